This design comes from an exercise in tuning for small area on the open sky130 flow, not from production work. RTL that was checked went through simulation tests only; none was proved equivalent to the original. Order is by start time. A run may have started before the one above it ended, and the first run may already hold edits. The series may have gaps, and a smaller design here may also do less where the tests do not look. The RTL of runs 1, 5 and 6 was laid out without a check of its function. No driver is modelled on the clock port, so clocking that relies on it looks cheaper here than on a real chip.

## flow/constraint.sdc

```tcl
create_clock -name core_clock -period 10.0 [get_ports {clk}]
set_input_delay 2.0000 -clock core_clock [delete_from_list [all_inputs] [get_ports {clk}]]
set_output_delay 2.0000 -clock core_clock [all_outputs]
set_load 0.01 [all_outputs]
```

## flow/run.sh

```bash
#!/bin/bash
# synth_recipe.tcl (not shown) runs the flow's synth.tcl, then flattens the netlist and writes it again
# the make line also repeats each setting of config.mk as NAME=value (left out here)
make -C /OpenROAD-flow-scripts/flow DESIGN_CONFIG=/design/flow/config.mk WORK_HOME=/design/flow/orfs CLKGATE_MAP_FILE= SYNTH_SCRIPT=/design/flow/synth_recipe.tcl finish
```

## flow/config.mk

```make
export PLATFORM = sky130hd
export DESIGN_NAME = robot_cfg_top
export DESIGN_NICKNAME = robot_cfg_top
export VERILOG_FILES = /design/flow/design.v
export SDC_FILE = /design/flow/constraint.sdc
export NUM_CORES = 4
export LEC_CHECK = 0
export CAP_MARGIN = 20
export CORE_MARGIN = 2
export CORE_UTILIZATION = 40
export SLEW_MARGIN = 20
```

## flow/design.v

```verilog
`timescale 1ns/10ps
module uart_byte_rx (
    input  logic       clk,
    input  logic       reset,
    input  logic       rxd,
    output logic       rx_valid,   
    output logic [7:0] rx_data
);
    localparam logic [7:0] IDLE = 8'h17;
    logic       rxd_meta;
    logic       rxd_s;
    logic [7:0] cnt;
    logic [7:0] shift_q;
    logic       samp;
    logic       idle;
    logic       back;
    always_ff @(posedge clk) begin
        rxd_meta <= rxd;
        rxd_s    <= rxd_meta;
    end
    assign samp = (cnt[3:0] == 4'hF);
    assign idle = (cnt == IDLE);
    assign back = idle ? rxd_s
                       : (samp && ((cnt[7:4] == 4'hA) || (cnt[7:4] == 4'h1 && rxd_s)));
    always_ff @(posedge clk or posedge reset) begin
        if (reset) cnt <= IDLE;
        else       cnt <= back ? IDLE : cnt + 1'b1;
    end
    always_ff @(posedge clk) begin
        if (samp && cnt[7:4] >= 4'h2 && cnt[7:4] <= 4'h9) shift_q <= {rxd_s, shift_q[7:1]};
    end
    assign rx_valid = samp && (cnt[7:4] == 4'hA) && rxd_s;
    assign rx_data  = shift_q;
endmodule
`timescale 1ns/10ps
module cfg_cmd_parser (
    input  logic       clk,
    input  logic       reset,
    input  logic       rx_valid,
    input  logic [7:0] rx_data,
    input  logic [4:0] phase,      
    output logic       wr_en,
    output logic       reload_req
);
    localparam logic [7:0] CMD_CANCEL     = 8'h18;
    localparam logic [7:0] CMD_PROGRAM    = 8'h24;
    localparam logic [7:0] CMD_SOFT_RESET = 8'h11;
    localparam logic [1:0] P_IDLE  = 2'd0;
    localparam logic [1:0] P_ADDR  = 2'd1;
    localparam logic [1:0] P_DATA  = 2'd2;
    localparam logic [1:0] P_WRITE = 2'd3;   
    logic [1:0] state;
    logic [4:0] addr_q;    
    logic       is_cancel;
    logic       hit;
    assign is_cancel = (rx_data == CMD_CANCEL);
    assign hit       = (phase == addr_q);
    always_ff @(posedge clk or posedge reset) begin
        if (reset) begin
            state <= P_IDLE;
        end else begin
            case (state)
                P_IDLE:  if (rx_valid && rx_data == CMD_PROGRAM) state <= P_ADDR;
                P_ADDR:  if (rx_valid) state <= is_cancel ? P_IDLE : P_DATA;
                P_DATA:  if (rx_valid) state <= is_cancel ? P_IDLE : P_WRITE;
                default: if (hit || addr_q == 5'd31) state <= P_IDLE;
            endcase
        end
    end
    always_ff @(posedge clk) begin
        if (state == P_ADDR && rx_valid) addr_q <= (rx_data < 8'd22) ? rx_data[4:0] : 5'd31;
    end
    assign wr_en      = (state == P_WRITE) && hit;
    assign reload_req = rx_valid && (state == P_IDLE) && (rx_data == CMD_SOFT_RESET);
endmodule
`timescale 1ns/10ps
module cfg_byte_ram #(
    parameter int DEPTH = 22
) (
    input  logic               clk,
    input  logic               reset,
    input  logic               wr_en,     
    input  logic [7:0]         wr_data,
    output logic [4:0]         phase,     
    output logic               ready,     
    output logic [DEPTH*8-1:0] bytes      
);
    logic [7:0] ring [DEPTH];
    logic       clr;
    logic       wrap;
    assign wrap = (phase == 5'(DEPTH - 1));
    always_ff @(posedge clk or posedge reset) begin
        if (reset) begin
            phase <= '0;
            clr   <= 1'b1;
        end else begin
            phase <= wrap ? '0 : phase + 1'b1;
            if (wrap) clr <= 1'b0;
        end
    end
    always_ff @(posedge clk) begin
        for (int k = 0; k < DEPTH - 1; k++) ring[k] <= ring[k+1];
        ring[DEPTH-1] <= wr_en ? wr_data : (clr ? 8'h00 : ring[0]);
    end
    assign ready = !clr;
    always_comb begin
        for (int k = 0; k < DEPTH; k++) bytes[8*k +: 8] = ring[k];
    end
endmodule
`timescale 1ns/10ps
module cfg_loader (
    input  logic         clk,
    input  logic         reset,
    input  logic         load_start,
    input  logic         reload_req,
    input  logic [4:0]   phase,
    input  logic         ready,
    input  logic [175:0] bytes,
    output logic [175:0] cfg,
    output logic         load_done
);
    logic         pend;
    logic         go;
    logic         hold;
    logic [175:0] rec;
    assign go = pend && ready && (phase == 5'd0);
    always_ff @(posedge clk or posedge reset) begin
        if (reset) begin
            pend      <= 1'b0;
            load_done <= 1'b0;
        end else begin
            pend      <= load_start || reload_req || (pend && !go);
            load_done <= go;
        end
    end
    assign rec = {bytes[  0 +: 32],    
                  bytes[ 32 +: 32],    
                  bytes[ 64 +: 32],    
                  bytes[ 96 +: 32],    
                  bytes[128 +: 16],    
                  bytes[144 +: 16],    
                  bytes[160 +:  8],    
                  bytes[168 +:  8]};   
    assign hold = !go && !reset;
    always_ff @(posedge clk) begin
        cfg <= ({176{go}} & rec) | ({176{hold}} & cfg);
    end
endmodule
`timescale 1ns/10ps
module robot_cfg_top (
    input  logic         clk,
    input  logic         reset,
    input  logic         uart_rxd,
    input  logic         load_start,
    output logic [175:0] cfg,
    output logic         load_done
);
    logic         rx_valid;
    logic [7:0]   rx_data;
    logic         wr_en;
    logic         reload_req;
    logic [4:0]   phase;
    logic         ready;
    logic [175:0] bytes;
    uart_byte_rx u_rx (
        .clk      (clk),
        .reset    (reset),
        .rxd      (uart_rxd),
        .rx_valid (rx_valid),
        .rx_data  (rx_data)
    );
    cfg_cmd_parser u_parser (
        .clk        (clk),
        .reset      (reset),
        .rx_valid   (rx_valid),
        .rx_data    (rx_data),
        .phase      (phase),
        .wr_en      (wr_en),
        .reload_req (reload_req)
    );
    cfg_byte_ram u_ram (
        .clk     (clk),
        .reset   (reset),
        .wr_en   (wr_en),
        .wr_data (rx_data),
        .phase   (phase),
        .ready   (ready),
        .bytes   (bytes)
    );
    cfg_loader u_loader (
        .clk        (clk),
        .reset      (reset),
        .load_start (load_start),
        .reload_req (reload_req),
        .phase      (phase),
        .ready      (ready),
        .bytes      (bytes),
        .cfg        (cfg),
        .load_done  (load_done)
    );
endmodule
```

==> results of run 1 <==
[routing by layer]
layer | track usage (%) | vias to the layer above | share of wire [%]
li1 | - | 3842 | -
met1 | 22.98 | 3519 | 47
met2 | 25.65 | 214 | 44
met3 | 4.005 | 39 | 6.1
met4 | 5.517 | 0 | 2.3
met5 | 0 | - | 0
[final timing paths]
| kind | cells after the start | startpoint | endpoint |
|---|---|---|---|
| min | 0 | u_rx.rxd_meta | u_rx.rxd_s |
| min in group asynchronous | 2 | reset | u_rx.cnt[7] |
| max reg2reg | 7 | u_ram.phase[0] | u_loader.cfg[137] |
| max | 5 | reset | u_loader.cfg[137] |
| max in group asynchronous | 3 | reset | u_loader.load_done |
| min reg2reg | 0 | u_rx.rxd_meta | u_rx.rxd_s |
[final cells by class]
| class | count | area share, % |
|---|---|---|
| clock buffers | 60 | 8.201 |
| multi-input cells | 631 | 20.42 |
| flip-flops and latches | 385 | 54.80 |
| clock inverters | 9 | 0.4148 |
| inverters | 6 | 0.2247 |
| well taps | 378 | 3.267 |
| repair buffers | 184 | 12.68 |
[cells in the final DEF, fill, tap and decap left out, types with 2 or more instances in the layout]
cell               n
xor2_1             4
nand4_1            2
xnor2_1            9
nand3_1          185
dfrtp_1           13
and2_1             2
clkinv_4           2
o21ai_0            6
buf_4              3
inv_1              4
mux2_2             7
clkbuf_16         41
clkbuf_1          10
nor4_1             3
inv_6              2
mux2i_1            2
nor2b_1            7
and4b_1            2
and3_1             3
dfxtp_1          354
a211oi_1           2
clkdlybuf4s50_1  180
nand2_1          359
clkinv_2           5
nor2_1             9
nand2b_1           4
dfstp_2            5
ha_1               4
clkbuf_8           9
nor3b_1            2
a21oi_1            2
edfxtp_1          13
[flip-flops by register name, indices dropped and copies added, names as in the netlist]
| name | flops |
|---|---|
| u_loader.cfg | 176 |
| u_ram.ring | 176 |
| u_rx.cnt | 8 |
| u_rx.shift_q | 8 |
| u_parser.addr_q | 5 |
| u_ram.phase | 5 |
| u_parser.state | 2 |
| u_loader.load_done | 1 |
| u_loader.pend | 1 |
| u_ram.clr | 1 |
| u_rx.rxd_meta | 1 |
| u_rx.rxd_s | 1 |
[kinds of logic after synthesis]
| group | count (synthesis) | synth area share (%) |
|---|---|---|
| and+or+nand+nor | 586 | 22.60 |
| DFF | 385 | 70.07 |
| buffers and inverters | 66 | 3.879 |
| AOI/OAI and AO/OA | 19 | 1.127 |
| xor gates and xnor gates | 13 | 1.006 |
| muxes | 9 | 0.8731 |
| adders and majority gates | 4 | 0.4421 |
[through the flow]
step	area, sq um	instances	worst slack [ps]
finish	14480	1653	6178
global route	14480	1653	6018
CTS	14480	1653	6138
detailed placement	13230	1584	5658
global placement	13230	1584	5659
floorplan	11320	1082	6898
==> impl_metrics.env, run 1 <==
export IMPL_ys_seq_elements=385
export IMPL_drt_iter0_drc=549
export IMPL_grt_overflow_total=0
export IMPL_cts_setup_buffers=0
export IMPL_finalMaxSlewViolations=0
export IMPL_cp_cell_sequence="clkdlybuf4s50_1 > inv_6 > buf_4 > nand3_1 > nand2_1"
export IMPL_drive_gt1_share_pct=6.353
export IMPL_slowest_stage="buf_4"
export IMPL_cts_buffers=40
export IMPL_port_buffers=180
export IMPL_synth_edf_count=13
export IMPL_grt_setup_unrepaired="no"
export IMPL_cts_sinks=385
export IMPL_ys_seq_area_share_pct=70.07
export IMPL_regArea_sq_um=7934
export IMPL_coreArea_sq_um=27860
export IMPL_wire_per_inst_um=15.08
export IMPL_diodes=0
export IMPL_fillers=2521
export IMPL_clockBufferDepth=3
export IMPL_synth_common_cells="359 x nand2_1, 354 x dfxtp_1, 185 x nand3_1"
export IMPL_max_stage_delay_ps=770
export IMPL_via_per_inst=4.606
export IMPL_critPathLaunchType="primary input"
export IMPL_layout_nets=1256
export IMPL_max_freq_ghz=0.2617
export IMPL_maxCapViolCount=0
export IMPL_final_setup_viol_count=0
export IMPL_fin_crit_ps=3822
export IMPL_area_growth_pct=27.88
export IMPL_grt_pass1_wl_um=39270
export IMPL_num_vias=7614
export IMPL_grt_util_all_layers_pct=16.62
export IMPL_drc=0
export IMPL_cts_tree="done"
export IMPL_ys_top_cells_by_area="dfxtp_1 63%, nand2_1 12%, nand3_1 8.2%"
export IMPL_clock_tree_root_cell="clkbuf_16"
export IMPL_outcome="complete, no violations"
export IMPL_async_flop_share_pct=4.675
export IMPL_final_period_utilization_pct=38.22
export IMPL_hold_buffers=0
export IMPL_crit_arrival_ps=4260
export IMPL_yosysUniqueCellTypes=49
export IMPL_ctsHtreeMaxLevel=2
export IMPL_clk_transition_reported_paths_ps=60
export IMPL_synth_cell_area_sq_um=11320
export IMPL_gp_congestion=0.7912
export IMPL_path_class="primary input to register"
export IMPL_critPathRequiredTime_ps=10440
export IMPL_post_route_util_pct=51.97
export IMPL_num_io_pins=181
export IMPL_worstSkewPairLatency_ps=510
export IMPL_dr_pass1_iters=4
export IMPL_worstPathMaxFanout=116
export IMPL_hold_slack_ps=329.8
export IMPL_fp_dieW_um=172.2
export IMPL_path_buf_inv=3
export IMPL_antenna_found_initial=0
export IMPL_hpwl_um=15530
export IMPL_yosys_most_used_dff="dfxtp_1"
export IMPL_cp_end_kind="register"
export IMPL_die_area_sq_um=29670
export IMPL_yosysMostFrequentCell="nand2_1"
export IMPL_syn_num_nets=1090
export IMPL_tns_ps=0
export IMPL_num_rows=61
export IMPL_grt_start_max_net_pins=117
export IMPL_start_util_pct=40.64
export IMPL_holdCritPathClass="register to register"
export IMPL_die_y_um=172.2
export IMPL_yosysTopAreaCell="dfxtp_1"
export IMPL_netlist_instances=1082
export IMPL_ant_nets=0
export IMPL_syn_avg_cell_area_sq_um=10.46
export IMPL_yosysWarnings=5
export IMPL_fin_worst_skew_ps=11.77
export IMPL_r2r_slack_ps=7070
export IMPL_wirelength_um=24920
export IMPL_worstMarginPinSlew_ps=1115
export IMPL_hold_viol_final=0
export IMPL_slew_headroom_pct=25.68
export IMPL_ctsResizeCount=0
export IMPL_cpLargestDelayFamily="buffers and inverters"
export IMPL_multi_input_area_sq_um=2957
export IMPL_grt_pass1_vias=7403
export IMPL_yosysTopAreaCellShare_pct=62.59
Power of run 1 is not shown: the default activity estimate is doubtful for this run.
==> run 2: changes to the inputs <==
--- a/flow/design.v
+++ b/flow/design.v
@@ -82,7 +82,6 @@
     input  logic               wr_en,     
     input  logic [7:0]         wr_data,
     output logic [4:0]         phase,     
-    output logic               ready,     
     output logic [DEPTH*8-1:0] bytes      
 );
     logic [7:0] ring [DEPTH];
@@ -102,7 +101,6 @@
         for (int k = 0; k < DEPTH - 1; k++) ring[k] <= ring[k+1];
         ring[DEPTH-1] <= wr_en ? wr_data : (clr ? 8'h00 : ring[0]);
     end
-    assign ready = !clr;
     always_comb begin
         for (int k = 0; k < DEPTH; k++) bytes[8*k +: 8] = ring[k];
     end
@@ -114,22 +112,26 @@
     input  logic         load_start,
     input  logic         reload_req,
     input  logic [4:0]   phase,
-    input  logic         ready,
     input  logic [175:0] bytes,
     output logic [175:0] cfg,
     output logic         load_done
 );
     logic         pend;
-    logic         go;
-    logic         hold;
+    logic         go;       
+    logic         hold;     
+    logic         want;
     logic [175:0] rec;
-    assign go = pend && ready && (phase == 5'd0);
+    assign want = load_start || reload_req || pend;
     always_ff @(posedge clk or posedge reset) begin
         if (reset) begin
             pend      <= 1'b0;
+            go        <= 1'b0;
+            hold      <= 1'b0;
             load_done <= 1'b0;
         end else begin
-            pend      <= load_start || reload_req || (pend && !go);
+            pend      <= want && !go;
+            go        <= want && (phase == 5'd21);
+            hold      <= !(want && (phase == 5'd21));
             load_done <= go;
         end
     end
@@ -141,7 +143,6 @@
                   bytes[144 +: 16],    
                   bytes[160 +:  8],    
                   bytes[168 +:  8]};   
-    assign hold = !go && !reset;
     always_ff @(posedge clk) begin
         cfg <= ({176{go}} & rec) | ({176{hold}} & cfg);
     end
@@ -160,7 +161,6 @@
     logic         wr_en;
     logic         reload_req;
     logic [4:0]   phase;
-    logic         ready;
     logic [175:0] bytes;
     uart_byte_rx u_rx (
         .clk      (clk),
@@ -184,7 +184,6 @@
         .wr_en   (wr_en),
         .wr_data (rx_data),
         .phase   (phase),
-        .ready   (ready),
         .bytes   (bytes)
     );
     cfg_loader u_loader (
@@ -193,7 +192,6 @@
         .load_start (load_start),
         .reload_req (reload_req),
         .phase      (phase),
-        .ready      (ready),
         .bytes      (bytes),
         .cfg        (cfg),
         .load_done  (load_done)
==> flow/flow/run.sh (new file) <==
#!/bin/bash
# Standard layout, with the port buffers made from the smallest buffer cell
set -euo pipefail
bash standard.sh "BUFFER_PORTS_ARGS=-buffer_cell sky130_fd_sc_hd__buf_1" finish > standard_flow.log 2>&1
==> flow/standard.sh (new file) <==
#!/bin/bash
# synth_recipe.tcl (not shown) runs the flow's synth.tcl, then flattens the netlist and writes it again
# the make line also repeats each setting of config.mk as NAME=value (left out here)
make -C /OpenROAD-flow-scripts/flow DESIGN_CONFIG=/design/flow/config.mk WORK_HOME=/design/flow/orfs CLKGATE_MAP_FILE= SYNTH_SCRIPT=/design/flow/synth_recipe.tcl "${@:-finish}"
--- a/flow/config.mk
+++ b/flow/config.mk
@@ -8,4 +8,5 @@
 export CAP_MARGIN = 20
 export CORE_MARGIN = 2
 export CORE_UTILIZATION = 40
+export CTS_BUF_LIST = sky130_fd_sc_hd__clkbuf_4
 export SLEW_MARGIN = 20
removed: flow/run.sh
==> impl_metrics.env, run 2 <==
export IMPL_fin_ws_ps=6751
export IMPL_critPathLaunchType="register"
export IMPL_ys_top_cells_by_area="dfxtp_1 68%, a22o_1 15%, edfxtp_1 3.7%"
export IMPL_grt_overflow_total=0
export IMPL_worstPathMaxFanout=2
export IMPL_drive_gt1_share_pct=17.14
export IMPL_cts_buffers=95
export IMPL_hold_viol_final=0
export IMPL_clock_tree_root_cell="clkbuf_4"
export IMPL_layout_nets=961
export IMPL_cts_setup_buffers=0
export IMPL_yosysWarnings=5
export IMPL_ant_nets=0
export IMPL_synth_cell_area_sq_um=10440
export IMPL_outcome="complete, no violations"
export IMPL_max_freq_ghz=0.3078
export IMPL_drc=0
export IMPL_yosysUniqueCellTypes=42
export IMPL_final_period_utilization_pct=32.49
export IMPL_reg_largest_list="u_loader.cfg: 176 flops, u_ram.ring: 176 flops"
export IMPL_yosysMostFrequentCell="dfxtp_1"
export IMPL_ctsResizeCount=0
export IMPL_hold_buffers=0
export IMPL_num_vias=6396
export IMPL_worstSkewPairLatency_ps=680
export IMPL_wirelength_um=21720
export IMPL_r2r_slack_ps=7630
export IMPL_yosysTopAreaCell="dfxtp_1"
export IMPL_clockBufferDepth=3
export IMPL_drt_iter0_drc=373
export IMPL_gp_congestion=0.7868
export IMPL_clk_transition_reported_paths_ps=70
export IMPL_area_growth_pct=21.08
export IMPL_finalMaxSlewViolations=0
export IMPL_num_rows=59
export IMPL_port_buffers=180
export IMPL_grt_pass1_wl_um=33760
export IMPL_cts_tree="done"
export IMPL_max_stage_delay_ps=340
export IMPL_fin_worst_skew_ps=44.90
export IMPL_critPathRequiredTime_ps=8000
export IMPL_synth_common_cells="354 x dfxtp_1, 177 x a22o_1, 35 x clkbuf_1"
export IMPL_synth_edf_count=13
export IMPL_antenna_found_initial=1
export IMPL_tns_ps=0
export IMPL_cp_end_kind="output port"
export IMPL_start_util_pct=40.40
export IMPL_holdPathEnd="u_ram.ring[4][0]"
export IMPL_async_flop_share_pct=5.168
export IMPL_die_area_sq_um=27410
export IMPL_coreArea_sq_um=25840
export IMPL_grt_util_all_layers_pct=15.60
export IMPL_final_common_cell="dfxtp_1"
export IMPL_final_setup_viol_count=0
export IMPL_slew_headroom_pct=28.11
export IMPL_netlist_instances=716
export IMPL_r2r_end="u_loader.cfg[96]"
export IMPL_r2r_start="u_loader.hold"
export IMPL_crit_arrival_ps=1250
export IMPL_wire_per_inst_um=15.92
export IMPL_holdPathStages=0
export IMPL_syn_avg_cell_area_sq_um=14.58
export IMPL_ff2ff_path_depth=2
export IMPL_hpwl_um=13540
export IMPL_fin_crit_ps=3249
export IMPL_path_class="register to output port"
export IMPL_via_per_inst=4.689
export IMPL_hp_start="u_ram.ring[5][0]"
export IMPL_post_place_ws_ps=7254
export IMPL_num_io_pins=181
export IMPL_ctsHtreeMaxLevel=3
export IMPL_grt_start_max_net_pins=96
export IMPL_slowest_stage="dfxtp_1"
export IMPL_worstMarginPinSlew_ps=1068
export IMPL_grt_pass1_vias=6352
export IMPL_die_y_um=165.5
export IMPL_yosys_most_used_dff="dfxtp_1"
export IMPL_yosysTopAreaCellShare_pct=67.89
export IMPL_holdCritPathClass="register to register"
export IMPL_final_cell_mix="354 x dfxtp_1, 180 x buf_1, 177 x a22o_1"
export IMPL_cpLargestDelayFamily="flip-flops"
export IMPL_dr_pass1_iters=4
export IMPL_path_buf_inv=1
export IMPL_syn_num_nets=723
export IMPL_fp_dieW_um=165.5
export IMPL_grt_setup_unrepaired="no"
export IMPL_maxCapViolCount=0
export IMPL_cp_cell_sequence="buf_1"
export IMPL_ys_seq_elements=387
export IMPL_ys_seq_area_share_pct=76.48
export IMPL_cts_sinks=387
## run 2: kinds of logic (layout without fill, tap and decap cells)
group,count (synthesis),in the layout,synth area share (%)
adder cells (fa/ha/maj),3,3,0.3596
flip-flops,387,387,76.48
XOR/XNOR,13,13,1.091
AO/OA/AOI/OAI,191,191,15.82
AND/OR/NAND/NOR,68,68,3.668
other,0,2,0
multiplexers,9,9,0.9470
buffers and inverters,45,356,1.630
## run 2: layout make-up
cell class,count,area [sq um]
fill,2365,13200
sequential,387,7991
multi-input combinational,284,2285
clock buffer,146,1096
timing repair buffer,182,690.7
tap,335,419.2
clock inverter,24,137.6
inverter,4,15.01
antenna,2,5.005
## run 2: worst max-delay path by stage
stage	from	end	slack, ps	cells after the start
floorplan	load_start	u_loader.pend	7600	3
global placement	reset	u_loader.hold	7280	2
detailed placement	reset	u_loader.hold	7250	2
CTS	u_loader.cfg[120]	cfg[120]	6670	1
global route	u_loader.cfg[120]	cfg[120]	6640	1
finish	u_loader.cfg[34]	cfg[34]	6750	1
## run 2: layer usage
metal  up-vias  GRT usage, %  part of all wire, %
li1       3136             -                    -
met1      3026         20.39                   47
met2       201         22.88                   43
met3        33         6.044                  7.8
met4         0         6.975                  1.9
met5         -             0                    0
## run 2: stage by stage
step / utilization [%] / std cells / hold WS [ps] / instance area [sq um]
finish: 48.92 / 1364 / 311.6 / 12640
global route: 48.92 / 1364 / 301.0 / 12640
CTS: 48.90 / 1362 / 304.8 / 12630
detailed placement: 44.13 / 1192 / 324.7 / 11400
global placement: 44.13 / 1192 / 317.8 / 11400
floorplan: - / 716 / 309.6 / 10440
Power of run 2 is not shown: the default activity estimate is doubtful for this run.
==> run 3: changes to the inputs <==
==> flow/run.sh (new file) <==
#!/bin/bash
# synth_recipe.tcl (not shown) runs the flow's synth.tcl, then flattens the netlist and writes it again
# the make line also repeats each setting of config.mk as NAME=value (left out here)
make -C /OpenROAD-flow-scripts/flow DESIGN_CONFIG=/design/flow/config.mk WORK_HOME=/design/flow/orfs CLKGATE_MAP_FILE= SYNTH_SCRIPT=/design/flow/synth_recipe.tcl finish
removed: flow/flow/run.sh
removed: flow/standard.sh
==> impl_metrics.env, run 3 <==
export IMPL_max_stage_delay_ps=580
export IMPL_grtUsageMet1_pct=21.59
export IMPL_tns_ps=0
export IMPL_ys_top_cells_by_area="dfxtp_1 68%, a22o_1 15%, edfxtp_1 3.7%"
export IMPL_grt_overflow_total=0
export IMPL_yosysTopAreaCellShare_pct=67.89
export IMPL_cts_buffers=94
export IMPL_grt_start_max_net_pins=99
export IMPL_coreArea_sq_um=25840
export IMPL_synth_edf_count=13
export IMPL_critPathLaunchType="register"
export IMPL_maxCapViolCount=0
export IMPL_fin_worst_skew_ps=45.96
export IMPL_ctsResizeCount=0
export IMPL_use_met3_pct=7.443
export IMPL_grt_pass1_vias=6394
export IMPL_clock_tree_root_cell="clkbuf_4"
export IMPL_num_rows=59
export IMPL_drive_gt1_share_pct=16.16
export IMPL_cp_end_kind="output port"
export IMPL_grt_setup_unrepaired="no"
export IMPL_placed_cells=1192
export IMPL_hpwl_um=14140
export IMPL_max_freq_ghz=0.2771
export IMPL_layout_nets=960
export IMPL_yosysUniqueCellTypes=42
export IMPL_yosys_most_used_dff="dfxtp_1"
export IMPL_worstSkewPairLatency_ps=690
export IMPL_die_y_um=165.5
export IMPL_finalNonFillerCells=1352
export IMPL_yosysTopAreaCell="dfxtp_1"
export IMPL_synth_common_cells="354 x dfxtp_1, 177 x a22o_1, 35 x clkbuf_1"
export IMPL_hold_viol_final=0
export IMPL_hold_buffers=0
export IMPL_fp_dieW_um=165.5
export IMPL_syn_avg_cell_area_sq_um=14.58
export IMPL_slowest_stage="clkdlybuf4s50_1"
export IMPL_holdCritPathClass="register to register"
export IMPL_syn_num_nets=723
export IMPL_cts_sinks=387
export IMPL_slew_headroom_pct=28.53
export IMPL_reg_largest_list="u_loader.cfg: 176 flops, u_ram.ring: 176 flops"
export IMPL_netlist_instances=716
export IMPL_clk_transition_reported_paths_ps=60
export IMPL_final_common_cell="dfxtp_1"
export IMPL_drc=0
export IMPL_die_area_sq_um=27410
export IMPL_grt_util_all_layers_pct=16.33
export IMPL_ys_seq_area_share_pct=76.48
export IMPL_final_cell_mix="354 x dfxtp_1, 180 x clkdlybuf4s50_1, 177 x a22o_1"
export IMPL_path_buf_inv=1
export IMPL_ys_seq_elements=387
export IMPL_ant_nets=0
export IMPL_dr_pass1_iters=4
export IMPL_drt_iter0_drc=355
export IMPL_final_period_utilization_pct=36.09
export IMPL_use_met2_pct=23.63
export IMPL_hold_slack_ps=333.8
export IMPL_final_setup_viol_count=0
export IMPL_num_vias=6400
export IMPL_path_class="register to output port"
export IMPL_clockBufferDepth=3
export IMPL_worstPathMaxFanout=2
export IMPL_area_growth_pct=31.26
export IMPL_grt_busiest_layer="met2"
export IMPL_grt_pass1_wl_um=34670
export IMPL_ctsHtreeMaxLevel=3
export IMPL_wire_per_inst_um=16.66
export IMPL_wirelength_um=22520
export IMPL_via_per_inst=4.734
export IMPL_async_flop_share_pct=5.168
export IMPL_fin_crit_ps=3609
export IMPL_outcome="complete, no violations"
export IMPL_finalMaxSlewViolations=0
export IMPL_cpLargestDelayFamily="buffers and inverters"
export IMPL_critPathRequiredTime_ps=8000
export IMPL_yosysWarnings=5
export IMPL_crit_arrival_ps=1610
export IMPL_cts_setup_buffers=0
export IMPL_start_util_pct=40.40
export IMPL_post_route_util_pct=53.03
export IMPL_port_buffers=180
export IMPL_yosysMostFrequentCell="dfxtp_1"
export IMPL_gp_congestion=0.7580
export IMPL_num_io_pins=181
export IMPL_cts_tree="done"
export IMPL_synth_cell_area_sq_um=10440
export IMPL_antenna_found_initial=1
export IMPL_cp_cell_sequence="clkdlybuf4s50_1"
export IMPL_worstMarginPinSlew_ps=1072
run 3: cell count changes in the layout (fill, tap and decap cells not counted):
cell	delta
nor4_2	+1
clkinv_2	+2
clkdlybuf4s50_1	+180
clkinv_4	-2
clkinv_1	+1
inv_2	-2
nor4_1	-1
clkbuf_4	-14
inv_6	+1
buf_1	-180
clkinvlp_4	+1
bufinv_16	+1
run 3: area by class of cell:
class	instances	area, sq um
Timing Repair Buffer	182	1817
Fill cell	2251	12140
Clock buffer	132	991.0
Inverter	4	15.01
Clock inverter	26	172.7
Tap cell	335	419.2
Antenna cell	2	5.005
Multi-Input combinational cell	284	2291
Sequential cell	387	7991
run 3: cells by family after synthesis:
group,after synthesis,share of synthesized area (%)
AOI/OAI and AO/OA,191,15.82
muxes,9,0.9470
xor gates and xnor gates,13,1.091
and+or+nand+nor,68,3.668
buffers and inverters,45,1.630
DFF,387,76.48
adders and majority gates,3,0.3596
run 3: per-stage QoR:
stage / setup WS [ps] / area [sq um]
floorplan: 7599 / 10440
global placement: 6917 / 12530
detailed placement: 6906 / 12530
CTS: 6315 / 13690
global route: 6264 / 13700
finish: 6391 / 13700
run 3: final timing paths:
path                                   from                to  slack, ps  depth (start not counted)
max                        u_loader.cfg[45]           cfg[45]       6390                          1
min                        u_ram.ring[1][0]  u_ram.ring[0][0]        330                          0
max reg2reg                     u_loader.go  u_loader.cfg[77]       7680                          2
min reg2reg                u_ram.ring[1][0]  u_ram.ring[0][0]        330                          0
max in group asynchronous             reset     u_loader.hold       7660                          2
min in group asynchronous             reset       u_rx.cnt[6]       1760                          2
run 3: per-layer routing:
| metal | routed length [um] | share of wire (%) |
|---|---|---|
| met4 | 325 | 1.4 |
| met3 | 1914 | 8.5 |
| met1 | 10440 | 46 |
| met2 | 9844 | 44 |
| met5 | 0 | 0 |
Power of run 3 is not shown: the default activity estimate is doubtful for this run.
==> run 4: changes to the inputs <==
==> flow/flow/run.sh (new file) <==
#!/bin/bash
# Standard layout, with the port buffers made from the smallest buffer cell
# and a clock tree of small clock buffers, without dummy loads
set -euo pipefail
bash standard.sh "BUFFER_PORTS_ARGS=-buffer_cell sky130_fd_sc_hd__buf_1" \
  "CTS_ARGS=-sink_clustering_enable -repair_clock_nets -dont_use_dummy_load -buf_list sky130_fd_sc_hd__clkbuf_4 -sink_clustering_size 10 -sink_clustering_max_diameter 40" \
  finish > standard_flow.log 2>&1
==> flow/standard.sh (new file) <==
#!/bin/bash
# synth_recipe.tcl (not shown) runs the flow's synth.tcl, then flattens the netlist and writes it again
# the make line also repeats each setting of config.mk as NAME=value (left out here)
make -C /OpenROAD-flow-scripts/flow DESIGN_CONFIG=/design/flow/config.mk WORK_HOME=/design/flow/orfs CLKGATE_MAP_FILE= SYNTH_SCRIPT=/design/flow/synth_recipe.tcl "${@:-finish}"
--- a/flow/config.mk
+++ b/flow/config.mk
@@ -8,5 +8,4 @@
 export CAP_MARGIN = 20
 export CORE_MARGIN = 2
 export CORE_UTILIZATION = 40
-export CTS_BUF_LIST = sky130_fd_sc_hd__clkbuf_4
 export SLEW_MARGIN = 20
removed: flow/run.sh
==> impl_metrics.env, run 4 <==
export IMPL_synth_edf_count=13
export IMPL_crit_arrival_ps=1230
export IMPL_tns_ps=0
export IMPL_syn_avg_cell_area_sq_um=14.58
export IMPL_yosys_most_used_dff="dfxtp_1"
export IMPL_drt_iter0_drc=436
export IMPL_via_per_inst=4.915
export IMPL_start_util_pct=40.40
export IMPL_finalMaxSlewViolations=0
export IMPL_clk_transition_reported_paths_ps=100
export IMPL_area_growth_pct=12.69
export IMPL_antenna_found_initial=1
export IMPL_grt_pass1_wl_um=32530
export IMPL_critPathRequiredTime_ps=8000
export IMPL_cts_sinks=387
export IMPL_cpLargestDelayFamily="flip-flops"
export IMPL_hold_buffers=0
export IMPL_drc=0
export IMPL_die_y_um=165.5
export IMPL_cp_end_kind="output port"
export IMPL_max_freq_ghz=0.3094
export IMPL_cts_setup_buffers=0
export IMPL_cts_tree="done"
export IMPL_worstPathMaxFanout=2
export IMPL_yosysWarnings=5
export IMPL_grt_setup_unrepaired="no"
export IMPL_cts_buffers=48
export IMPL_cp_cell_sequence="buf_1"
export IMPL_synth_cell_area_sq_um=10440
export IMPL_gp_congestion=0.7868
export IMPL_yosysTopAreaCell="dfxtp_1"
export IMPL_worstMarginPinSlew_ps=1072
export IMPL_fp_dieW_um=165.5
export IMPL_drive_gt1_share_pct=7.624
export IMPL_place_area_sq_um=11400
export IMPL_grt_start_max_net_pins=96
export IMPL_yosysUniqueCellTypes=42
export IMPL_final_common_cell="dfxtp_1"
export IMPL_r2r_start="u_loader.hold"
export IMPL_num_io_pins=181
export IMPL_clockBufferDepth=3
export IMPL_async_flop_share_pct=5.168
export IMPL_die_area_sq_um=27410
export IMPL_synth_common_cells="354 x dfxtp_1, 177 x a22o_1, 35 x clkbuf_1"
export IMPL_num_rows=59
export IMPL_layout_nets=914
export IMPL_slowest_stage="dfxtp_1"
export IMPL_maxCapViolCount=0
export IMPL_ctsResizeCount=0
export IMPL_final_cell_mix="354 x dfxtp_1, 180 x buf_1, 177 x a22o_1"
export IMPL_dr_pass1_iters=4
export IMPL_hp_start="u_rx.rxd_meta"
export IMPL_clock_tree_root_cell="clkbuf_4"
export IMPL_path_class="register to output port"
export IMPL_fin_crit_ps=3232
export IMPL_hpwl_um=13540
export IMPL_outcome="complete, no violations"
export IMPL_fin_worst_skew_ps=92.90
export IMPL_grt_pass1_vias=5967
export IMPL_grt_util_all_layers_pct=14.95
export IMPL_yosysTopAreaCellShare_pct=67.89
export IMPL_ys_seq_elements=387
export IMPL_yosysMostFrequentCell="dfxtp_1"
export IMPL_wirelength_um=21110
export IMPL_wire_per_inst_um=17.01
export IMPL_syn_num_nets=723
export IMPL_design_area_sq_um=11760
export IMPL_slew_headroom_pct=27.85
export IMPL_num_vias=6099
export IMPL_ys_top_cells_by_area="dfxtp_1 68%, a22o_1 15%, edfxtp_1 3.7%"
export IMPL_final_setup_viol_count=0
export IMPL_port_buffers=180
export IMPL_hold_slack_ps=264.9
export IMPL_coreArea_sq_um=25840
export IMPL_startpoint="u_loader.cfg[175]"
export IMPL_critPathLaunchType="register"
export IMPL_path_buf_inv=1
export IMPL_worstSkewPairLatency_ps=650
export IMPL_max_stage_delay_ps=370
export IMPL_finalNonFillerCells=1241
export IMPL_hold_viol_final=0
export IMPL_grt_overflow_total=0
export IMPL_holdCritPathClass="register to register"
export IMPL_ant_nets=0
export IMPL_netlist_instances=716
export IMPL_reg_largest_list="u_loader.cfg: 176 flops, u_ram.ring: 176 flops"
export IMPL_final_period_utilization_pct=32.32
export IMPL_placed_cells=1192
export IMPL_ys_seq_area_share_pct=76.48
export IMPL_ctsHtreeMaxLevel=2
-- run 4: changes by cell type in the layout (fill, tap and decap cells not counted), moves of 2 or more --
cell / change
clkinv_1: -16
clkdlybuf4s50_1: -180
clkinvlp_4: -2
clkbuf_4: -84
clkinv_2: -4
bufinv_16: -2
inv_6: -2
buf_1: +180
-- run 4: stage by stage --
step / worst slack, ps / utilization [%]
4_1_cts: 6704 / 45.52
2_1_floorplan: 7599 / -
3_3_place_gp: 7281 / 44.13
5_1_grt: 6651 / 45.53
3_5_place_dp: 7254 / 44.13
6_report: 6768 / 45.53
-- run 4: final cells by class --
type,count,area [sq um]
clock buffers,48,360.3
well taps,335,419.2
repair buffers,182,690.7
multi-input cells,284,2285
fillers,2422,14070
inverters,4,15.01
diodes,1,2.502
flip-flops and latches,387,7991
-- run 4: cell families (layout without fill, tap and decap cells) --
kind of cell             after synthesis  count (layout)  share of synthesized area (%)
XOR/XNOR                              13              13                          1.091
multiplexers                           9               9                         0.9470
adder cells (fa/ha/maj)                3               3                         0.3596
AO/OA/AOI/OAI                        191             191                          15.82
flip-flops                           387             387                          76.48
AND/OR/NAND/NOR                       68              68                          3.668
buffers and inverters                 45             234                          1.630
other                                  0               1                              0
-- run 4: routing by layer --
metal  vias to the layer above  share of wire (%)  GRT usage, %
li1                       2964                  -             -
met5                         -                  0             0
met4                         0                2.0         5.055
met3                        35                8.1         4.995
met2                       191                 42         22.01
met1                      2909                 48         20.63
-- run 4: worst paths after layout --
| kind | endpoint | slack (ps) | cells after the start |
|---|---|---|---|
| setup / recovery | cfg[175] | 6770 | 1 |
| hold / removal | u_rx.rxd_s | 260 | 0 |
| setup reg to reg | u_loader.cfg[103] | 7630 | 2 |
| hold reg to reg | u_rx.rxd_s | 260 | 0 |
| max in group asynchronous | u_loader.go | 8000 | 2 |
| min in group asynchronous | u_parser.state[1] | 1450 | 2 |
Power of run 4 is not shown: the default activity estimate is doubtful for this run.
==> run 5: changes to the inputs <==
--- a/flow/design.v
+++ b/flow/design.v
@@ -6,30 +6,28 @@
     output logic       rx_valid,   
     output logic [7:0] rx_data
 );
-    localparam logic [7:0] IDLE = 8'h17;
     logic       rxd_meta;
     logic       rxd_s;
     logic [7:0] cnt;
     logic [7:0] shift_q;
     logic       samp;
-    logic       idle;
+    logic       stop;
     logic       back;
     always_ff @(posedge clk) begin
         rxd_meta <= rxd;
         rxd_s    <= rxd_meta;
     end
-    assign samp = (cnt[3:0] == 4'hF);
-    assign idle = (cnt == IDLE);
-    assign back = idle ? rxd_s
-                       : (samp && ((cnt[7:4] == 4'hA) || (cnt[7:4] == 4'h1 && rxd_s)));
-    always_ff @(posedge clk or posedge reset) begin
-        if (reset) cnt <= IDLE;
-        else       cnt <= back ? IDLE : cnt + 1'b1;
+    assign samp = (cnt[3:0] == 4'h8);
+    assign stop = cnt[7] && cnt[4];           
+    assign back = (cnt == 8'h00) ? rxd_s
+                                 : (samp && (stop || (cnt[7:4] == 4'h0 && rxd_s)));
+    always_ff @(posedge clk) begin
+        cnt <= (back || reset) ? 8'h00 : cnt + 1'b1;
     end
     always_ff @(posedge clk) begin
-        if (samp && cnt[7:4] >= 4'h2 && cnt[7:4] <= 4'h9) shift_q <= {rxd_s, shift_q[7:1]};
+        if (samp && cnt[7:4] != 4'h0 && !stop) shift_q <= {rxd_s, shift_q[7:1]};
     end
-    assign rx_valid = samp && (cnt[7:4] == 4'hA) && rxd_s;
+    assign rx_valid = samp && stop && rxd_s;
     assign rx_data  = shift_q;
 endmodule
 `timescale 1ns/10ps
@@ -55,7 +53,7 @@
     logic       hit;
     assign is_cancel = (rx_data == CMD_CANCEL);
     assign hit       = (phase == addr_q);
-    always_ff @(posedge clk or posedge reset) begin
+    always_ff @(posedge clk) begin
         if (reset) begin
             state <= P_IDLE;
         end else begin
@@ -88,7 +86,7 @@
     logic       clr;
     logic       wrap;
     assign wrap = (phase == 5'(DEPTH - 1));
-    always_ff @(posedge clk or posedge reset) begin
+    always_ff @(posedge clk) begin
         if (reset) begin
             phase <= '0;
             clr   <= 1'b1;
@@ -122,18 +120,17 @@
     logic         want;
     logic [175:0] rec;
     assign want = load_start || reload_req || pend;
-    always_ff @(posedge clk or posedge reset) begin
+    always_ff @(posedge clk) begin
         if (reset) begin
-            pend      <= 1'b0;
-            go        <= 1'b0;
-            hold      <= 1'b0;
-            load_done <= 1'b0;
+            pend <= 1'b0;
+            go   <= 1'b0;
+            hold <= 1'b0;
         end else begin
-            pend      <= want && !go;
-            go        <= want && (phase == 5'd21);
-            hold      <= !(want && (phase == 5'd21));
-            load_done <= go;
+            pend <= want && !go;
+            go   <= want && (phase == 5'd21);
+            hold <= !(want && (phase == 5'd21));
         end
+        load_done <= go;
     end
     assign rec = {bytes[  0 +: 32],    
                   bytes[ 32 +: 32],    
--- a/flow/config.mk
+++ b/flow/config.mk
@@ -7,5 +7,6 @@
 export LEC_CHECK = 0
 export CAP_MARGIN = 20
 export CORE_MARGIN = 2
-export CORE_UTILIZATION = 40
+export CORE_UTILIZATION = 60
+export PLACE_DENSITY = 0.85
 export SLEW_MARGIN = 20
==> impl_metrics.env, run 5 <==
export IMPL_drc=0
export IMPL_slew_headroom_pct=27.11
export IMPL_num_io_pins=181
export IMPL_fp_dieW_um=135.8
export IMPL_coreArea_sq_um=17120
export IMPL_design_area_sq_um=11580
export IMPL_drt_iter0_drc=282
export IMPL_via_per_inst=5.390
export IMPL_start_util_pct=60.86
export IMPL_ys_seq_elements=387
export IMPL_critPathLaunchType="register"
export IMPL_synth_common_cells="374 x dfxtp_1, 176 x a22o_1, 38 x clkbuf_1"
export IMPL_yosys_most_used_dff="dfxtp_1"
export IMPL_grt_overflow_total=0
export IMPL_grt_util_all_layers_pct=20.69
export IMPL_yosysMostFrequentCell="dfxtp_1"
export IMPL_wire_per_inst_um=17.38
export IMPL_die_area_sq_um=18430
export IMPL_holdCritPathClass="register to register"
export IMPL_final_common_cell="dfxtp_1"
export IMPL_cts_setup_buffers=0
export IMPL_post_route_util_pct=67.63
export IMPL_worstPathMaxFanout=2
export IMPL_tns_ps=0
export IMPL_drive_gt1_share_pct=7.735
export IMPL_clockBufferDepth=3
export IMPL_grt_pass1_wl_um=30530
export IMPL_gp_congestion=0.8193
export IMPL_yosysTopAreaCell="dfxtp_1"
export IMPL_ctsResizeCount=0
export IMPL_dr_pass1_iters=4
export IMPL_reg_largest_list="u_loader.cfg: 176 flops, u_ram.ring: 176 flops"
export IMPL_cts_sinks=387
export IMPL_ctsHtreeMaxLevel=2
export IMPL_yosysUniqueCellTypes=47
export IMPL_placed_cells=1084
export IMPL_ys_seq_area_share_pct=75.63
export IMPL_cp_end_kind="output port"
export IMPL_fin_crit_ps=3226
export IMPL_outcome="complete, no violations"
export IMPL_wirelength_um=19660
export IMPL_layout_nets=915
export IMPL_finalNonFillerCells=1131
export IMPL_maxCapViolCount=0
export IMPL_grt_setup_unrepaired="no"
export IMPL_clock_tree_root_cell="clkbuf_4"
export IMPL_final_setup_viol_count=0
export IMPL_worstMarginPinSlew_ps=1093
export IMPL_clk_transition_reported_paths_ps=100
export IMPL_syn_num_nets=729
export IMPL_die_y_um=135.8
export IMPL_antenna_found_initial=1
export IMPL_cpLargestDelayFamily="flip-flops"
export IMPL_synth_edf_count=13
export IMPL_cts_tree="done"
export IMPL_cts_buffers=46
export IMPL_max_freq_ghz=0.3100
export IMPL_yosysWarnings=5
export IMPL_async_flop_share_pct=0
export IMPL_ant_nets=0
export IMPL_max_stage_delay_ps=350
export IMPL_synth_cell_area_sq_um=10420
export IMPL_netlist_instances=721
export IMPL_area_growth_pct=11.14
export IMPL_path_buf_inv=1
export IMPL_fin_worst_skew_ps=80.12
export IMPL_slowest_stage="dfxtp_1"
export IMPL_num_vias=6096
export IMPL_num_rows=48
export IMPL_critPathRequiredTime_ps=8000
export IMPL_syn_avg_cell_area_sq_um=14.45
export IMPL_yosysTopAreaCellShare_pct=71.88
export IMPL_crit_arrival_ps=1230
export IMPL_grt_pass1_vias=5954
export IMPL_finalMaxSlewViolations=0
export IMPL_path_class="register to output port"
export IMPL_worstSkewPairLatency_ps=660
export IMPL_hpwl_um=12860
export IMPL_final_cell_mix="372 x dfxtp_1, 180 x buf_1, 176 x a22o_1"
export IMPL_place_area_sq_um=11230
export IMPL_hold_viol_final=0
export IMPL_grt_start_max_net_pins=109
export IMPL_final_period_utilization_pct=32.26
export IMPL_hold_buffers=0
export IMPL_fillers=1213
export IMPL_ys_top_cells_by_area="dfxtp_1 72%, a22o_1 15%, edfxtp_1 3.7%"
export IMPL_port_buffers=180
export IMPL_cp_cell_sequence="buf_1"
==> run 5: cell count changes in the layout (fill, tap and decap cells not counted), sizes merged, moves of 3 or more <==
cell	previous run	this run
dfxtp	354	374
a211o	0	3
dfrtp	15	0
and3	1	4
nand2	11	5
nor2	15	19
nand2b	9	2
dfstp	5	0
==> run 5: stage by stage <==
stage | setup WS [ps] | hold WS [ps]
2_1_floorplan | 7043 | 309.6
3_3_place_gp | 6962 | 311.2
3_5_place_dp | 6933 | 312.1
4_1_cts | 6732 | 292.3
5_1_grt | 6684 | 296.9
6_report | 6774 | 292.5
==> run 5: final timing paths <==
path	startpoint	cells past startpoint	slack, ps	endpoint
max	u_loader.cfg[81]	1	6770	cfg[81]
min	u_rx.rxd_meta	0	290	u_rx.rxd_s
max reg2reg	u_loader.go	2	7830	u_loader.cfg[75]
min reg2reg	u_rx.rxd_meta	0	290	u_rx.rxd_s
==> run 5: logic make-up after synthesis <==
logic type | count (synthesis) | synth area share [%]
flip-flops | 387 | 75.63
AO/OA/AOI/OAI | 195 | 16.31
XOR/XNOR | 14 | 1.177
adder cells (fa/ha/maj) | 4 | 0.4805
AND/OR/NAND/NOR | 65 | 3.784
multiplexers | 8 | 0.8649
buffers and inverters | 48 | 1.754
==> run 5: area by class of cell <==
class / instances / area, sq um / share of cell area [%]
clock buffer: 46 / 345.3 / 2.983
timing repair buffer: 182 / 690.7 / 5.966
inverter: 4 / 15.01 / 0.1297
antenna: 1 / 2.502 / 0.02162
multi-input combinational: 286 / 2356 / 20.35
tap: 225 / 281.5 / 2.432
sequential: 387 / 7885 / 68.11
==> run 5: layer usage <==
layer | share of wire (%) | wire (um) | track usage [%] | up-vias
li1 | - | - | - | 2963
met1 | 45 | 8761 | 27.46 | 2902
met2 | 46 | 9032 | 32.32 | 195
met3 | 7.4 | 1456 | 6.397 | 36
met4 | 2.1 | 409 | 7.234 | 0
met5 | 0 | 0 | 0 | -
==> run 5: worst register-to-register path, delay by kind of cell, from the launching register on <==
kind                   cells  cell delay (ps)
buffers and inverters      1              920
AOI/OAI and AO/OA          1              370
DFF                        1              840
Power of run 5 is not shown: the default activity estimate is doubtful for this run.
==> run 6: changes to the inputs <==
--- a/flow/config.mk
+++ b/flow/config.mk
@@ -7,6 +7,5 @@
 export LEC_CHECK = 0
 export CAP_MARGIN = 20
 export CORE_MARGIN = 2
-export CORE_UTILIZATION = 60
-export PLACE_DENSITY = 0.85
+export CORE_UTILIZATION = 40
 export SLEW_MARGIN = 20
==> impl_metrics.env, run 6 <==
export IMPL_outcome="complete, no violations"
export IMPL_die_y_um=165.4
export IMPL_r2r_slack_ps=7750
export IMPL_slowest_stage="dfxtp_1"
export IMPL_wire_per_inst_um=16.64
export IMPL_synth_cell_area_sq_um=10420
export IMPL_ys_top_cells_by_area="dfxtp_1 72%, a22o_1 15%, edfxtp_1 3.7%"
export IMPL_worstPathMaxFanout=2
export IMPL_reg_largest_list="u_loader.cfg: 176 flops, u_ram.ring: 176 flops"
export IMPL_ant_nets=0
export IMPL_max_freq_ghz=0.3095
export IMPL_use_met2_pct=21.67
export IMPL_r2r_end="u_loader.cfg[64]"
export IMPL_synthMuxAreaShare_pct=0.8649
export IMPL_via_per_inst=4.842
export IMPL_finalMaxSlewViolations=0
export IMPL_ff2ff_path_depth=2
export IMPL_num_io_pins=181
export IMPL_antenna_found_initial=1
export IMPL_crit_arrival_ps=1230
export IMPL_cts_setup_buffers=0
export IMPL_synth_edf_count=13
export IMPL_slew_headroom_pct=32.05
export IMPL_ys_seq_area_share_pct=75.63
export IMPL_ctsResizeCount=0
export IMPL_cts_sinks=387
export IMPL_worstMarginPinSlew_ps=1019
export IMPL_yosysTopAreaCellShare_pct=71.88
export IMPL_grt_overflow_total=0
export IMPL_num_vias=6023
export IMPL_clock_tree_root_cell="clkbuf_4"
export IMPL_port_buffers=180
export IMPL_r2r_start="u_loader.hold"
export IMPL_layout_nets=918
export IMPL_synth_comb_area_leader="compound AO/OA/AOI/OAI gates"
export IMPL_hpwl_um=13190
export IMPL_grtUsageMet1_pct=20.28
export IMPL_grt_pass1_wl_um=31910
export IMPL_final_cell_mix="372 x dfxtp_1, 180 x buf_1, 176 x a22o_1"
export IMPL_hp_start="u_ram.ring[16][3]"
export IMPL_coreArea_sq_um=25840
export IMPL_yosys_most_used_dff="dfxtp_1"
export IMPL_hold_buffers=0
export IMPL_cpLargestDelayFamily="flip-flops"
export IMPL_gp_congestion=0.7942
export IMPL_drt_iter0_drc=380
export IMPL_synth_xor_area_share_pct=1.177
export IMPL_holdPathStages=0
export IMPL_wirelength_um=20700
export IMPL_drc=0
export IMPL_start_util_pct=40.31
export IMPL_grt_pass1_vias=5836
export IMPL_synthSimpleGateAreaFrac_pct=3.784
export IMPL_cts_buffers=49
export IMPL_ys_seq_elements=387
export IMPL_dr_pass1_iters=4
export IMPL_holdPathEnd="u_ram.ring[15][3]"
export IMPL_yosysTopAreaCell="dfxtp_1"
export IMPL_clk_transition_reported_paths_ps=100
export IMPL_fin_crit_ps=3231
export IMPL_grt_util_all_layers_pct=14.80
export IMPL_path_buf_inv=1
export IMPL_cp_end_kind="output port"
export IMPL_yosys_area_share_adder_pct=0.4805
export IMPL_grt_start_max_net_pins=99
export IMPL_drive_gt1_share_pct=8.040
export IMPL_syn_avg_cell_area_sq_um=14.45
export IMPL_syn_num_nets=729
export IMPL_cts_tree="done"
export IMPL_use_met3_pct=5.270
export IMPL_grt_setup_unrepaired="no"
export IMPL_final_common_cell="dfxtp_1"
export IMPL_synth_compound_area_share_pct=16.31
export IMPL_path_class="register to output port"
export IMPL_final_period_utilization_pct=32.31
export IMPL_critPathRequiredTime_ps=8000
export IMPL_final_setup_viol_count=0
export IMPL_tns_ps=0
export IMPL_async_flop_share_pct=0
export IMPL_num_rows=59
export IMPL_cp_cell_sequence="buf_1"
export IMPL_clockBufferDepth=3
export IMPL_area_growth_pct=12.67
export IMPL_yosysUniqueCellTypes=47
export IMPL_max_stage_delay_ps=340
export IMPL_yosysMostFrequentCell="dfxtp_1"
export IMPL_synth_common_cells="374 x dfxtp_1, 176 x a22o_1, 38 x clkbuf_1"
export IMPL_ctsHtreeMaxLevel=2
export IMPL_die_area_sq_um=27350
export IMPL_critPathLaunchType="register"
export IMPL_maxCapViolCount=0
export IMPL_netlist_instances=721
export IMPL_fp_dieW_um=165.4
export IMPL_holdCritPathClass="register to register"
export IMPL_yosysWarnings=5
export IMPL_hold_viol_final=0
export IMPL_fin_worst_skew_ps=64.60
export IMPL_grt_busiest_layer="met2"
export IMPL_worstSkewPairLatency_ps=670
run 6: cell types whose count changed in the layout (fill, tap and decap cells not counted):
cell      delta
clkbuf_4     +3
run 6: stage by stage:
step | util, % | setup slack [ps] | instance area [sq um] | cells | hold WS [ps]
floorplan | - | 7043 | 10420 | 721 | 309.6
global placement | 43.99 | 6955 | 11370 | 1194 | 311.7
detailed placement | 43.99 | 6944 | 11370 | 1194 | 314.3
CTS | 45.41 | 6701 | 11730 | 1243 | 320.4
global route | 45.42 | 6639 | 11740 | 1244 | 324.8
finish | 45.42 | 6769 | 11740 | 1244 | 322.8
run 6: worst max-delay path by stage:
| stage | cells after the start | to | start | slack, ps |
|---|---|---|---|---|
| floorplan | 4 | u_parser.state[0] | reset | 7040 |
| detailed placement | 4 | u_parser.state[0] | reset | 6940 |
| global route | 1 | cfg[44] | u_loader.cfg[44] | 6640 |
| global placement | 4 | u_parser.state[0] | reset | 6950 |
| finish | 1 | cfg[76] | u_loader.cfg[76] | 6770 |
| CTS | 1 | cfg[108] | u_loader.cfg[108] | 6700 |
run 6: final cells by class:
cell class | count | area, sq um
fill | 2360 | 14100
sequential | 387 | 7885
multi-input combinational | 286 | 2356
timing repair buffer | 182 | 690.7
tap | 335 | 419.2
clock buffer | 49 | 367.9
inverter | 4 | 15.01
antenna | 1 | 2.502
run 6: metal layers:
layer  up-vias  part of all wire [%]
met5         -                     0
met4         0                   2.3
met3        41                   7.8
met2       170                    43
met1      2837                    47
li1       2975                     -
run 6: cell families after synthesis:
logic type / after synthesis
flops: 387
compound gates: 195
simple gates: 65
buf+inv: 48
xor+xnor: 14
mux: 8
fa+ha+maj: 4
run 6: worst register-to-register path, cell delays in order (launching register included):
cell,delay (ps)
dfxtp_4,1000
buf_4,910
a22o_1,290
Power of run 6 is not shown: the default activity estimate is doubtful for this run.
==> run 7: changes to the inputs <==
--- a/flow/design.v
+++ b/flow/design.v
@@ -43,12 +43,13 @@
     localparam logic [7:0] CMD_CANCEL     = 8'h18;
     localparam logic [7:0] CMD_PROGRAM    = 8'h24;
     localparam logic [7:0] CMD_SOFT_RESET = 8'h11;
-    localparam logic [1:0] P_IDLE  = 2'd0;
-    localparam logic [1:0] P_ADDR  = 2'd1;
-    localparam logic [1:0] P_DATA  = 2'd2;
-    localparam logic [1:0] P_WRITE = 2'd3;   
-    logic [1:0] state;
-    logic [4:0] addr_q;    
+    localparam logic [2:0] P_IDLE  = 3'd0;
+    localparam logic [2:0] P_ADDR  = 3'd1;
+    localparam logic [2:0] P_DATA  = 3'd2;
+    localparam logic [2:0] P_WRITE = 3'd3;   
+    localparam logic [2:0] P_DROP  = 3'd4;   
+    logic [2:0] state;
+    logic [4:0] addr_q;
     logic       is_cancel;
     logic       hit;
     assign is_cancel = (rx_data == CMD_CANCEL);
@@ -59,14 +60,15 @@
         end else begin
             case (state)
                 P_IDLE:  if (rx_valid && rx_data == CMD_PROGRAM) state <= P_ADDR;
-                P_ADDR:  if (rx_valid) state <= is_cancel ? P_IDLE : P_DATA;
+                P_ADDR:  if (rx_valid) state <= is_cancel ? P_IDLE : (rx_data < 8'd22) ? P_DATA : P_DROP;
                 P_DATA:  if (rx_valid) state <= is_cancel ? P_IDLE : P_WRITE;
-                default: if (hit || addr_q == 5'd31) state <= P_IDLE;
+                P_WRITE: if (hit) state <= P_IDLE;
+                default: if (rx_valid) state <= P_IDLE;
             endcase
         end
     end
     always_ff @(posedge clk) begin
-        if (state == P_ADDR && rx_valid) addr_q <= (rx_data < 8'd22) ? rx_data[4:0] : 5'd31;
+        if (state == P_ADDR && rx_valid) addr_q <= rx_data[4:0];
     end
     assign wr_en      = (state == P_WRITE) && hit;
     assign reload_req = rx_valid && (state == P_IDLE) && (rx_data == CMD_SOFT_RESET);
@@ -85,6 +87,7 @@
     logic [7:0] ring [DEPTH];
     logic       clr;
     logic       wrap;
+    logic       keep;     
     assign wrap = (phase == 5'(DEPTH - 1));
     always_ff @(posedge clk) begin
         if (reset) begin
@@ -95,9 +98,10 @@
             if (wrap) clr <= 1'b0;
         end
     end
+    assign keep = !(wr_en || clr);
     always_ff @(posedge clk) begin
         for (int k = 0; k < DEPTH - 1; k++) ring[k] <= ring[k+1];
-        ring[DEPTH-1] <= wr_en ? wr_data : (clr ? 8'h00 : ring[0]);
+        ring[DEPTH-1] <= ({8{wr_en}} & wr_data) | ({8{keep}} & ring[0]);
     end
     always_comb begin
         for (int k = 0; k < DEPTH; k++) bytes[8*k +: 8] = ring[k];
--- a/flow/config.mk
+++ b/flow/config.mk
@@ -7,5 +7,6 @@
 export LEC_CHECK = 0
 export CAP_MARGIN = 20
 export CORE_MARGIN = 2
-export CORE_UTILIZATION = 40
+export CORE_UTILIZATION = 60
+export PLACE_DENSITY = 0.85
 export SLEW_MARGIN = 20
==> impl_metrics.env, run 7 <==
export IMPL_outcome="complete, no violations"
export IMPL_multi_input_area_sq_um=2293
export IMPL_worstPathMaxFanout=2
export IMPL_critPathLaunchType="register"
export IMPL_num_rows=48
export IMPL_drive_gt1_share_pct=6.770
export IMPL_die_y_um=135.4
export IMPL_yosysMostFrequentCell="dfxtp_1"
export IMPL_ys_top_cells_by_area="dfxtp_1 72%, a22o_1 15%, edfxtp_1 3.8%"
export IMPL_syn_avg_cell_area_sq_um=14.52
export IMPL_grt_pass1_vias=5896
export IMPL_fin_crit_ps=3235
export IMPL_ctsHtreeMaxLevel=2
export IMPL_grt_overflow_total=0
export IMPL_dr_pass1_iters=6
export IMPL_yosys_most_used_dff="dfxtp_1"
export IMPL_cpLargestDelayFamily="flip-flops"
export IMPL_hold_slack_ps=299.8
export IMPL_grt_util_all_layers_pct=21.02
export IMPL_netlist_instances=714
export IMPL_grt_start_max_net_pins=106
export IMPL_synth_cell_area_sq_um=10360
export IMPL_cts_buffers=45
export IMPL_fin_ws_ps=6765
export IMPL_ctsResizeCount=0
export IMPL_final_common_cell="dfxtp_1"
export IMPL_yosysUniqueCellTypes=41
export IMPL_fp_dieW_um=135.4
export IMPL_worstSkewPairLatency_ps=670
export IMPL_clock_tree_root_cell="clkbuf_4"
export IMPL_tns_ps=0
export IMPL_cts_tree="done"
export IMPL_num_io_pins=181
export IMPL_max_freq_ghz=0.3091
export IMPL_clk_transition_reported_paths_ps=90
export IMPL_gp_congestion=0.8412
export IMPL_clockBufferDepth=3
export IMPL_num_vias=6090
export IMPL_yosysTopAreaCellShare_pct=72.43
export IMPL_path_buf_inv=1
export IMPL_port_buffers=180
export IMPL_cts_sinks=388
export IMPL_fin_worst_skew_ps=61.04
export IMPL_grt_pass1_wl_um=30430
export IMPL_regArea_sq_um=7905
export IMPL_syn_num_nets=722
export IMPL_synth_edf_count=13
export IMPL_post_route_util_pct=67.52
export IMPL_crit_arrival_ps=1240
export IMPL_coreArea_sq_um=17120
export IMPL_ys_seq_area_share_pct=76.20
export IMPL_holdCritPathClass="register to register"
export IMPL_start_util_pct=60.56
export IMPL_cp_end_kind="output port"
export IMPL_finalMaxSlewViolations=0
export IMPL_ant_nets=0
export IMPL_post_place_ws_ps=7213
export IMPL_worstMarginPinSlew_ps=1068
export IMPL_final_period_utilization_pct=32.35
export IMPL_cp_cell_sequence="buf_1"
export IMPL_ys_seq_elements=388
export IMPL_hold_viol_final=0
export IMPL_maxCapViolCount=0
export IMPL_area_growth_pct=11.50
export IMPL_drt_iter0_drc=344
export IMPL_fillers=1218
export IMPL_hpwl_um=12980
export IMPL_cts_setup_buffers=0
export IMPL_die_area_sq_um=18340
export IMPL_wirelength_um=19910
export IMPL_yosysWarnings=5
export IMPL_yosysTopAreaCell="dfxtp_1"
export IMPL_grt_setup_unrepaired="no"
export IMPL_critPathRequiredTime_ps=8000
export IMPL_drc=0
export IMPL_final_cell_mix="373 x dfxtp_1, 180 x buf_1, 176 x a22o_1"
export IMPL_slowest_stage="dfxtp_1"
export IMPL_slew_headroom_pct=28.77
export IMPL_final_setup_viol_count=0
export IMPL_synth_common_cells="375 x dfxtp_1, 176 x a22o_1, 37 x clkbuf_1"
export IMPL_path_class="register to output port"
export IMPL_max_stage_delay_ps=350
export IMPL_hold_buffers=0
export IMPL_async_flop_share_pct=0
export IMPL_reg_largest_list="u_loader.cfg: 176 flops, u_ram.ring: 176 flops"
export IMPL_wire_per_inst_um=17.67
export IMPL_layout_nets=911
export IMPL_antenna_found_initial=1
export IMPL_via_per_inst=5.404
run 7: changes by cell type in the layout (fill, tap and decap cells not counted), sizes merged, moves of 2 or more:
cell	previous run	this run
nor2	19	17
a41oi	2	0
mux2i	0	4
a21oi	1	3
and2b	2	0
nand2b	2	5
nand3b	0	2
nand3	9	6
a211o	3	0
nor4	3	1
clkbuf	49	45
nor2b	10	8
nand2	5	1
run 7: routing by layer:
metal,routed length [um],vias up,global-route usage (%)
li1,-,2950,-
met1,9044,2895,28.14
met2,8895,200,31.84
met3,1436,45,6.771
met4,537,0,8.565
met5,0,-,0
run 7: cells by family (layout without fill, tap and decap cells):
logic type	count (synthesis)	count (layout)	synth area share, %
simple gates	61	61	3.477
compound gates	190	190	15.84
fa+ha+maj	4	4	0.4829
buf+inv	46	233	1.678
other cells	0	1	0
mux	11	11	1.147
xor+xnor	14	14	1.183
flops	388	388	76.20
run 7: final timing paths:
check	from	endpoint	slack, ps	cells past startpoint
worst min register to register	u_ram.ring[17][0]	u_ram.ring[16][0]	300	0
worst max register to register	u_loader.hold	u_loader.cfg[156]	7830	2
worst min-delay path	u_ram.ring[17][0]	u_ram.ring[16][0]	300	0
worst max-delay path	u_loader.cfg[81]	cfg[81]	6760	1
run 7: cell type report:
type / count / share of cell area (%)
Sequential cell: 388 / 68.40
Multi-Input combinational cell: 280 / 19.84
Timing Repair Buffer: 183 / 6.214
Clock buffer: 45 / 2.923
Tap cell: 225 / 2.436
Inverter: 5 / 0.1624
Antenna cell: 1 / 0.02165
run 7: stage by stage:
step / instance area [sq um] / std cells
finish: 11560 / 1127
global route: 11560 / 1127
CTS: 11530 / 1125
detailed placement: 11190 / 1080
global placement: 11190 / 1080
floorplan: 10360 / 714
Power of run 7 is not shown: the default activity estimate is doubtful for this run.
==> run 8: changes to the inputs <==
==> flow/flow/run.sh (replaced) <==
#!/bin/bash
# Standard layout, with two changes:
#  - the port buffers are made from the smallest buffer cell (buf_1);
#  - the clock tree uses small clock buffers and no dummy loads. The larger
#    sink clusters are tried first; if the clock-pin slew estimated after
#    CTS leaves too little margin, CTS is redone with smaller clusters.
set -euo pipefail
here=$(pwd)
res=$here/orfs/results/$FLOW_PLATFORM/robot_cfg_top/base
ports="BUFFER_PORTS_ARGS=-buffer_cell sky130_fd_sc_hd__buf_1"
base="-sink_clustering_enable -repair_clock_nets -dont_use_dummy_load -buf_list sky130_fd_sc_hd__clkbuf_4"
tries=("$base -sink_clustering_size 12 -sink_clustering_max_diameter 60"
       "$base -sink_clustering_size 11 -sink_clustering_max_diameter 45"
       "$base -sink_clustering_size 10 -sink_clustering_max_diameter 40")
limit=0.115
n=0
for cts in "${tries[@]}"; do
  n=$((n + 1))
  rm -f "$res/4_1_cts.odb" "$res/4_cts.odb" "$res/4_cts.sdc"
  bash standard.sh "$ports" "CTS_ARGS=$cts" cts > "standard_to_cts_$n.log" 2>&1
  CTS_ODB=$res/4_cts.odb CTS_SDC=$res/4_cts.sdc PLATFORM_DIR=$FLOW_HOME/platforms/$FLOW_PLATFORM \
    openroad -no_init -exit flow/slew.tcl > "slew_$n.log" 2>&1
  slew=$(awk '/^WORST_CLK_SLEW/ {print $2}' "slew_$n.log")
  echo "try $n: $cts: worst clock-pin slew $slew ns" >> cts_tries.log
  if [[ -n "$slew" ]] && awk -v s="$slew" -v l="$limit" 'BEGIN {exit !(s <= l)}'; then
    break
  fi
done
bash standard.sh "$ports" "CTS_ARGS=$cts" finish > standard_finish.log 2>&1
==> flow/flow/slew.tcl (new file) <==
# Worst flip-flop clock-pin slew (ns) of a CTS result, with placement parasitics
set P $::env(PLATFORM_DIR)
read_db $::env(CTS_ODB)
read_liberty $P/lib/sky130_fd_sc_hd__tt_025C_1v80.lib
read_sdc $::env(CTS_SDC)
source $P/setRC.tcl
set_propagated_clock [all_clocks]
estimate_parasitics -placement
set worst 0
foreach pin [get_pins -hierarchical */CLK] {
  foreach a {max min} {
    foreach e {rise fall} {
      set s [get_property $pin slew_${a}_$e]
      if {$s > $worst} { set worst $s }
    }
  }
}
puts "WORST_CLK_SLEW $worst"
==> impl_metrics.env, run 8 <==
export IMPL_ctsHtreeMaxLevel=2
export IMPL_yosysTopAreaCellShare_pct=72.43
export IMPL_cts_setup_buffers=0
export IMPL_final_cell_mix="373 x dfxtp_1, 180 x buf_1, 176 x a22o_1"
export IMPL_coreArea_sq_um=17120
export IMPL_clockBufferDepth=3
export IMPL_grtUsageMet1_pct=28.21
export IMPL_ys_seq_elements=388
export IMPL_cts_sinks=388
export IMPL_via_per_inst=5.444
export IMPL_slew_headroom_pct=27.70
export IMPL_grt_overflow_total=0
export IMPL_finalMaxSlewViolations=0
export IMPL_syn_num_nets=722
export IMPL_yosysTopAreaCell="dfxtp_1"
export IMPL_grt_pass1_vias=5936
export IMPL_slowest_stage="dfxtp_1"
export IMPL_wire_per_inst_um=17.68
export IMPL_synth_common_cells="375 x dfxtp_1, 176 x a22o_1, 37 x clkbuf_1"
export IMPL_startpoint="u_loader.cfg[60]"
export IMPL_worstPathMaxFanout=2
export IMPL_regArea_sq_um=7905
export IMPL_num_rows=48
export IMPL_ctsResizeCount=0
export IMPL_drc=0
export IMPL_critPathRequiredTime_ps=8000
export IMPL_hold_buffers=0
export IMPL_dr_pass1_iters=5
export IMPL_gp_congestion=0.8412
export IMPL_drt_iter0_drc=351
export IMPL_ys_top_cells_by_area="dfxtp_1 72%, a22o_1 15%, edfxtp_1 3.8%"
export IMPL_grt_util_all_layers_pct=21.14
export IMPL_layout_nets=906
export IMPL_yosysUniqueCellTypes=41
export IMPL_holdCritPathClass="register to register"
export IMPL_wirelength_um=19840
export IMPL_async_flop_share_pct=0
export IMPL_synth_edf_count=13
export IMPL_port_buffers=180
export IMPL_worstMarginPinSlew_ps=1085
export IMPL_die_y_um=135.4
export IMPL_grt_pass1_wl_um=30750
export IMPL_use_met2_pct=32.63
export IMPL_num_io_pins=181
export IMPL_syn_avg_cell_area_sq_um=14.52
export IMPL_fin_crit_ps=3207
export IMPL_hold_viol_final=0
export IMPL_synth_cell_area_sq_um=10360
export IMPL_num_vias=6108
export IMPL_path_class="register to output port"
export IMPL_hpwl_um=12980
export IMPL_critPathLaunchType="register"
export IMPL_yosysMostFrequentCell="dfxtp_1"
export IMPL_hp_start="u_rx.rxd_meta"
export IMPL_die_area_sq_um=18340
export IMPL_clock_tree_root_cell="clkbuf_4"
export IMPL_path_buf_inv=1
export IMPL_yosysWarnings=5
export IMPL_place_area_sq_um=11190
export IMPL_cp_cell_sequence="buf_1"
export IMPL_cpLargestDelayFamily="flip-flops"
export IMPL_netlist_instances=714
export IMPL_final_common_cell="dfxtp_1"
export IMPL_grt_setup_unrepaired="no"
export IMPL_worstSkewPairLatency_ps=650
export IMPL_final_setup_viol_count=0
export IMPL_cts_tree="done"
export IMPL_reg_largest_list="u_loader.cfg: 176 flops, u_ram.ring: 176 flops"
export IMPL_grt_busiest_layer="met2"
export IMPL_design_area_sq_um=11500
export IMPL_outcome="complete, no violations"
export IMPL_r2r_start="u_loader.go"
export IMPL_crit_arrival_ps=1210
export IMPL_ys_seq_area_share_pct=76.20
export IMPL_max_freq_ghz=0.3119
export IMPL_ant_nets=0
export IMPL_fillers=1207
export IMPL_use_met3_pct=6.846
export IMPL_multi_input_area_sq_um=2293
export IMPL_fp_dieW_um=135.4
export IMPL_max_stage_delay_ps=350
export IMPL_final_period_utilization_pct=32.07
export IMPL_clk_transition_reported_paths_ps=110
export IMPL_grt_start_max_net_pins=106
export IMPL_cp_end_kind="output port"
export IMPL_maxCapViolCount=0
export IMPL_start_util_pct=60.56
export IMPL_drive_gt1_share_pct=6.250
export IMPL_cts_buffers=41
export IMPL_post_route_util_pct=67.19
export IMPL_yosys_most_used_dff="dfxtp_1"
export IMPL_area_growth_pct=10.95
export IMPL_antenna_found_initial=1
export IMPL_fin_worst_skew_ps=43.75
export IMPL_tns_ps=0
[run 8: cell count changes in the layout (fill, tap and decap cells not counted)]
cell / delta
clkbuf_4: -4
buf_16: -1
[run 8: final timing paths]
path	slack, ps	cells after the start	end
worst min register to register	290	0	u_rx.rxd_s
worst max register to register	7780	2	u_loader.cfg[96]
worst min-delay path	290	0	u_rx.rxd_s
worst max-delay path	6790	1	cfg[60]
[run 8: area by class of cell]
cell class,instances,area share [%]
Antenna cell,1,0.02176
Timing Repair Buffer,182,6.006
Clock buffer,41,2.677
Multi-Input combinational cell,280,19.94
Inverter,5,0.1632
Sequential cell,388,68.74
Tap cell,225,2.448
[run 8: through the flow]
step / instances / hold slack [ps] / setup WS (ps)
after floorplan: 714 / 309.6 / 7490
after global placement: 1080 / 310.8 / 7250
after detailed placement: 1080 / 315.3 / 7213
after CTS: 1121 / 290.2 / 6723
after global routing: 1122 / 307.1 / 6680
final: 1122 / 293.4 / 6793
[run 8: cell families (layout without fill, tap and decap cells)]
logic type / Yosys count / after routing / synth area share [%]
flip-flops: 388 / 388 / 76.20
AO/OA/AOI/OAI: 190 / 190 / 15.84
AND/OR/NAND/NOR: 61 / 61 / 3.477
buffers and inverters: 46 / 228 / 1.678
XOR/XNOR: 14 / 14 / 1.183
multiplexers: 11 / 11 / 1.147
adder cells (fa/ha/maj): 4 / 4 / 0.4829
other: 0 / 1 / 0
[run 8: routing by layer]
layer	wire, um	part of all wire [%]
met5	0	0
met4	482	2.4
met3	1588	8.0
met2	8934	45
met1	8831	45
Power of run 8 is not shown: the default activity estimate is doubtful for this run.
==> run 9: changes to the inputs <==
--- a/flow/config.mk
+++ b/flow/config.mk
@@ -7,6 +7,6 @@
 export LEC_CHECK = 0
 export CAP_MARGIN = 20
 export CORE_MARGIN = 2
-export CORE_UTILIZATION = 60
-export PLACE_DENSITY = 0.85
+export CORE_UTILIZATION = 75
+export PLACE_DENSITY = 0.92
 export SLEW_MARGIN = 20
==> impl_metrics.env, run 9 <==
export IMPL_slew_headroom_pct=26.31
export IMPL_synth_edf_count=13
export IMPL_final_common_cell="dfxtp_1"
export IMPL_path_class="register to output port"
export IMPL_hold_viol_final=0
export IMPL_r2r_slack_ps=7800
export IMPL_critPathRequiredTime_ps=8000
export IMPL_cp_cell_sequence="buf_1"
export IMPL_area_growth_pct=10.66
export IMPL_max_freq_ghz=0.3081
export IMPL_ys_seq_area_share_pct=76.20
export IMPL_cts_tree="done"
export IMPL_worstPathMaxFanout=2
export IMPL_yosysUniqueCellTypes=41
export IMPL_wirelength_um=22050
export IMPL_die_y_um=121.6
export IMPL_wl_met3_um=1500
export IMPL_critPathLaunchType="register"
export IMPL_synth_common_cells="375 x dfxtp_1, 176 x a22o_1, 37 x clkbuf_1"
export IMPL_final_period_utilization_pct=32.45
export IMPL_grt_start_max_net_pins=113
export IMPL_max_stage_delay_ps=420
export IMPL_yosysTopAreaCell="dfxtp_1"
export IMPL_gp_congestion=0.8678
export IMPL_final_setup_viol_count=0
export IMPL_drt_iter0_drc=515
export IMPL_maxCapViolCount=0
export IMPL_met1Wirelength_um=9190
export IMPL_grt_overflow_total=0
export IMPL_via_per_inst=5.904
export IMPL_yosys_most_used_dff="dfxtp_1"
export IMPL_diodes=0
export IMPL_synth_cell_area_sq_um=10360
export IMPL_holdCritPathClass="register to register"
export IMPL_drive_gt1_share_pct=6.667
export IMPL_async_flop_share_pct=0
export IMPL_path_buf_inv=1
export IMPL_fin_worst_skew_ps=44.00
export IMPL_grt_util_all_layers_pct=29.32
export IMPL_cp_end_kind="output port"
export IMPL_cpLargestDelayFamily="flip-flops"
export IMPL_num_vias=6353
export IMPL_top_layer_used="met4"
export IMPL_finalNonFillerCells=1076
export IMPL_r2r_end="u_loader.cfg[168]"
export IMPL_syn_avg_cell_area_sq_um=14.52
export IMPL_met2WireLength_um=10880
export IMPL_clock_tree_root_cell="clkbuf_4"
export IMPL_finalMaxSlewViolations=0
export IMPL_cts_sinks=388
export IMPL_ff2ff_path_depth=2
export IMPL_clk_transition_reported_paths_ps=110
export IMPL_fin_crit_ps=3245
export IMPL_num_rows=42
export IMPL_outcome="complete, no violations"
export IMPL_ant_nets=0
export IMPL_ys_seq_elements=388
export IMPL_yosysTopAreaCellShare_pct=72.43
export IMPL_dr_pass1_iters=5
export IMPL_drc=0
export IMPL_reg_largest_list="u_loader.cfg: 176 flops, u_ram.ring: 176 flops"
export IMPL_netlist_instances=714
export IMPL_syn_num_nets=722
export IMPL_holdPathEnd="u_ram.ring[19][5]"
export IMPL_cts_buffers=45
export IMPL_yosysWarnings=5
export IMPL_worstMarginPinSlew_ps=1105
export IMPL_coreArea_sq_um=13350
export IMPL_num_io_pins=181
export IMPL_ctsHtreeMaxLevel=2
export IMPL_clockBufferDepth=3
export IMPL_r2r_start="u_loader.hold"
export IMPL_cts_setup_buffers=0
export IMPL_fillers=668
export IMPL_start_util_pct=77.65
export IMPL_grt_pass1_wl_um=33610
export IMPL_slowest_stage="dfxtp_1"
export IMPL_yosysMostFrequentCell="dfxtp_1"
export IMPL_ctsResizeCount=0
export IMPL_placed_cells=1031
export IMPL_grt_setup_unrepaired="no"
export IMPL_hp_start="u_ram.ring[20][5]"
export IMPL_worstSkewPairLatency_ps=640
export IMPL_fp_dieW_um=121.6
export IMPL_final_cell_mix="373 x dfxtp_1, 180 x buf_1, 176 x a22o_1"
export IMPL_wire_per_inst_um=20.50
export IMPL_grt_pass1_vias=6302
export IMPL_die_area_sq_um=14780
export IMPL_crit_arrival_ps=1250
export IMPL_hold_buffers=0
export IMPL_port_buffers=180
export IMPL_ys_top_cells_by_area="dfxtp_1 72%, a22o_1 15%, edfxtp_1 3.8%"
export IMPL_layout_nets=910
export IMPL_holdPathStages=0
export IMPL_antenna_found_initial=0
export IMPL_hpwl_um=14290
export IMPL_tns_ps=0
==> run 9: cell counts after synthesis <==
Identical to the previous run, type by type.
==> run 9: worst max-delay path by stage <==
stage                                start           endpoint  slack, ps  depth (start not counted)
final                     u_loader.cfg[73]            cfg[73]       6750                          1
after global routing      u_loader.cfg[16]            cfg[16]       6680                          1
after CTS                 u_loader.cfg[16]            cfg[16]       6730                          1
after detailed placement             reset        u_rx.cnt[3]       7150                          3
after global placement               reset  u_parser.state[1]       7250                          4
after floorplan                      reset        u_rx.cnt[2]       7490                          3
==> run 9: area by class of cell <==
type	count	area, sq um	share of cell area [%]
inverters	5	18.77	0.1636
clock buffers	45	337.8	2.945
multi-input cells	280	2293	20.00
well taps	176	220.2	1.920
repair buffers	182	694.4	6.054
flip-flops and latches	388	7905	68.92
==> run 9: per-layer routing <==
metal | vias up | track usage [%]
met5 | - | 0
met4 | 0 | 9.914
met3 | 48 | 7.397
met2 | 252 | 49.54
met1 | 3112 | 37.21
li1 | 2941 | -
==> run 9: metrics by stage <==
step	setup WS, ps	util (%)	hold WS (ps)	instance area, sq um
after floorplan	7490	-	309.6	10360
after global placement	7247	83.37	314.5	11130
after detailed placement	7149	83.37	312.1	11130
after CTS	6725	85.90	318.6	11470
after global routing	6685	85.93	314.2	11470
final	6755	85.93	313.7	11470
==> run 9: kinds of logic after synthesis <==
| logic type | Yosys count | share of synthesized area, % |
|---|---|---|
| buffers and inverters | 46 | 1.678 |
| adders and majority gates | 4 | 0.4829 |
| DFF | 388 | 76.20 |
| muxes | 11 | 1.147 |
| and+or+nand+nor | 61 | 3.477 |
| AOI/OAI and AO/OA | 190 | 15.84 |
| xor gates and xnor gates | 14 | 1.183 |
Power of run 9 is not shown: the default activity estimate is doubtful for this run.
==> run 10: changes to the inputs <==
--- a/flow/config.mk
+++ b/flow/config.mk
@@ -5,8 +5,9 @@
 export SDC_FILE = /design/flow/constraint.sdc
 export NUM_CORES = 4
 export LEC_CHECK = 0
+export ABC_AREA = 1
 export CAP_MARGIN = 20
 export CORE_MARGIN = 2
-export CORE_UTILIZATION = 75
-export PLACE_DENSITY = 0.92
+export CORE_UTILIZATION = 60
+export PLACE_DENSITY = 0.85
 export SLEW_MARGIN = 20
==> impl_metrics.env, run 10 <==
export IMPL_cts_sinks=388
export IMPL_r2r_slack_ps=7820
export IMPL_start_util_pct=60.96
export IMPL_grt_util_all_layers_pct=20.96
export IMPL_max_stage_delay_ps=350
export IMPL_cpLargestDelayFamily="flip-flops"
export IMPL_clockBufferDepth=3
export IMPL_critPathRequiredTime_ps=8000
export IMPL_hold_slack_ps=313.9
export IMPL_cts_setup_buffers=0
export IMPL_holdCritPathClass="register to register"
export IMPL_final_setup_viol_count=0
export IMPL_crit_arrival_ps=1200
export IMPL_worstSkewPairLatency_ps=630
export IMPL_num_rows=48
export IMPL_wirelength_um=19820
export IMPL_clock_tree_root_cell="clkbuf_4"
export IMPL_hp_start="u_ram.ring[16][4]"
export IMPL_yosysTopAreaCellShare_pct=71.45
export IMPL_place_area_sq_um=11290
export IMPL_hold_viol_final=0
export IMPL_via_per_inst=5.355
export IMPL_grt_overflow_total=0
export IMPL_yosys_most_used_dff="dfxtp_1"
export IMPL_ant_nets=0
export IMPL_die_area_sq_um=18590
export IMPL_cts_tree="done"
export IMPL_design_area_sq_um=11640
export IMPL_synth_cell_area_sq_um=10510
export IMPL_hold_buffers=0
export IMPL_yosysTopAreaCell="dfxtp_1"
export IMPL_yosysMostFrequentCell="dfxtp_1"
export IMPL_fp_dieW_um=136.3
export IMPL_drive_gt1_share_pct=7.716
export IMPL_ctsHtreeMaxLevel=2
export IMPL_max_freq_ghz=0.3120
export IMPL_num_io_pins=181
export IMPL_maxCapViolCount=0
export IMPL_syn_avg_cell_area_sq_um=13.40
export IMPL_dr_pass1_iters=5
export IMPL_yosysUniqueCellTypes=29
export IMPL_clk_transition_reported_paths_ps=100
export IMPL_cp_cell_sequence="buf_1"
export IMPL_cp_end_kind="output port"
export IMPL_critPathLaunchType="register"
export IMPL_grt_pass1_vias=6041
export IMPL_tns_ps=0
export IMPL_holdPathStages=0
export IMPL_synth_edf_count=13
export IMPL_ff2ff_path_depth=2
export IMPL_antenna_found_initial=1
export IMPL_final_cell_mix="373 x dfxtp_1, 180 x buf_1, 176 x a22o_1"
export IMPL_syn_num_nets=792
export IMPL_grt_start_max_net_pins=98
export IMPL_r2r_end="u_loader.cfg[98]"
export IMPL_coreArea_sq_um=17240
export IMPL_hpwl_um=13030
export IMPL_ys_seq_elements=388
export IMPL_final_period_utilization_pct=32.05
export IMPL_area_growth_pct=10.80
export IMPL_gp_congestion=0.8827
export IMPL_worstMarginPinSlew_ps=981.2
export IMPL_synth_common_cells="375 x dfxtp_1, 176 x a22o_1, 39 x nand2_1"
export IMPL_cts_buffers=47
export IMPL_port_buffers=180
export IMPL_fin_crit_ps=3205
export IMPL_final_common_cell="dfxtp_1"
export IMPL_startpoint="u_loader.cfg[76]"
export IMPL_drt_iter0_drc=387
export IMPL_finalMaxSlewViolations=0
export IMPL_worstPathMaxFanout=2
export IMPL_path_class="register to output port"
export IMPL_layout_nets=982
export IMPL_yosysWarnings=5
export IMPL_outcome="complete, no violations"
export IMPL_path_buf_inv=1
export IMPL_grt_setup_unrepaired="no"
export IMPL_netlist_instances=784
export IMPL_grt_pass1_wl_um=30910
export IMPL_r2r_start="u_loader.hold"
export IMPL_slew_headroom_pct=34.59
export IMPL_slowest_stage="dfxtp_1"
export IMPL_drc=0
export IMPL_fin_worst_skew_ps=48.05
export IMPL_die_y_um=136.3
export IMPL_reg_largest_list="u_loader.cfg: 176 flops, u_ram.ring: 176 flops"
export IMPL_async_flop_share_pct=0
export IMPL_num_vias=6415
export IMPL_wire_per_inst_um=16.55
export IMPL_ctsResizeCount=0
export IMPL_ys_top_cells_by_area="dfxtp_1 71%, a22o_1 15%, edfxtp_1 3.7%"
export IMPL_holdPathEnd="u_ram.ring[15][4]"
export IMPL_ys_seq_area_share_pct=75.16
-- run 10: worst max path at each step --
stage | cells past startpoint | slack (ps) | end
after global routing | 1 | 6700 | cfg[44]
after floorplan | 7 | 7350 | u_rx.cnt[5]
after detailed placement | 8 | 7060 | u_rx.cnt[5]
after global placement | 8 | 7090 | u_rx.cnt[5]
final | 1 | 6800 | cfg[76]
after CTS | 1 | 6740 | cfg[35]
-- run 10: cell type report --
cell class              instances  area, sq um
clock buffers                  47        352.8
flip-flops and latches        388         7905
well taps                     225        281.5
multi-input cells             317         2267
diodes                          1        2.502
repair buffers                182        690.7
fillers                      1253         5594
inverters                      38        142.6
-- run 10: through the flow --
stage / util, % / cells / setup slack [ps]
4_1_cts: 67.53 / 1197 / 6736
2_1_floorplan: - / 784 / 7346
3_3_place_gp: 65.48 / 1150 / 7093
3_5_place_dp: 65.48 / 1150 / 7056
6_report: 67.55 / 1198 / 6795
5_1_grt: 67.55 / 1198 / 6698
-- run 10: worst register-to-register path: cells and delay by family (launching register included) --
kind	cells	cell delay [ps]
AOI/OAI and AO/OA	1	320
buffers and inverters	1	850
DFF	1	950
-- run 10: cells by family after synthesis --
kind of cell             synth area share (%)
flip-flops                              75.16
adder cells (fa/ha/maj)                0.4763
AO/OA/AOI/OAI                           16.19
XOR/XNOR                               0.3335
buffers and inverters                   3.263
AND/OR/NAND/NOR                         4.573
-- run 10: routing by layer --
| layer | wire length, um | GRT usage [%] | vias up |
|---|---|---|---|
| met4 | 479 | 7.986 | 0 |
| met5 | 0 | 0 | - |
| met2 | 8925 | 31.83 | 210 |
| met1 | 8881 | 28.30 | 3039 |
| met3 | 1538 | 6.413 | 40 |
| li1 | - | - | 3126 |
Power of run 10 is not shown: the default activity estimate is doubtful for this run.

port drivers added, routing unchanged:
The results above use ideal ports. As a check the final layouts listed here were re-extracted and re-timed, cells and wires unchanged.
Step 1 sets driving cells, clkbuf_16 on the clock port and buf_2 on the other inputs (assumed; they add their load-dependent delay and slew).
Step 2 times the ports against the registers' clock, not the clock port: input delays grow and output delays shrink by t, the midpoint of the rising clock arrivals with the driver on.
Three values: ideal ports, drivers, drivers and shift; two values: the first two.
run | shift t [ns] | setup WS [ns] | worst hold slack (ns) | latest minus earliest clock arrival (ns) | pins driven straight from the clock port
run 1 | 0.548 | 6.178 / 6.201 / 5.653 | 0.330 / 0.330 / 0.330 | 0.013 / 0.013 | 1
run 2 | 0.711 | 6.751 / 6.706 / 7.308 | 0.312 / 0.312 / 0.312 | 0.070 / 0.070 | 1
run 3 | 0.713 | 6.391 / 6.346 / 6.967 | 0.334 / 0.334 / 0.334 | 0.046 / 0.046 | 1
run 4 | 0.658 | 6.768 / 6.725 / 7.361 | 0.265 / 0.265 / 0.265 | 0.115 / 0.115 | 1
run 5 | 0.661 | 6.774 / 6.737 / 6.917 | 0.292 / 0.292 / 0.292 | 0.081 / 0.081 | 1
run 6 | 0.678 | 6.769 / 6.729 / 6.923 | 0.323 / 0.323 / 0.323 | 0.065 / 0.065 | 1
run 7 | 0.664 | 6.765 / 6.726 / 7.192 | 0.300 / 0.300 / 0.300 | 0.081 / 0.081 | 1
run 8 | 0.651 | 6.793 / 6.755 / 7.194 | 0.293 / 0.293 / 0.293 | 0.077 / 0.077 | 1
run 9 | 0.657 | 6.755 / 6.719 / 7.123 | 0.314 / 0.314 / 0.314 | 0.049 / 0.049 | 1
run 10 | 0.653 | 6.795 / 6.755 / 7.054 | 0.314 / 0.314 / 0.314 | 0.068 / 0.068 | 1
After both steps setup and hold are still met in every run listed. The setup slack of run 1, which loses most, moves by +0.023 ns with the drivers and by -0.525 ns with both steps. The worst setup slack also covers recovery checks on asynchronous resets.
